Source: an optimization exercise on an open RTL-to-GDS flow (aim: a short achievable clock period and few clock cycles per item). Production flows keep margins and buffers that such runs may drop. Only simulation tests tie the RTL to the original design; equivalence was not proved. Order is by start time. A run may have started before the one above it ended, and the first run may already hold edits. Some runs may be left out. An edit can pass the tests and still lose a function that they never use. Power and IR drop assume default switching activity.

==> flow/design.v <==
package cpu_pkg;
    typedef logic [32-1:0]       word_t;
    typedef logic [5-1:0] reg_addr_t;
    typedef enum logic [4:0] {
        OP_RTYPE = 5'b00000,
        OP_J     = 5'b00001,
        OP_BNE   = 5'b00010,
        OP_ADDI  = 5'b00101,
        OP_BLT   = 5'b00110,
        OP_SW    = 5'b00111,
        OP_LW    = 5'b01000
    } opcode_e;
    typedef enum logic [4:0] {
        ALU_ADD = 5'd0,
        ALU_SUB = 5'd1,
        ALU_AND = 5'd2,
        ALU_OR  = 5'd3,
        ALU_SLL = 5'd4,
        ALU_SRA = 5'd5
    } alu_op_e;
    typedef enum logic [1:0] {
        FWD_NONE = 2'd0,
        FWD_MEM  = 2'd1,
        FWD_WB   = 2'd2
    } forward_sel_e;
endpackage
`timescale 1ns/100ps
module reg_file (
    input  logic      clock,
    input  logic      rst_n,
    input  cpu_pkg::reg_addr_t rs_addr,
    input  cpu_pkg::reg_addr_t rt_addr,
    output cpu_pkg::word_t     rs_data,
    output cpu_pkg::word_t     rt_data,
    input  logic      wb_en,
    input  cpu_pkg::reg_addr_t wb_addr,
    input  cpu_pkg::word_t     wb_data
);
    cpu_pkg::word_t regs [32];
    logic  wr_valid;
    assign wr_valid = wb_en && (wb_addr != '0);
    always_ff @(posedge clock or negedge rst_n) begin
        if (!rst_n) begin
            for (int i = 0; i < 32; i++) begin
                regs[i] <= '0;
            end
        end else if (wr_valid) begin
            regs[wb_addr] <= wb_data;
        end
    end
    assign rs_data = (wr_valid && wb_addr == rs_addr) ? wb_data : regs[rs_addr];
    assign rt_data = (wr_valid && wb_addr == rt_addr) ? wb_data : regs[rt_addr];
endmodule
`timescale 1ns/100ps
module fetch_stage (
    input  logic  clock,
    input  logic  rst_n,
    input  logic  stall,
    input  logic  redirect,
    input  cpu_pkg::word_t redirect_pc,
    input  cpu_pkg::word_t q_imem,
    output cpu_pkg::word_t address_imem,
    output cpu_pkg::word_t fd_pc,
    output cpu_pkg::word_t fd_ir
);
    cpu_pkg::word_t pc;
    assign address_imem = pc;
    always_ff @(posedge clock or negedge rst_n) begin
        if (!rst_n) begin
            pc    <= '0;
            fd_pc <= '0;
            fd_ir <= 32'h0000_0000;
        end else if (redirect) begin
            pc    <= redirect_pc;
            fd_pc <= '0;
            fd_ir <= 32'h0000_0000;
        end else if (!stall) begin
            pc    <= pc + cpu_pkg::word_t'(1);
            fd_pc <= pc;
            fd_ir <= q_imem;
        end
    end
endmodule
`timescale 1ns/100ps
module decode_stage (
    input  logic      clock,
    input  logic      rst_n,
    input  logic      stall,
    input  logic      redirect,
    input  cpu_pkg::word_t     fd_pc,
    input  cpu_pkg::word_t     fd_ir,
    input  logic      wb_en,
    input  cpu_pkg::reg_addr_t wb_addr,
    input  cpu_pkg::word_t     wb_data,
    output cpu_pkg::word_t     dx_pc,
    output cpu_pkg::word_t     dx_ir,
    output cpu_pkg::word_t     dx_a,
    output cpu_pkg::word_t     dx_b
);
    cpu_pkg::opcode_e   opcode;
    cpu_pkg::reg_addr_t rs_addr;
    cpu_pkg::reg_addr_t b_addr;
    cpu_pkg::word_t     rs_data;
    cpu_pkg::word_t     b_data;
    assign opcode  = cpu_pkg::opcode_e'(fd_ir[31:27]);
    assign rs_addr = fd_ir[17 +: 5];
    assign b_addr = (opcode == cpu_pkg::OP_RTYPE) ? fd_ir[12 +: 5]
                                         : fd_ir[22 +: 5];
    reg_file reg_file_inst (
        .clock   (clock),
        .rst_n   (rst_n),
        .rs_addr (rs_addr),
        .rt_addr (b_addr),
        .rs_data (rs_data),
        .rt_data (b_data),
        .wb_en   (wb_en),
        .wb_addr (wb_addr),
        .wb_data (wb_data)
    );
    always_ff @(posedge clock or negedge rst_n) begin
        if (!rst_n) begin
            dx_pc <= '0;
            dx_ir <= 32'h0000_0000;
            dx_a  <= '0;
            dx_b  <= '0;
        end else if (stall || redirect) begin
            dx_pc <= '0;
            dx_ir <= 32'h0000_0000;
            dx_a  <= '0;
            dx_b  <= '0;
        end else begin
            dx_pc <= fd_pc;
            dx_ir <= fd_ir;
            dx_a  <= rs_data;
            dx_b  <= b_data;
        end
    end
endmodule
`timescale 1ns/100ps
module execute_stage (
    input  logic         clock,
    input  logic         rst_n,
    input  cpu_pkg::word_t        dx_pc,
    input  cpu_pkg::word_t        dx_ir,
    input  cpu_pkg::word_t        dx_a,
    input  cpu_pkg::word_t        dx_b,
    input  cpu_pkg::forward_sel_e fwd_a,
    input  cpu_pkg::forward_sel_e fwd_b,
    input  cpu_pkg::word_t        wb_data,
    output logic         redirect,
    output cpu_pkg::word_t        redirect_pc,
    output cpu_pkg::word_t        xm_ir,
    output cpu_pkg::word_t        xm_result,
    output cpu_pkg::word_t        xm_store_data
);
    cpu_pkg::opcode_e                       opcode;
    cpu_pkg::alu_op_e                       alu_op;
    logic [$clog2(32)-1:0]  shamt;
    cpu_pkg::word_t                         imm;
    cpu_pkg::word_t                         jump_target;
    cpu_pkg::word_t                         op_a;
    cpu_pkg::word_t                         op_b;
    cpu_pkg::word_t                         alu_result;
    logic                          branch_taken;
    assign opcode = cpu_pkg::opcode_e'(dx_ir[31:27]);
    assign alu_op = cpu_pkg::alu_op_e'(dx_ir[2 +: 5]);
    assign shamt  = dx_ir[7 +: $clog2(32)];
    assign imm    = {{(32 - 17){dx_ir[17-1]}}, dx_ir[17-1:0]};
    assign jump_target = {{(32 - 27){1'b0}}, dx_ir[27-1:0]};
    assign op_a = (fwd_a == cpu_pkg::FWD_MEM) ? xm_result :
                  (fwd_a == cpu_pkg::FWD_WB)  ? wb_data   : dx_a;
    assign op_b = (fwd_b == cpu_pkg::FWD_MEM) ? xm_result :
                  (fwd_b == cpu_pkg::FWD_WB)  ? wb_data   : dx_b;
    always_comb begin
        alu_result = op_a + imm;
        if (opcode == cpu_pkg::OP_RTYPE) begin
            case (alu_op)
                cpu_pkg::ALU_ADD: alu_result = op_a + op_b;
                cpu_pkg::ALU_SUB: alu_result = op_a - op_b;
                cpu_pkg::ALU_AND: alu_result = op_a & op_b;
                cpu_pkg::ALU_OR:  alu_result = op_a | op_b;
                cpu_pkg::ALU_SLL: alu_result = op_a << shamt;
                cpu_pkg::ALU_SRA: alu_result = cpu_pkg::word_t'($signed(op_a) >>> shamt);
                default: alu_result = '0;
            endcase
        end
    end
    assign branch_taken = ((opcode == cpu_pkg::OP_BNE) && (op_b != op_a)) ||
                          ((opcode == cpu_pkg::OP_BLT) && ($signed(op_b) < $signed(op_a)));
    assign redirect    = branch_taken || (opcode == cpu_pkg::OP_J);
    assign redirect_pc = (opcode == cpu_pkg::OP_J) ? jump_target : dx_pc + cpu_pkg::word_t'(1) + imm;
    always_ff @(posedge clock or negedge rst_n) begin
        if (!rst_n) begin
            xm_ir         <= 32'h0000_0000;
            xm_result     <= '0;
            xm_store_data <= '0;
        end else begin
            xm_ir         <= dx_ir;
            xm_result     <= alu_result;
            xm_store_data <= op_b;
        end
    end
endmodule
`timescale 1ns/100ps
module hazard_unit (
    input  cpu_pkg::word_t        fd_ir,
    input  cpu_pkg::word_t        dx_ir,
    input  cpu_pkg::word_t        xm_ir,
    input  cpu_pkg::reg_addr_t    mw_rd,
    input  logic         wb_en,
    output cpu_pkg::forward_sel_e fwd_a,
    output cpu_pkg::forward_sel_e fwd_b,
    output logic         stall
);
    cpu_pkg::opcode_e   fd_op;
    cpu_pkg::opcode_e   dx_op;
    cpu_pkg::opcode_e   xm_op;
    cpu_pkg::reg_addr_t dx_rd;
    cpu_pkg::reg_addr_t xm_rd;
    logic      xm_writes;
    assign fd_op = cpu_pkg::opcode_e'(fd_ir[31:27]);
    assign dx_op = cpu_pkg::opcode_e'(dx_ir[31:27]);
    assign xm_op = cpu_pkg::opcode_e'(xm_ir[31:27]);
    assign dx_rd = dx_ir[22 +: 5];
    assign xm_rd = xm_ir[22 +: 5];
    assign xm_writes = (xm_op == cpu_pkg::OP_RTYPE) || (xm_op == cpu_pkg::OP_ADDI);
    function automatic logic [5-1:0] b_reg(input logic [32-1:0] ir);
        if (ir[31:27] == cpu_pkg::OP_RTYPE) begin
            b_reg = ir[12 +: 5];
        end else begin
            b_reg = ir[22 +: 5];
        end
    endfunction
    function automatic logic [1:0] pick(input logic [5-1:0] src,
                                        input logic mem_hit_ok,
                                        input logic [5-1:0] mem_rd,
                                        input logic wb_ok,
                                        input logic [5-1:0] wb_rd);
        if (mem_hit_ok && mem_rd != '0 && mem_rd == src) begin
            pick = cpu_pkg::FWD_MEM;
        end else if (wb_ok && wb_rd != '0 && wb_rd == src) begin
            pick = cpu_pkg::FWD_WB;
        end else begin
            pick = cpu_pkg::FWD_NONE;
        end
    endfunction
    assign fwd_a = cpu_pkg::forward_sel_e'(pick(dx_ir[17 +: 5], xm_writes, xm_rd, wb_en, mw_rd));
    assign fwd_b = cpu_pkg::forward_sel_e'(pick(b_reg(dx_ir), xm_writes, xm_rd, wb_en, mw_rd));
    always_comb begin
        stall = 1'b0;
        if (dx_op == cpu_pkg::OP_LW && dx_rd != '0) begin
            if (fd_op != cpu_pkg::OP_J && fd_ir[17 +: 5] == dx_rd) begin
                stall = 1'b1;
            end
            if ((fd_op == cpu_pkg::OP_RTYPE || fd_op == cpu_pkg::OP_SW ||
                 fd_op == cpu_pkg::OP_BNE || fd_op == cpu_pkg::OP_BLT) &&
                b_reg(fd_ir) == dx_rd) begin
                stall = 1'b1;
            end
        end
    end
endmodule
`timescale 1ns/100ps
module mem_wb_stage (
    input  logic      clock,
    input  logic      rst_n,
    input  cpu_pkg::word_t     xm_ir,
    input  cpu_pkg::word_t     xm_result,
    input  cpu_pkg::word_t     xm_store_data,
    input  cpu_pkg::word_t     q_dmem,
    output cpu_pkg::word_t     address_dmem,
    output cpu_pkg::word_t     data,
    output logic      wren,
    output cpu_pkg::reg_addr_t mw_rd,
    output logic      wb_en,
    output cpu_pkg::reg_addr_t wb_addr,
    output cpu_pkg::word_t     wb_data
);
    cpu_pkg::word_t   mw_ir;
    cpu_pkg::word_t   mw_result;
    cpu_pkg::word_t   mw_load;
    cpu_pkg::opcode_e mw_op;
    assign address_dmem = xm_result;
    assign data         = xm_store_data;
    assign wren         = (xm_ir[31:27] == cpu_pkg::OP_SW);
    always_ff @(posedge clock or negedge rst_n) begin
        if (!rst_n) begin
            mw_ir     <= 32'h0000_0000;
            mw_result <= '0;
            mw_load   <= '0;
        end else begin
            mw_ir     <= xm_ir;
            mw_result <= xm_result;
            mw_load   <= q_dmem;
        end
    end
    assign mw_op   = cpu_pkg::opcode_e'(mw_ir[31:27]);
    assign mw_rd   = mw_ir[22 +: 5];
    assign wb_addr = mw_rd;
    assign wb_en   = (mw_op == cpu_pkg::OP_RTYPE) || (mw_op == cpu_pkg::OP_ADDI) || (mw_op == cpu_pkg::OP_LW);
    assign wb_data = (mw_op == cpu_pkg::OP_LW) ? mw_load : mw_result;
endmodule
`timescale 1ns/100ps
module pipeline_cpu (
    input  logic  clock,
    input  logic  rst_n,
    output cpu_pkg::word_t address_imem,
    input  cpu_pkg::word_t q_imem,
    output cpu_pkg::word_t address_dmem,
    output cpu_pkg::word_t data,
    output logic  wren,
    input  cpu_pkg::word_t q_dmem
);
    cpu_pkg::word_t        fd_pc, fd_ir;
    cpu_pkg::word_t        dx_pc, dx_ir, dx_a, dx_b;
    cpu_pkg::word_t        xm_ir, xm_result, xm_store_data;
    cpu_pkg::word_t        redirect_pc, wb_data;
    cpu_pkg::reg_addr_t    mw_rd, wb_addr;
    logic         stall, redirect, wb_en;
    cpu_pkg::forward_sel_e fwd_a, fwd_b;
    fetch_stage fetch_stage_inst (
        .clock (clock), .rst_n (rst_n), .stall (stall), .redirect (redirect),
        .redirect_pc (redirect_pc), .q_imem (q_imem), .address_imem (address_imem),
        .fd_pc (fd_pc), .fd_ir (fd_ir)
    );
    decode_stage decode_stage_inst (
        .clock (clock), .rst_n (rst_n), .stall (stall), .redirect (redirect),
        .fd_pc (fd_pc), .fd_ir (fd_ir), .wb_en (wb_en), .wb_addr (wb_addr),
        .wb_data (wb_data), .dx_pc (dx_pc), .dx_ir (dx_ir), .dx_a (dx_a), .dx_b (dx_b)
    );
    execute_stage execute_stage_inst (
        .clock (clock), .rst_n (rst_n), .dx_pc (dx_pc), .dx_ir (dx_ir),
        .dx_a (dx_a), .dx_b (dx_b), .fwd_a (fwd_a), .fwd_b (fwd_b),
        .wb_data (wb_data), .redirect (redirect), .redirect_pc (redirect_pc),
        .xm_ir (xm_ir), .xm_result (xm_result), .xm_store_data (xm_store_data)
    );
    hazard_unit hazard_unit_inst (
        .fd_ir (fd_ir), .dx_ir (dx_ir), .xm_ir (xm_ir), .mw_rd (mw_rd),
        .wb_en (wb_en), .fwd_a (fwd_a), .fwd_b (fwd_b), .stall (stall)
    );
    mem_wb_stage mem_wb_stage_inst (
        .clock (clock), .rst_n (rst_n), .xm_ir (xm_ir), .xm_result (xm_result),
        .xm_store_data (xm_store_data), .q_dmem (q_dmem),
        .address_dmem (address_dmem), .data (data), .wren (wren), .mw_rd (mw_rd),
        .wb_en (wb_en), .wb_addr (wb_addr), .wb_data (wb_data)
    );
endmodule
==> flow/run.sh <==
#!/bin/bash
# synth_recipe.tcl (not shown) runs the flow's synth.tcl, then flattens the netlist and writes it again
# the make line also repeats each setting of config.mk as NAME=value (left out here)
make -C /OpenROAD-flow-scripts/flow DESIGN_CONFIG=/design/flow/config.mk WORK_HOME=/design/flow/orfs CLKGATE_MAP_FILE= SYNTH_SCRIPT=/design/flow/synth_recipe.tcl finish
==> flow/config.mk <==
export PLATFORM = sky130hd
export DESIGN_NAME = pipeline_cpu
export DESIGN_NICKNAME = pipeline_cpu
export VERILOG_FILES = /design/flow/design.v
export SDC_FILE = /design/flow/constraint.sdc
export NUM_CORES = 4
export LEC_CHECK = 0
export CAP_MARGIN = 20
export CELL_PAD_IN_SITES_DETAIL_PLACEMENT = 1
export CORE_MARGIN = 2
export CORE_UTILIZATION = 40
export PLACE_DENSITY = 0.45
export SLEW_MARGIN = 20
==> flow/constraint.sdc <==
create_clock -name core_clock -period 8.5 [get_ports {clock}]
set_input_delay 1.7000 -clock core_clock [delete_from_list [all_inputs] [get_ports {clock}]]
set_output_delay 1.7000 -clock core_clock [all_outputs]
set_load 0.01 [all_outputs]
==> results of run 1 <==
[stage by stage]
| step | util, % | total power [uW] | worst slack [ns] |
|---|---|---|---|
| after global placement | 43.1 | 26600 | 1.35 |
| after detailed placement | 43.1 | 27000 | 1.10 |
| after global routing | 46.3 | 36800 | 0.368 |
| final | 46.3 | 35300 | 0.842 |
| after CTS | 46.2 | 34700 | 1.07 |
| after floorplan | - | 19800 | 2.10 |
[path summary, 6_finish.rpt]
path	slack, ns	depth (start not counted)	start	to
worst max-delay path	0.84	24	decode_stage_inst.dx_ir[30]	execute_stage_inst.xm_result[29]
min in group asynchronous	0.88	1	rst_n	decode_stage_inst.reg_file_inst.regs[1][29]
worst max register to register	0.84	24	decode_stage_inst.dx_ir[30]	execute_stage_inst.xm_result[29]
worst min register to register	0.41	0	decode_stage_inst.reg_file_inst.regs[0][16]	decode_stage_inst.reg_file_inst.regs[0][16]
worst min-delay path	0.41	0	decode_stage_inst.reg_file_inst.regs[0][16]	decode_stage_inst.reg_file_inst.regs[0][16]
max in group asynchronous	5.51	3	rst_n	mem_wb_stage_inst.mw_load[1]
[Yosys cell counts, types with 9 or more instances]
cell type and number:
nor4_1 20, a21oi_1 817, a221oi_1 266, xnor2_1 104, o221ai_1 15, nor2_1 872
o211ai_1 51, xor2_1 48, a22oi_1 461, buf_1 44, and2_1 72, a31oi_1 35
nor3_1 87, and3_1 20, o311a_1 12, a211oi_1 34, a21o_1 38, nand4_1 163
nor3b_1 10, o21a_1 39, nor2b_1 27, or3_1 11, a22o_1 224, nand3_1 117
buf_2 27, a222oi_1 35, o21ai_1 9, mux4_2 48, ha_1 191, nand2b_1 36
or2_2 12, dfrtp_1 1396, o31ai_1 16, o32ai_1 37, o22ai_1 49, clkbuf_1 640
inv_1 131, o21ai_0 671, mux2i_1 143, mux2_2 56, nand2_1 819, nand3b_1 11
o311ai_0 9
[worst reg2reg max path, cell delays in order (launching register included)]
cell       delay [ns]
dfrtp_1          0.43
nor2_1           0.54
o2111ai_1        0.27
o211ai_1         0.30
o2111a_1         0.63
nand2_2          0.68
o311ai_1         0.78
inv_1            0.22
nand4_4          0.19
nor3_4           0.09
a21oi_1          0.22
xnor2_1          0.11
ha_1             0.38
a21oi_1          0.17
o21ai_0          0.14
a21o_1           0.21
and2_1           0.19
a221oi_1         0.29
o21ai_0          0.28
a221o_1          0.48
a21oi_1          0.29
xor2_1           0.22
o221ai_1         0.13
a21oi_1          0.20
o22ai_1          0.10
[power by group through the flow]
stage	Combinational, uW	Sequential (uW)	Clock [uW]
floorplan	9080	10800	0
global placement	14700	12000	0
detailed placement	15000	12000	0
CTS	15000	11900	7770
global route	16500	12300	8020
finish	15500	12000	7720
[area by class of cell]
type / instances / area (sq um)
clock buffers: 247 / 4940
flip-flops and latches: 1396 / 34900
inverters: 137 / 519
clock inverters: 59 / 838
diodes: 14 / 35.0
repair buffers: 437 / 3900
well taps: 2480 / 3100
fillers: 20700 / 99400
multi-input cells: 5821 / 37400
[kinds of logic after synthesis]
family          after synthesis  synth area share (%)
compound gates             2901                  25.4
simple gates               2324                  13.8
flops                      1396                  47.0
buf+inv                     854                  4.42
mux                         250                  4.28
fa+ha+maj                   194                  3.30
xor+xnor                    152                  1.79
[routing by layer]
| layer | track usage, % | vias to the layer above | wire [um] |
|---|---|---|---|
| met4 | 23.3 | 28 | 27600 |
| met2 | 60.5 | 4669 | 169000 |
| met3 | 13.2 | 1311 | 46800 |
| li1 | - | 29400 | - |
| met5 | 0.176 | - | 283 |
| met1 | 57.8 | 37400 | 169000 |
[sequential cells by signal, indices dropped and copies added (netlist names)]
name / cells
fetch_stage_inst.fd_pc: 32
decode_stage_inst.reg_file_inst.regs: 1024
fetch_stage_inst.pc: 32
mem_wb_stage_inst.mw_result: 32
decode_stage_inst.dx_b: 32
decode_stage_inst.dx_a: 32
execute_stage_inst.xm_result: 32
decode_stage_inst.dx_pc: 32
decode_stage_inst.dx_ir: 32
fetch_stage_inst.fd_ir: 32
mem_wb_stage_inst.mw_ir: 10
execute_stage_inst.xm_store_data: 32
mem_wb_stage_inst.mw_load: 32
execute_stage_inst.xm_ir: 10
==> results.json, run 1 <==
{
  "sequentialPowerShare_pct": 34.1,
  "final_area_sq_um": 85600,
  "synth_edf_count": 0,
  "grt_pass1_vias": 72200,
  "dpl.cell_count": 10300,
  "start_util_pct": 40.2,
  "hold_buffers": 0,
  "critPathLaunchType": "flip-flop",
  "ys.flop_type": "dfrtp_1",
  "hold_class": "flip-flop to flip-flop",
  "hold_slack_ns": 0.409,
  "post-dp-hpwl_mm": 257,
  "placed_cell_area_sq_um": 79800,
  "cts_buffers": 166,
  "netlist_top_cells_area": "dfrtp_1 (47%), a21oi_1 (5.5%), a22oi_1 (4.7%)",
  "first_pass_iters": 9,
  "avgViaCountPerCell": 6.87,
  "htreeDepth": 4,
  "grt_overflow": 0,
  "clkTransAtPathRegs_ns": 0.06,
  "core_area_sq_um": 185000,
  "worst_slew_pin_slew_ns": 1.29,
  "comb_power_share_pct": 44.0,
  "synth_cells": 8071,
  "syn_nets": 8331,
  "portBuffers": 162,
  "rows": 158,
  "setup_viol": 0,
  "synth_top_area_share_pct": 47.0,
  "via_count": 72800,
  "max_freq_mhz": 131,
  "clk_latency_ns": 0.85,
  "ant_nets": 0,
  "nets": 8219,
  "p_switching_uw": 16400,
  "grt_start_max_net_pins": 148,
  "stdcell_count": 10600,
  "max_stage_delay_ns": 0.77,
  "max_slew_margin_pct": 13.4,
  "layout_commonest_cell": "dfrtp_1",
  "fin_skew_ns": 0.0474,
  "crit_buf_inv": 1,
  "die_h_um": 435,
  "cp_top_family": "compound AO/OA/AOI/OAI gates",
  "period_minus_slack_ns": 7.66,
  "post-cts-setup-buffer-count": 0,
  "yosys.area.top_type": "dfrtp_1",
  "outcome": "timing/DRC/antenna clean",
  "cap_violations": 0,
  "avgSynthCellArea_sq_um": 9.21,
  "crit_type": "flip-flop to flip-flop",
  "wire_per_inst_um": 39.0,
  "root_buffer": "clkbuf_16",
  "drt_wl_total_mm": 413,
  "crit_path_end_kind": "flip-flop",
  "finalSetupTns_ns": 0,
  "internal_power_uw": 18900,
  "cts_resized": 0,
  "drt_iter0_markers": 10200,
  "antenna_found_initial": 26,
  "yosys_warnings": 7,
  "grt.total_usage_pct": 42.7,
  "rsz0062_at_grt": "false",
  "syn2layout_area_growth_pct": 15.2,
  "grt_pass1_wl_mm": 576,
  "synth-seq-cells": 1396,
  "fp.dieArea_sq_um": 189000,
  "routabilityCongestion": 0.963,
  "clockPowerShare_pct": 21.9,
  "cts_tree": "built",
  "p_sw_share_pct": 46.4,
  "fin_crit_sh_pct": 90.1,
  "cp_cell_sequence": "nor2_1, o2111ai_1, o211ai_1, o2111a_1, nand2_2, o311ai_1, inv_1, nand4_4, nor3_4, a21oi_1, xnor2_1, ha_1, a21oi_1, o21ai_0, a21o_1, and2_1, a221oi_1, o21ai_0, a221o_1, a21oi_1, xor2_1, o221ai_1, a21oi_1, o22ai_1",
  "worst-path-max-fanout": 36,
  "ios": 163,
  "report.final.hold_viol_count": 0,
  "powerDensity_nw_per_um2": 412,
  "async_flop_share_pct": 100,
  "crit_arrival_ns": 8.36,
  "yosysUniqueCellTypes": 96,
  "cp_common_cell": "a21oi_1",
  "seq_area_frac_synth_pct": 47.0,
  "drc": 0,
  "clockBufferDepth": 3,
  "final_layout_size_suffix_gt1_share_pct": 10.5,
  "die_w_um": 435,
  "irDropWorstVdd_mv": 0.237,
  "required_ns": 9.20,
  "cellLeakagePower_uw": 0.0366,
  "finalMaxSlewViolations": 0,
  "crit_slowest_cell": "o311ai_1",
  "synth_area_sq_um": 74300,
  "clock-sinks": 1396,
  "layout_common_cells": "dfrtp_1 (1,390), a21oi_1 (817), nand2_1 (810)"
}
Testbench counts, summed over its fixed seeds: cycles 91,692, instrs 69,073.
==> run 2, diff against run 1 <==
==> flow/design.v (replaced) <==
package cpu_pkg;
    typedef logic [32-1:0]       word_t;
    typedef logic [5-1:0] reg_addr_t;
    typedef enum logic [4:0] {
        OP_RTYPE = 5'b00000,
        OP_J     = 5'b00001,
        OP_BNE   = 5'b00010,
        OP_ADDI  = 5'b00101,
        OP_BLT   = 5'b00110,
        OP_SW    = 5'b00111,
        OP_LW    = 5'b01000
    } opcode_e;
    typedef enum logic [4:0] {
        ALU_ADD = 5'd0,
        ALU_SUB = 5'd1,
        ALU_AND = 5'd2,
        ALU_OR  = 5'd3,
        ALU_SLL = 5'd4,
        ALU_SRA = 5'd5
    } alu_op_e;
    typedef enum logic [1:0] {
        FWD_NONE = 2'd0,
        FWD_MEM  = 2'd1,
        FWD_WB   = 2'd2
    } forward_sel_e;
endpackage
`timescale 1ns/100ps
module ks_add32 (
    input  logic [31:0] a,
    input  logic [31:0] b,
    input  logic        cin,
    output logic [31:0] s,
    output logic        cout
);
    logic [191:0] g, p;
    logic [31:0]  x;
    assign x = a ^ b;
    assign p[31:0] = x;
    assign g[31:0] = (a & b) | {31'd0, x[0] & cin};
    genvar k, i;
    generate
        for (k = 1; k < 6; k++) begin : g_lvl
            for (i = 0; i < 32; i++) begin : g_bit
                if (i >= (1 << (k - 1))) begin : g_comb
                    assign g[32*k + i] = g[32*(k-1) + i] |
                                         (p[32*(k-1) + i] & g[32*(k-1) + i - (1 << (k - 1))]);
                    assign p[32*k + i] = p[32*(k-1) + i] & p[32*(k-1) + i - (1 << (k - 1))];
                end else begin : g_pass
                    assign g[32*k + i] = g[32*(k-1) + i];
                    assign p[32*k + i] = p[32*(k-1) + i];
                end
            end
        end
    endgenerate
    assign s    = x ^ {g[32*5 +: 31], cin};
    assign cout = g[32*5 + 31];
endmodule
`timescale 1ns/100ps
module pipeline_cpu (
    input  logic  clock,
    input  logic  rst_n,
    output cpu_pkg::word_t address_imem,
    input  cpu_pkg::word_t q_imem,
    output cpu_pkg::word_t address_dmem,
    output cpu_pkg::word_t data,
    output logic  wren,
    input  cpu_pkg::word_t q_dmem
);
    localparam int BT_IW = 4;
    localparam int BT_N  = 1 << BT_IW;
    localparam int BT_TW = 6;                
    logic [31:0] pc;
    logic        fd_valid;
    logic [31:0] fd_ir, fd_pc, fd_pc1, fd_tgt;
    logic        fd_pred, fd_own, fd_conf;
    logic [1:0]  fd_ctr;
    logic [4:0]  fd_iter, fd_trip;
    logic [31:0] dx_a, dx_b, dx_c, dx_pc, dx_pc1, dx_tgt;
    logic        dx_fa, dx_fb, dx_fc, dx_fc_late;
    logic        dx_add00, dx_add10, dx_add01, dx_add11;
    logic        dx_sub00, dx_sub10, dx_sub01;
    logic        dx_s_and, dx_s_or, dx_s_sll, dx_s_sra;
    logic        dx_ne00, dx_ne10, dx_ne01, dx_lt00, dx_lt10, dx_lt01;
    logic [4:0]  dx_sh, dx_rd;
    logic        dx_writes, dx_is_lw, dx_is_sw, dx_isbr;
    logic        dx_mp_t, dx_mp_n;           
    logic        dx_own, dx_conf;            
    logic [1:0]  dx_ctr;
    logic [4:0]  dx_iter, dx_trip;
    logic [31:0] xm_result, xm_addr, xm_c;
    logic        xm_writes, xm_is_lw, xm_is_sw;
    logic [4:0]  xm_rd;
    logic [31:0] mw_val;
    logic        mw_writes;
    logic [31:1] mw_we;                      
    logic [4:0]  mw_rd;
    logic [31:0] regs [1:31];
    logic [31:0] rf   [32];
    logic             bt_v    [BT_N];
    logic [BT_TW-1:0] bt_tag  [BT_N];
    logic             bt_pt   [BT_N];    
    logic [1:0]       bt_ctr  [BT_N];    
    logic [4:0]       bt_iter [BT_N];    
    logic [4:0]       bt_trip [BT_N];    
    logic             bt_conf [BT_N];    
    logic [31:0] pc1, npc, npc_norm, npc_t, npc_n;
    logic [BT_IW-1:0] f_idx;
    logic        f_hit, f_isj, f_isbr, f_take;
    logic [31:0] f_jt, f_imm, f_btgt;
    logic        f_btgt_co;
    logic        e_redir, e_taken, stall;
    assign address_imem = pc;
    assign pc1   = pc + 32'd1;
    assign f_idx  = pc[BT_IW-1:0];
    assign f_hit  = bt_v[f_idx] && (bt_tag[f_idx] == pc[BT_IW +: BT_TW]);
    assign f_isj  = (q_imem[31:27] == 5'd1);
    assign f_isbr = (q_imem[31:27] == 5'd2) || (q_imem[31:27] == 5'd6);
    assign f_take = f_isbr && (f_hit ? bt_pt[f_idx] : q_imem[16]);
    assign f_jt   = {5'd0, q_imem[26:0]};
    assign f_imm  = {{15{q_imem[16]}}, q_imem[16:0]};
    ks_add32 u_btgt (.a(pc1), .b(f_imm), .cin(1'b0), .s(f_btgt), .cout(f_btgt_co));
    assign npc_norm = stall ? pc : f_isj ? f_jt : f_take ? f_btgt : pc1;
    assign npc_t    = dx_mp_t ? dx_tgt : npc_norm;
    assign npc_n    = dx_mp_n ? dx_pc1 : npc_norm;
    assign npc      = e_taken ? npc_t : npc_n;
    assign e_redir  = e_taken ? dx_mp_t : dx_mp_n;
    always_ff @(posedge clock or negedge rst_n) begin
        if (!rst_n) begin
            pc       <= '0;
            fd_valid <= 1'b0;
        end else begin
            pc       <= npc;
            fd_valid <= e_redir ? 1'b0 : stall ? fd_valid : 1'b1;
        end
    end
    always_ff @(posedge clock) begin
        if (!stall) begin
            fd_ir    <= q_imem;
            fd_pc    <= pc;
            fd_pc1   <= pc1;
            fd_tgt   <= f_btgt;
            fd_pred  <= f_take;
            fd_own   <= f_hit;
            fd_ctr   <= bt_ctr[f_idx];
            fd_iter  <= bt_iter[f_idx];
            fd_trip  <= bt_trip[f_idx];
            fd_conf  <= bt_conf[f_idx];
        end
    end
    logic [4:0]  d_op, d_rd, d_rs, d_rt, d_fn;
    logic        d_is_r, d_is_j, d_is_bne, d_is_addi, d_is_blt, d_is_sw, d_is_lw, d_isbr;
    logic        d_uses_rs, d_uses_rt, d_uses_rd, d_writes, d_go;
    logic [31:0] d_imm, d_ra, d_rb, d_rc, x_val;
    logic        d_fa, d_fb, d_fc, d_fc_late, d_add, d_sub;
    assign d_op = fd_ir[31:27];
    assign d_rd = fd_ir[26:22];
    assign d_rs = fd_ir[21:17];
    assign d_rt = fd_ir[16:12];
    assign d_fn = fd_ir[6:2];
    assign d_is_r    = (d_op == 5'd0);
    assign d_is_j    = (d_op == 5'd1);
    assign d_is_bne  = (d_op == 5'd2);
    assign d_is_addi = (d_op == 5'd5);
    assign d_is_blt  = (d_op == 5'd6);
    assign d_is_sw   = (d_op == 5'd7);
    assign d_is_lw   = (d_op == 5'd8);
    assign d_isbr    = d_is_bne || d_is_blt;
    assign d_uses_rs = d_is_r | d_is_addi | d_is_lw | d_is_sw | d_isbr;
    assign d_uses_rt = d_is_r;
    assign d_uses_rd = d_is_sw | d_isbr;
    assign d_writes  = (d_is_r | d_is_addi | d_is_lw) && (d_rd != 5'd0);
    assign d_imm = {{15{fd_ir[16]}}, fd_ir[16:0]};
    always_comb begin
        rf[0] = 32'd0;
        for (int i = 1; i < 32; i++) rf[i] = regs[i];
    end
    assign x_val = xm_is_lw ? q_dmem : xm_result;
    assign d_ra = (xm_writes && xm_rd == d_rs) ? x_val :
                  (mw_writes && mw_rd == d_rs) ? mw_val : rf[d_rs];
    logic [4:0] d_rb_addr;
    assign d_rb_addr = d_is_r ? d_rt : d_rd;
    assign d_rb = (xm_writes && xm_rd == d_rb_addr) ? x_val :
                  (mw_writes && mw_rd == d_rb_addr) ? mw_val : rf[d_rb_addr];
    assign d_rc = d_rb;
    assign d_fa = d_uses_rs && dx_writes && !dx_is_lw && dx_rd == d_rs;
    assign d_fb = d_uses_rt && dx_writes && !dx_is_lw && dx_rd == d_rt;
    assign d_fc = d_uses_rd && dx_writes && !dx_is_lw && dx_rd == d_rd;
    assign d_fc_late = d_is_sw && dx_writes && dx_is_lw && dx_rd == d_rd;
    assign stall = fd_valid && dx_writes && dx_is_lw &&
                   ((d_uses_rs && dx_rd == d_rs) || (d_uses_rt && dx_rd == d_rt) ||
                    (d_uses_rd && !d_is_sw && dx_rd == d_rd));
    assign d_go  = fd_valid && !stall;
    assign d_add = !d_is_r || d_fn == 5'd0;
    assign d_sub = d_is_r && d_fn == 5'd1;
    logic e_kill;
    logic dx_writes_q, dx_is_lw_q, dx_is_sw_q, dx_isbr_q, dx_mp_t_q, dx_mp_n_q;
    logic dx_ne00_q, dx_ne10_q, dx_ne01_q, dx_lt00_q, dx_lt10_q, dx_lt01_q;
    assign dx_writes = dx_writes_q && !e_kill;
    assign dx_is_lw = dx_is_lw_q && !e_kill;
    assign dx_is_sw = dx_is_sw_q && !e_kill;
    assign dx_isbr = dx_isbr_q && !e_kill;
    assign dx_mp_t = dx_mp_t_q && !e_kill;
    assign dx_mp_n = dx_mp_n_q && !e_kill;
    assign dx_ne00 = dx_ne00_q && !e_kill;
    assign dx_ne10 = dx_ne10_q && !e_kill;
    assign dx_ne01 = dx_ne01_q && !e_kill;
    assign dx_lt00 = dx_lt00_q && !e_kill;
    assign dx_lt10 = dx_lt10_q && !e_kill;
    assign dx_lt01 = dx_lt01_q && !e_kill;
    always_ff @(posedge clock or negedge rst_n) begin
        if (!rst_n) begin
            e_kill    <= 1'b0;
            dx_writes_q <= 1'b0;
            dx_is_lw_q  <= 1'b0;
            dx_is_sw_q  <= 1'b0;
            dx_isbr_q   <= 1'b0;
            dx_mp_t_q   <= 1'b0;
            dx_mp_n_q   <= 1'b0;
            dx_ne00_q   <= 1'b0;
            dx_ne10_q   <= 1'b0;
            dx_ne01_q   <= 1'b0;
            dx_lt00_q   <= 1'b0;
            dx_lt10_q   <= 1'b0;
            dx_lt01_q   <= 1'b0;
        end else begin
            e_kill    <= e_redir;
            dx_writes_q <= d_go && d_writes;
            dx_is_lw_q  <= d_go && d_is_lw;
            dx_is_sw_q  <= d_go && d_is_sw;
            dx_isbr_q   <= d_go && d_isbr;
            dx_mp_t_q   <= d_go && d_isbr && !fd_pred;
            dx_mp_n_q   <= d_go && d_isbr && fd_pred;
            dx_ne00_q   <= d_go && d_is_bne && !d_fc && !d_fa;
            dx_ne10_q   <= d_go && d_is_bne &&  d_fc && !d_fa;
            dx_ne01_q   <= d_go && d_is_bne && !d_fc &&  d_fa;
            dx_lt00_q   <= d_go && d_is_blt && !d_fc && !d_fa;
            dx_lt10_q   <= d_go && d_is_blt &&  d_fc && !d_fa;
            dx_lt01_q   <= d_go && d_is_blt && !d_fc &&  d_fa;
        end
    end
    always_ff @(posedge clock) begin
        dx_rd    <= d_rd;
        dx_a     <= d_ra;
        dx_b     <= d_is_r ? d_rb : d_imm;
        dx_c     <= d_rc;
        dx_pc1   <= fd_pc1;
        dx_pc    <= fd_pc;
        dx_tgt   <= fd_tgt;
        dx_own   <= fd_own;
        dx_ctr   <= fd_ctr;
        dx_iter  <= fd_iter;
        dx_trip  <= fd_trip;
        dx_conf  <= fd_conf;
        dx_fa    <= d_fa;
        dx_fb    <= d_fb;
        dx_fc    <= d_fc;
        dx_fc_late <= d_fc_late;
        dx_sh    <= fd_ir[11:7];
        dx_add00 <= d_add && !d_fa && !d_fb;
        dx_add10 <= d_add &&  d_fa && !d_fb;
        dx_add01 <= d_add && !d_fa &&  d_fb;
        dx_add11 <= d_add &&  d_fa &&  d_fb;
        dx_sub00 <= d_sub && !d_fa && !d_fb;
        dx_sub10 <= d_sub &&  d_fa && !d_fb;
        dx_sub01 <= d_sub && !d_fa &&  d_fb;
        dx_s_and <= d_is_r && d_fn == 5'd2;
        dx_s_or  <= d_is_r && d_fn == 5'd3;
        dx_s_sll <= d_is_r && d_fn == 5'd4;
        dx_s_sra <= d_is_r && d_fn == 5'd5;
    end
    logic [31:0] op_a, op_b, op_c, e_sll, e_sra, e_oth, e_res, e_addr;
    logic [31:0] sum00, sum10, sum01, sum11, dif00, dif10, dif01;
    logic        e_isbr;
    logic        co_s00, co_s10, co_s01, co_d00, co_d10, co_d01;
    logic        lt00, lt10, lt01;
    logic [31:0] lt_s00, lt_s10, lt_s01;
    localparam logic [31:0] MSB = 32'h8000_0000;
    ks_add32 u_s00 (.a(dx_a),      .b(dx_b),       .cin(1'b0), .s(sum00), .cout(co_s00));
    ks_add32 u_s10 (.a(xm_result), .b(dx_b),       .cin(1'b0), .s(sum10), .cout(co_s10));
    ks_add32 u_s01 (.a(dx_a),      .b(xm_result),  .cin(1'b0), .s(sum01), .cout(co_s01));
    ks_add32 u_d00 (.a(dx_a),      .b(~dx_b),      .cin(1'b1), .s(dif00), .cout(co_d00));
    ks_add32 u_d10 (.a(xm_result), .b(~dx_b),      .cin(1'b1), .s(dif10), .cout(co_d10));
    ks_add32 u_d01 (.a(dx_a),      .b(~xm_result), .cin(1'b1), .s(dif01), .cout(co_d01));
    assign sum11 = {xm_result[30:0], 1'b0};
    ks_add32 u_l00 (.a(dx_c ^ MSB),      .b(~(dx_a ^ MSB)),      .cin(1'b1), .s(lt_s00), .cout(lt00));
    ks_add32 u_l10 (.a(xm_result ^ MSB), .b(~(dx_a ^ MSB)),      .cin(1'b1), .s(lt_s10), .cout(lt10));
    ks_add32 u_l01 (.a(dx_c ^ MSB),      .b(~(xm_result ^ MSB)), .cin(1'b1), .s(lt_s01), .cout(lt01));
    assign op_a = dx_fa ? xm_result : dx_a;
    assign op_b = dx_fb ? xm_result : dx_b;
    assign op_c = dx_fc ? xm_result : dx_c;
    assign e_sll = op_a << dx_sh;
    assign e_sra = $signed(op_a) >>> dx_sh;
    assign e_oth = ({32{dx_s_and}} & (op_a & op_b)) | ({32{dx_s_or}} & (op_a | op_b)) |
                   ({32{dx_s_sll}} & e_sll) | ({32{dx_s_sra}} & e_sra);
    assign e_res = ({32{dx_add00}} & sum00) | ({32{dx_add10}} & sum10) |
                   ({32{dx_add01}} & sum01) | ({32{dx_add11}} & sum11) |
                   ({32{dx_sub00}} & dif00) | ({32{dx_sub10}} & dif10) |
                   ({32{dx_sub01}} & dif01) | e_oth;
    assign e_addr = dx_fa ? sum10 : sum00;
    assign e_taken = (dx_ne00 && (dx_c != dx_a)) ||
                     (dx_ne10 && (xm_result != dx_a)) ||
                     (dx_ne01 && (dx_c != xm_result)) ||
                     (dx_lt00 && !lt00) ||
                     (dx_lt10 && !lt10) ||
                     (dx_lt01 && !lt01);
    assign e_isbr = dx_isbr;
    always_ff @(posedge clock or negedge rst_n) begin
        if (!rst_n) begin
            xm_writes <= 1'b0;
            xm_is_lw  <= 1'b0;
            xm_is_sw  <= 1'b0;
        end else begin
            xm_writes <= dx_writes;
            xm_is_lw  <= dx_is_lw;
            xm_is_sw  <= dx_is_sw;
        end
    end
    always_ff @(posedge clock) begin
        xm_rd     <= dx_rd;
        xm_result <= e_res;
        xm_addr   <= e_addr;
        xm_c      <= dx_fc_late ? q_dmem : op_c;
    end
    assign address_dmem = xm_addr;
    assign data         = xm_c;
    assign wren         = xm_is_sw;
    always_ff @(posedge clock or negedge rst_n) begin
        if (!rst_n) begin
            mw_writes <= 1'b0;
        end else begin
            mw_writes <= xm_writes;
        end
    end
    always_ff @(posedge clock) begin
        mw_rd  <= xm_rd;
        mw_val <= x_val;
        for (int i = 1; i < 32; i++) mw_we[i] <= xm_writes && xm_rd == i;
    end
    always_ff @(posedge clock or negedge rst_n) begin
        if (!rst_n) begin
            for (int i = 1; i < 32; i++) regs[i] <= '0;
        end else begin
            for (int i = 1; i < 32; i++) begin
                if (mw_we[i]) regs[i] <= mw_val;
            end
        end
    end
    logic        e_bwr;
    logic [1:0]  e_nctr;
    logic [4:0]  e_niter, e_ntrip;
    logic        e_nconf, e_npt;
    assign e_bwr = e_isbr && (e_taken || dx_own);
    always_comb begin
        e_nctr  = dx_ctr;
        e_niter = dx_iter;
        e_ntrip = dx_trip;
        e_nconf = dx_conf;
        if (!dx_own) begin
            e_nctr  = 2'd3;
            e_niter = 5'd1;
            e_ntrip = 5'd0;
            e_nconf = 1'b0;
        end else if (e_taken) begin
            e_nctr  = (dx_ctr == 2'd3) ? 2'd3 : dx_ctr + 2'd1;
            e_niter = (dx_iter == 5'd31) ? 5'd31 : dx_iter + 5'd1;
        end else begin
            e_nctr  = (dx_ctr == 2'd0) ? 2'd0 : dx_ctr - 2'd1;
            e_niter = 5'd0;
            e_ntrip = dx_iter;
            e_nconf = (dx_iter == dx_trip);
        end
        e_npt = e_nctr[1] && !(e_nconf && e_niter == e_ntrip);
    end
    logic             bu_e;
    logic [BT_IW-1:0] bu_idx;
    logic [BT_TW-1:0] bu_tag;
    logic [1:0]       bu_ctr;
    logic [4:0]       bu_iter, bu_trip;
    logic             bu_conf, bu_pt;
    always_ff @(posedge clock or negedge rst_n) begin
        if (!rst_n) begin
            bu_e <= 1'b0;
        end else begin
            bu_e <= e_bwr;
        end
    end
    always_ff @(posedge clock) begin
        bu_idx  <= dx_pc[BT_IW-1:0];
        bu_tag  <= dx_pc[BT_IW +: BT_TW];
        bu_ctr  <= e_nctr;
        bu_iter <= e_niter;
        bu_trip <= e_ntrip;
        bu_conf <= e_nconf;
        bu_pt   <= e_npt;
    end
    always_ff @(posedge clock or negedge rst_n) begin
        if (!rst_n) begin
            for (int i = 0; i < BT_N; i++) begin
                bt_v[i]    <= 1'b0;
                bt_tag[i]  <= '0;
                bt_pt[i]   <= 1'b0;
                bt_ctr[i]  <= '0;
                bt_iter[i] <= '0;
                bt_trip[i] <= '0;
                bt_conf[i] <= 1'b0;
            end
        end else begin
            for (int i = 0; i < BT_N; i++) begin
                if (bu_e && bu_idx == i) begin
                    bt_v[i]    <= 1'b1;
                    bt_tag[i]  <= bu_tag;
                    bt_pt[i]   <= bu_pt;
                    bt_ctr[i]  <= bu_ctr;
                    bt_iter[i] <= bu_iter;
                    bt_trip[i] <= bu_trip;
                    bt_conf[i] <= bu_conf;
                end
            end
        end
    end
endmodule
--- a/flow/config.mk
+++ b/flow/config.mk
@@ -10,4 +10,5 @@
 export CORE_MARGIN = 2
-export CORE_UTILIZATION = 40
-export PLACE_DENSITY = 0.45
+export CORE_UTILIZATION = 55
+export PLACE_DENSITY = 0.65
+export SETUP_SLACK_MARGIN = 5
 export SLEW_MARGIN = 20
==> run 2 against run 1 <==
The flow now stops in 5_1_grt. Area after synthesis increased by 38%. Synthesized cell count increased by 18%.
==> results.json, run 2 <==
{
  "portBuffers": 162,
  "avgSynthCellArea_sq_um": 10.8,
  "die_w_um": 436,
  "ys.flop_type": "dfrtp_1",
  "synth-seq-cells": 1902,
  "root_buffer": "clkbuf_16",
  "synth_commonest_cells": "mux2_2 (1,380), dfrtp_1 (1,379), a22oi_1 (606), clkbuf_1 (571), nor2_1 (492)",
  "clockBufferDepth": 3,
  "synth_top_area_share_pct": 33.7,
  "synth_most_common_cell": "mux2_2",
  "seq_area_frac_synth_pct": 45.1,
  "clock-sinks": 1902,
  "placed_cell_area_sq_um": 107000,
  "netlist_top_cells_area": "dfrtp_1 (34%), mux2_2 (15%), dfxtp_1 (7.8%)",
  "start_util_pct": 55.3,
  "grt_start_max_net_pins": 192,
  "post-dp-hpwl_mm": 308,
  "syn_nets": 9894,
  "hold_buffers": 0,
  "die_h_um": 436,
  "ios": 163,
  "htreeDepth": 4,
  "grt.total_usage_pct": 86.4,
  "error": "[ERROR GRT-0232] Routing congestion too high. Check the congestion heatmap in the GUI.",
  "dpl.cell_count": 11600,
  "cts_buffers": 196,
  "rows": 158,
  "routabilityCongestion": 1.05,
  "async_flop_share_pct": 72.5,
  "synth_cells": 9503,
  "outcome": "aborted with a tool error",
  "synth_area_sq_um": 103000,
  "synth_edf_count": 121,
  "yosysUniqueCellTypes": 97,
  "grt_overflow": 848,
  "yosys.area.top_type": "dfrtp_1",
  "yosys_warnings": 10,
  "lastStage": "5_1_grt"
}
## run 2: cell types whose count changed after synthesis, sizes merged, moves of 145 or more
cell   previous run  this run
mux2             57      1381
nand2           820       402
dfxtp             0       402
nor2            875       494
o21ai           680       307
a21oi           817       446
buf              77       231
a22oi           461       607
nand3           117       262
## run 2: how the worst min path moves through the flow
stage | endpoint | slack, ns | startpoint
CTS | bu_tag[0] | 0.32 | dx_pc[4]
detailed placement | bu_tag[0] | 0.31 | dx_pc[4]
global placement | bu_tag[1] | 0.31 | dx_pc[5]
floorplan | bu_idx[0] | 0.31 | dx_pc[0]
## run 2: metal layers
metal	GRT usage, %	GRT overflow
met5	63.9	10
met4	84.2	297
met3	78.6	116
met2	95.7	314
met1	86.3	111
## run 2: power by group through the flow
stage,registers (uW),logic (uW),clock network (uW)
after detailed placement,12100,7140,0
after global placement,12000,6900,0
after floorplan,11300,4690,0
after CTS,12000,8800,9100
## run 2: per-stage QoR
step | setup slack [ns] | util [%]
floorplan | 4.31 | -
global placement | 2.66 | 57.8
detailed placement | 2.56 | 57.8
CTS | 4.43 | 66.5
## run 2: cells by family after synthesis
group                    after synthesis  share of synthesized area, %
AO/OA/AOI/OAI                       2630                          18.6
XOR/XNOR                             234                          2.00
adder cells (fa/ha/maj)              325                          4.02
buffers and inverters               1081                          4.10
flip-flops                          1902                          45.1
multiplexers                        1656                          18.4
AND/OR/NAND/NOR                     1675                          7.79
## run 2: repair_timing
action / 4_1_cts
setup endpoints to repair: 382
setup buffers: 386
pin swaps: 306
gates resized for setup: 1225
gates cloned: 35
Testbench counts for the RTL of run 2, summed over its fixed seeds: cycles 73,595, instrs 69,073.
==> run 3, diff against run 2 <==
--- a/flow/design.v
+++ b/flow/design.v
@@ -74,2 +74,4 @@
     logic [31:0] fd_ir, fd_pc, fd_pc1, fd_tgt;
+    logic        fd_isr;                     
+    logic [4:0]  fd_baddr;
     logic        fd_pred, fd_own, fd_conf;
@@ -80,3 +82,3 @@
     logic        dx_add00, dx_add10, dx_add01, dx_add11;
-    logic        dx_sub00, dx_sub10, dx_sub01;
+    logic        dx_sub01, dx_cin;          
     logic        dx_s_and, dx_s_or, dx_s_sll, dx_s_sra;
@@ -120,3 +122,3 @@
     assign f_imm  = {{15{q_imem[16]}}, q_imem[16:0]};
-    ks_add32 u_btgt (.a(pc1), .b(f_imm), .cin(1'b0), .s(f_btgt), .cout(f_btgt_co));
+    ks_add32 u_btgt (.a(pc), .b(f_imm), .cin(1'b1), .s(f_btgt), .cout(f_btgt_co));
     assign npc_norm = stall ? pc : f_isj ? f_jt : f_take ? f_btgt : pc1;
@@ -138,2 +140,4 @@
             fd_ir    <= q_imem;
+            fd_isr   <= (q_imem[31:27] == 5'd0);
+            fd_baddr <= (q_imem[31:27] == 5'd0) ? q_imem[16:12] : q_imem[26:22];
             fd_pc    <= pc;
@@ -159,3 +163,3 @@
     assign d_fn = fd_ir[6:2];
-    assign d_is_r    = (d_op == 5'd0);
+    assign d_is_r    = fd_isr;
     assign d_is_j    = (d_op == 5'd1);
@@ -180,3 +184,3 @@
     logic [4:0] d_rb_addr;
-    assign d_rb_addr = d_is_r ? d_rt : d_rd;
+    assign d_rb_addr = fd_baddr;
     assign d_rb = (xm_writes && xm_rd == d_rb_addr) ? x_val :
@@ -243,3 +247,4 @@
         dx_a     <= d_ra;
-        dx_b     <= d_is_r ? d_rb : d_imm;
+        dx_b     <= d_is_r ? (d_sub ? ~d_rb : d_rb) : d_imm;
+        dx_cin   <= d_sub;
         dx_c     <= d_rc;
@@ -258,8 +263,6 @@
         dx_sh    <= fd_ir[11:7];
-        dx_add00 <= d_add && !d_fa && !d_fb;
-        dx_add10 <= d_add &&  d_fa && !d_fb;
+        dx_add00 <= (d_add || d_sub) && !d_fa && !d_fb;
+        dx_add10 <= (d_add || d_sub) &&  d_fa && !d_fb;
         dx_add01 <= d_add && !d_fa &&  d_fb;
         dx_add11 <= d_add &&  d_fa &&  d_fb;
-        dx_sub00 <= d_sub && !d_fa && !d_fb;
-        dx_sub10 <= d_sub &&  d_fa && !d_fb;
         dx_sub01 <= d_sub && !d_fa &&  d_fb;
@@ -271,5 +274,5 @@
     logic [31:0] op_a, op_b, op_c, e_sll, e_sra, e_oth, e_res, e_addr;
-    logic [31:0] sum00, sum10, sum01, sum11, dif00, dif10, dif01;
+    logic [31:0] sum00, sum10, sum01, sum11, dif01;
     logic        e_isbr;
-    logic        co_s00, co_s10, co_s01, co_d00, co_d10, co_d01;
+    logic        co_s00, co_s10, co_s01, co_d01;
     logic        lt00, lt10, lt01;
@@ -277,7 +280,5 @@
     localparam logic [31:0] MSB = 32'h8000_0000;
-    ks_add32 u_s00 (.a(dx_a),      .b(dx_b),       .cin(1'b0), .s(sum00), .cout(co_s00));
-    ks_add32 u_s10 (.a(xm_result), .b(dx_b),       .cin(1'b0), .s(sum10), .cout(co_s10));
+    ks_add32 u_s00 (.a(dx_a),      .b(dx_b),       .cin(dx_cin), .s(sum00), .cout(co_s00));
+    ks_add32 u_s10 (.a(xm_result), .b(dx_b),       .cin(dx_cin), .s(sum10), .cout(co_s10));
     ks_add32 u_s01 (.a(dx_a),      .b(xm_result),  .cin(1'b0), .s(sum01), .cout(co_s01));
-    ks_add32 u_d00 (.a(dx_a),      .b(~dx_b),      .cin(1'b1), .s(dif00), .cout(co_d00));
-    ks_add32 u_d10 (.a(xm_result), .b(~dx_b),      .cin(1'b1), .s(dif10), .cout(co_d10));
     ks_add32 u_d01 (.a(dx_a),      .b(~xm_result), .cin(1'b1), .s(dif01), .cout(co_d01));
@@ -296,3 +297,2 @@
                    ({32{dx_add01}} & sum01) | ({32{dx_add11}} & sum11) |
-                   ({32{dx_sub00}} & dif00) | ({32{dx_sub10}} & dif10) |
                    ({32{dx_sub01}} & dif01) | e_oth;
--- a/flow/config.mk
+++ b/flow/config.mk
@@ -10,4 +10,4 @@
 export CORE_MARGIN = 2
-export CORE_UTILIZATION = 55
-export PLACE_DENSITY = 0.65
+export CORE_UTILIZATION = 40
+export PLACE_DENSITY = 0.5
 export SETUP_SLACK_MARGIN = 5
==> run 3 against run 2 <==
The run now finishes clean. Synthesized cell count decreased by 7.6%. Area after synthesis decreased by 4.6%.
==> results.json, run 3 <==
{
  "outcome": "timing/DRC/antenna clean",
  "p_sw_share_pct": 35.7,
  "die_w_um": 498,
  "yosys.area.top_type": "dfrtp_1",
  "cts_buffers": 212,
  "yosys_warnings": 10,
  "dpl.cell_count": 11600,
  "regMostFlops": "regs",
  "first_pass_iters": 10,
  "grt.total_usage_pct": 37.7,
  "final_layout_size_suffix_gt1_share_pct": 34.4,
  "via_count": 85200,
  "p_switching_uw": 11100,
  "avgSynthCellArea_sq_um": 11.1,
  "report.final.hold_viol_count": 0,
  "root_buffer": "clkbuf_16",
  "hold_slack_ns": 0.290,
  "portBuffers": 162,
  "layout_commonest_cell": "mux2_2",
  "clockPowerShare_pct": 32.2,
  "internal_power_uw": 19900,
  "start_util_pct": 40.2,
  "antenna_found_initial": 19,
  "required_ns": 9.27,
  "htreeDepth": 4,
  "worst_slew_pin_slew_ns": 1.28,
  "irDropWorstVdd_mv": 0.205,
  "worst-path-max-fanout": 8,
  "regToRegEndpoint": "pc[15]",
  "reg2reg_from": "pc[0]",
  "period_minus_slack_ns": 3.89,
  "synth_top_area_share_pct": 35.3,
  "min_from": "fd_tgt[14]",
  "core_area_sq_um": 243000,
  "max_slew_margin_pct": 13.8,
  "worstHoldEndpoint": "dx_tgt[14]",
  "regArea_sq_um": 46700,
  "cap_violations": 0,
  "die_h_um": 498,
  "seq_area_frac_synth_pct": 47.4,
  "clk_latency_ns": 0.92,
  "netlist_top_cells_area": "dfrtp_1 (35%), mux2_2 (16%), dfxtp_1 (8.2%)",
  "clock-sinks": 1907,
  "fin_crit_sh_pct": 45.8,
  "synth_area_sq_um": 97800,
  "crit_start": "q_imem[27]",
  "avgViaCountPerCell": 6.86,
  "multi_input_area_sq_um": 51800,
  "synth-seq-cells": 1907,
  "drt_iter0_markers": 12200,
  "crit_type": "primary input to flip-flop",
  "grt_start_max_net_pins": 155,
  "ant_nets": 0,
  "finalMaxSlewViolations": 0,
  "hold_buffers": 0,
  "stdcell_count": 12400,
  "setup_viol": 0,
  "crit_path_end_kind": "flip-flop",
  "finalSetupTns_ns": 0,
  "post-dp-hpwl_mm": 284,
  "rr_worst_depth": 16,
  "crit_arrival_ns": 4.66,
  "fp.dieArea_sq_um": 248000,
  "clkTransAtPathRegs_ns": 0.07,
  "hold_class": "flip-flop to flip-flop",
  "grt_overflow": 0,
  "comb_power_share_pct": 28.4,
  "nets": 9349,
  "synth_edf_count": 127,
  "wire_per_inst_um": 39.0,
  "sequentialPowerShare_pct": 39.5,
  "syn_nets": 9106,
  "max_freq_mhz": 257,
  "pre_cts_ws_ns": 3.09,
  "rsz0062_at_grt": "true",
  "synth_most_common_cell": "mux2_2",
  "setup_slack_ns": 4.61,
  "async_flop_share_pct": 72.3,
  "fillers": 25100,
  "rows": 181,
  "clockBufferDepth": 3,
  "syn2layout_area_growth_pct": 21.5,
  "drc": 0,
  "critPathLaunchType": "primary input",
  "largest_register_ff_count": 992,
  "reg2reg_setup_slack_ns": 4.69,
  "hold_path_depth": 0,
  "grt_pass1_vias": 86200,
  "synth_cells": 8779,
  "synth_commonest_cells": "mux2_2 (1,387), dfrtp_1 (1,379), a22oi_1 (614), clkbuf_1 (544), nor2_1 (417)",
  "drt_wl_total_mm": 485,
  "fin_skew_ns": 0.105,
  "reg.largest.list": "regs: 992 flops, bt_tag: 96 flops",
  "ios": 163,
  "cellLeakagePower_uw": 0.0522,
  "ys.flop_type": "dfrtp_1",
  "cts_tree": "built",
  "powerDensity_nw_per_um2": 261,
  "layout_common_cells": "mux2_2 (1,383), dfrtp_1 (1,349), a22oi_1 (608)",
  "grt_pass1_wl_mm": 674,
  "yosysUniqueCellTypes": 90,
  "routabilityCongestion": 0.953,
  "power_uw": 31000
}
==> run 3: worst max-delay path, stage by stage <==
cell             delay, ns
clkdlybuf4s50_1       0.58
nor4b_2               0.66
nand2_1               0.53
mux2_8                0.54
mux2i_2               0.19
a211oi_2              0.25
a21oi_1               0.07
a21oi_1               0.13
==> run 3: power by group through the flow <==
stage	sequential (uW)	combinational [uW]	clock (uW)
after floorplan	11500	4550	0
after CTS	12100	8240	10000
after global routing	12300	9260	10400
after global placement	12300	6720	0
after detailed placement	12400	6850	0
final	12200	8780	9970
==> run 3: timing repair <==
action	in CTS	in global routing
setup buffers	218	107
gates cloned	28	8
gates resized for setup	785	325
hold endpoints to repair	0	0
endpoints found under the setup margin	400	148
pin swaps	146	187
==> run 3: worst max path at each step <==
stage           endpoint  slack, ns  depth (start not counted)
3_5_place_dp      pc[29]       3.09                         16
3_3_place_gp      pc[21]       3.02                         15
6_report          pc[15]       4.61                          8
2_1_floorplan  dx_mp_n_q       4.21                         10
4_1_cts           pc[15]       4.80                         15
5_1_grt           pc[17]       4.56                         17
==> run 3: cells by family (layout without fill, tap and decap cells) <==
kind of cell	after synthesis	after routing	share of synthesized area, %
other cells	0	27	0
mux	1624	1631	18.9
xor+xnor	198	198	1.77
buf+inv	947	1365	3.77
simple gates	1505	1506	7.44
fa+ha+maj	262	262	3.40
flops	1907	1907	47.4
compound gates	2336	2336	17.3
==> run 3: per-stage QoR <==
| step | util [%] | area, sq um |
|---|---|---|
| 2_1_floorplan | - | 98100 |
| 3_3_place_gp | 42.5 | 103000 |
| 3_5_place_dp | 42.5 | 103000 |
| 4_1_cts | 47.7 | 116000 |
| 5_1_grt | 48.9 | 119000 |
| 6_report | 48.9 | 119000 |
==> run 3: area by class of cell <==
type / count / area share [%]
diodes: 27 / 0.0569
clock buffers: 284 / 5.07
clock inverters: 113 / 1.24
inverters: 199 / 0.664
multi-input cells: 5933 / 43.6
flip-flops and latches: 1907 / 39.3
well taps: 3202 / 3.37
repair buffers: 767 / 6.74
repair inverters: 2 / 0.0105
==> run 3: per-layer routing <==
| metal | routed length [um] | GRT usage [%] |
|---|---|---|
| met5 | 206 | 0.540 |
| met4 | 34500 | 22.7 |
| met3 | 50500 | 10.8 |
| met2 | 210000 | 56.1 |
| met1 | 190000 | 48.6 |
Testbench counts for the RTL of run 3, summed over its fixed seeds: cycles 73,595, instrs 69,073.
==> run 4, diff against run 3 <==
--- a/flow/design.v
+++ b/flow/design.v
@@ -68,5 +68,4 @@
 );
-    localparam int BT_IW = 4;
+    localparam int BT_IW = 3;                
     localparam int BT_N  = 1 << BT_IW;
-    localparam int BT_TW = 6;                
     logic [31:0] pc;
@@ -76,2 +75,3 @@
     logic [4:0]  fd_baddr;
+    logic [31:0] fd_rsoh, fd_rboh;           
     logic        fd_pred, fd_own, fd_conf;
@@ -99,5 +99,3 @@
     logic [31:0] regs [1:31];
-    logic [31:0] rf   [32];
     logic             bt_v    [BT_N];
-    logic [BT_TW-1:0] bt_tag  [BT_N];
     logic             bt_pt   [BT_N];    
@@ -113,6 +111,7 @@
     logic        e_redir, e_taken, stall;
-    assign address_imem = pc;
+    logic [31:0] pc_out_n;
+    assign address_imem = ~pc_out_n;
     assign pc1   = pc + 32'd1;
     assign f_idx  = pc[BT_IW-1:0];
-    assign f_hit  = bt_v[f_idx] && (bt_tag[f_idx] == pc[BT_IW +: BT_TW]);
+    assign f_hit  = bt_v[f_idx];
     assign f_isj  = (q_imem[31:27] == 5'd1);
@@ -131,2 +130,3 @@
             pc       <= '0;
+            pc_out_n <= '1;
             fd_valid <= 1'b0;
@@ -134,2 +134,3 @@
             pc       <= npc;
+            pc_out_n <= ~npc;
             fd_valid <= e_redir ? 1'b0 : stall ? fd_valid : 1'b1;
@@ -142,2 +143,4 @@
             fd_baddr <= (q_imem[31:27] == 5'd0) ? q_imem[16:12] : q_imem[26:22];
+            fd_rsoh  <= 32'd1 << q_imem[21:17];
+            fd_rboh  <= 32'd1 << ((q_imem[31:27] == 5'd0) ? q_imem[16:12] : q_imem[26:22]);
             fd_pc    <= pc;
@@ -176,5 +179,10 @@
     assign d_imm = {{15{fd_ir[16]}}, fd_ir[16:0]};
+    logic [31:0] rd_a, rd_b;
     always_comb begin
-        rf[0] = 32'd0;
-        for (int i = 1; i < 32; i++) rf[i] = regs[i];
+        rd_a = 32'd0;
+        rd_b = 32'd0;
+        for (int i = 1; i < 32; i++) begin
+            rd_a = rd_a | ({32{fd_rsoh[i]}} & regs[i]);
+            rd_b = rd_b | ({32{fd_rboh[i]}} & regs[i]);
+        end
     end
@@ -182,3 +190,3 @@
     assign d_ra = (xm_writes && xm_rd == d_rs) ? x_val :
-                  (mw_writes && mw_rd == d_rs) ? mw_val : rf[d_rs];
+                  (mw_writes && mw_rd == d_rs) ? mw_val : rd_a;
     logic [4:0] d_rb_addr;
@@ -186,3 +194,3 @@
     assign d_rb = (xm_writes && xm_rd == d_rb_addr) ? x_val :
-                  (mw_writes && mw_rd == d_rb_addr) ? mw_val : rf[d_rb_addr];
+                  (mw_writes && mw_rd == d_rb_addr) ? mw_val : rd_b;
     assign d_rc = d_rb;
@@ -291,4 +299,9 @@
     assign op_c = dx_fc ? xm_result : dx_c;
-    assign e_sll = op_a << dx_sh;
-    assign e_sra = $signed(op_a) >>> dx_sh;
+    logic [31:0] sll_a, sll_x, sra_a, sra_x;
+    assign sll_a = dx_a << dx_sh;
+    assign sll_x = xm_result << dx_sh;
+    assign sra_a = $signed(dx_a) >>> dx_sh;
+    assign sra_x = $signed(xm_result) >>> dx_sh;
+    assign e_sll = dx_fa ? sll_x : sll_a;
+    assign e_sra = dx_fa ? sra_x : sra_a;
     assign e_oth = ({32{dx_s_and}} & (op_a & op_b)) | ({32{dx_s_or}} & (op_a | op_b)) |
@@ -348,26 +361,24 @@
     logic        e_bwr;
-    logic [1:0]  e_nctr;
-    logic [4:0]  e_niter, e_ntrip;
-    logic        e_nconf, e_npt;
+    logic [1:0]  t_ctr, n_ctr;
+    logic [4:0]  t_iter, t_trip, n_iter, n_trip;
+    logic        t_conf, n_conf, t_pt, n_pt;
     assign e_bwr = e_isbr && (e_taken || dx_own);
     always_comb begin
-        e_nctr  = dx_ctr;
-        e_niter = dx_iter;
-        e_ntrip = dx_trip;
-        e_nconf = dx_conf;
         if (!dx_own) begin
-            e_nctr  = 2'd3;
-            e_niter = 5'd1;
-            e_ntrip = 5'd0;
-            e_nconf = 1'b0;
-        end else if (e_taken) begin
-            e_nctr  = (dx_ctr == 2'd3) ? 2'd3 : dx_ctr + 2'd1;
-            e_niter = (dx_iter == 5'd31) ? 5'd31 : dx_iter + 5'd1;
+            t_ctr  = 2'd3;
+            t_iter = 5'd1;
+            t_trip = 5'd0;
+            t_conf = 1'b0;
         end else begin
-            e_nctr  = (dx_ctr == 2'd0) ? 2'd0 : dx_ctr - 2'd1;
-            e_niter = 5'd0;
-            e_ntrip = dx_iter;
-            e_nconf = (dx_iter == dx_trip);
+            t_ctr  = (dx_ctr == 2'd3) ? 2'd3 : dx_ctr + 2'd1;
+            t_iter = (dx_iter == 5'd31) ? 5'd31 : dx_iter + 5'd1;
+            t_trip = dx_trip;
+            t_conf = dx_conf;
         end
-        e_npt = e_nctr[1] && !(e_nconf && e_niter == e_ntrip);
+        t_pt   = t_ctr[1] && !(t_conf && t_iter == t_trip);
+        n_ctr  = (dx_ctr == 2'd0) ? 2'd0 : dx_ctr - 2'd1;
+        n_iter = 5'd0;
+        n_trip = dx_iter;
+        n_conf = (dx_iter == dx_trip);
+        n_pt   = n_ctr[1] && !(n_conf && n_iter == n_trip);
     end
@@ -375,3 +386,2 @@
     logic [BT_IW-1:0] bu_idx;
-    logic [BT_TW-1:0] bu_tag;
     logic [1:0]       bu_ctr;
@@ -388,8 +398,7 @@
         bu_idx  <= dx_pc[BT_IW-1:0];
-        bu_tag  <= dx_pc[BT_IW +: BT_TW];
-        bu_ctr  <= e_nctr;
-        bu_iter <= e_niter;
-        bu_trip <= e_ntrip;
-        bu_conf <= e_nconf;
-        bu_pt   <= e_npt;
+        bu_ctr  <= e_taken ? t_ctr  : n_ctr;
+        bu_iter <= e_taken ? t_iter : n_iter;
+        bu_trip <= e_taken ? t_trip : n_trip;
+        bu_conf <= e_taken ? t_conf : n_conf;
+        bu_pt   <= e_taken ? t_pt   : n_pt;
     end
@@ -399,3 +408,2 @@
                 bt_v[i]    <= 1'b0;
-                bt_tag[i]  <= '0;
                 bt_pt[i]   <= 1'b0;
@@ -410,3 +418,2 @@
                     bt_v[i]    <= 1'b1;
-                    bt_tag[i]  <= bu_tag;
                     bt_pt[i]   <= bu_pt;
==> run 4 against run 3 <==
Sequential share of layout area grew 0.99 points. Critical path type is now flip-flop to flip-flop. Sequential power shrank 4%. Die area shrank 6.8%. Cell count shrank 7.5%. Critical path depth grew 8. First-iteration DRC count shrank 4.3%. Still clean on timing, DRC and antenna. Fmax grew 4.8%. Largest power group unchanged. Setup slack gained 0.18 ns. Area after synthesis shrank 6.8%. Register-to-register slack gained 0.09 ns. Clock skew shrank 0.028 ns.
==> results.json, run 4 <==
{
  "rows": 175,
  "ys.flop_type": "dfrtp_1",
  "root_buffer": "clkbuf_16",
  "setup_viol": 0,
  "fin_skew_ns": 0.0770,
  "crit_start": "xm_result[27]",
  "seq_area_frac_synth_pct": 47.4,
  "nets": 8646,
  "grt_util_met2_pct": 53.7,
  "cts_tree": "built",
  "outcome": "timing/DRC/antenna clean",
  "die_w_um": 481,
  "setup_slack_ns": 4.78,
  "critPathLaunchType": "flip-flop",
  "regMostFlops": "regs",
  "period_minus_slack_ns": 3.72,
  "layout_common_cells": "mux2_2 (1,196), dfrtp_1 (1,160), a22oi_1 (404)",
  "finalSetupTns_ns": 0,
  "avgSynthCellArea_sq_um": 11.1,
  "final_layout_size_suffix_gt1_share_pct": 30.2,
  "grt_start_max_net_pins": 169,
  "pre_cts_ws_ns": 3.14,
  "max_freq_mhz": 269,
  "first_pass_iters": 9,
  "avgViaCountPerCell": 6.84,
  "drt_wl_total_mm": 440,
  "fp.dieArea_sq_um": 232000,
  "placed_cell_area_sq_um": 96500,
  "async_flop_share_pct": 67.7,
  "crit_path_end_kind": "flip-flop",
  "netlist_top_cells_area": "dfrtp_1 (32%), mux2_2 (15%), dfxtp_1 (8.5%)",
  "ios": 163,
  "clock-sinks": 1764,
  "drc": 0,
  "worst_slew_pin_slew_ns": 1.27,
  "largest_register_ff_count": 992,
  "antenna_found_initial": 29,
  "hold_slack_ns": 0.329,
  "yosysUniqueCellTypes": 98,
  "clkTransAtPathRegs_ns": 0.06,
  "worst-path-max-fanout": 6,
  "regToRegEndpoint": "pc_out_n[28]",
  "postLayoutCoreUtil_pct": 47.5,
  "min_from": "dx_pc[2]",
  "finalMaxSlewViolations": 0,
  "post-dp-hpwl_mm": 263,
  "max_slew_margin_pct": 15.3,
  "reg.largest.list": "regs: 992 flops, bt_iter: 40 flops, bt_trip: 40 flops",
  "met3_usage_pct": 9.74,
  "powerDensity_nw_per_um2": 262,
  "htreeDepth": 4,
  "synth_edf_count": 182,
  "synth_most_common_cell": "mux2_2",
  "synth_cells": 8177,
  "clockBufferDepth": 3,
  "busiest_layer": "met2",
  "core_area_sq_um": 227000,
  "final_area_sq_um": 108000,
  "portBuffers": 162,
  "rr_worst_depth": 16,
  "yosys.area.top_type": "dfrtp_1",
  "hold_class": "flip-flop to flip-flop",
  "syn2layout_area_growth_pct": 18.3,
  "syn_nets": 8507,
  "grt_pass1_vias": 78800,
  "ant_nets": 0,
  "cts_buffers": 197,
  "start_util_pct": 40.2,
  "required_ns": 9.31,
  "grt_overflow": 0,
  "grt.total_usage_pct": 36.8,
  "via_count": 78600,
  "grt_pass1_wl_mm": 611,
  "die_h_um": 481,
  "rsz0062_at_grt": "true",
  "worstHoldEndpoint": "bu_idx[2]",
  "synth_top_area_share_pct": 31.9,
  "report.final.hold_viol_count": 0,
  "hold_path_depth": 0,
  "synth_area_sq_um": 91100,
  "crit_type": "flip-flop to flip-flop",
  "crit_arrival_ns": 4.53,
  "fin_crit_sh_pct": 43.7,
  "layout_commonest_cell": "mux2_2",
  "met1_usage_pct": 49.5,
  "wire_per_inst_um": 38.3,
  "synth_commonest_cells": "mux2_2 (1,200), dfrtp_1 (1,163), clkbuf_1 (475), a22oi_1 (406), dfxtp_1 (387)",
  "cellLeakagePower_uw": 0.0468,
  "drt_iter0_markers": 11700,
  "yosys_warnings": 8,
  "reg2reg_setup_slack_ns": 4.78,
  "clk_latency_ns": 0.89,
  "irDropWorstVdd_mv": 0.194,
  "reg2reg_from": "xm_result[27]",
  "synth-seq-cells": 1764,
  "routabilityCongestion": 0.952,
  "cap_violations": 0
}
run 4: cell count changes in the layout (fill, tap and decap cells not counted), moves of 98 or more:
cell and delta:
dfrtp_1 -189, mux2_2 -187, nand4_1 +118, o21ai_0 +98
nand3_1 -189, a22oi_1 -204, a21oi_1 -113
run 4: through the flow:
| stage | power [uW] | instances |
|---|---|---|
| after detailed placement | 18100 | 10900 |
| after global routing | 29400 | 11500 |
| final | 28300 | 11500 |
| after floorplan | 15300 | 8177 |
| after global placement | 17900 | 10900 |
| after CTS | 27600 | 11400 |
run 4: how the worst max path moves through the flow:
stage | to | slack [ns] | cells after the start
after floorplan | pc[30] | 4.35 | 13
after global placement | fd_tgt[30] | 3.16 | 14
after detailed placement | pc[30] | 3.14 | 14
after CTS | pc[23] | 4.82 | 14
after global routing | pc_out_n[28] | 4.68 | 16
final | pc_out_n[28] | 4.78 | 16
run 4: layer usage:
metal	vias to the layer above	wire, um
met3	1378	46800
li1	31500	-
met5	-	184
met4	20	28900
met1	40800	178000
met2	4917	186000
run 4: layout make-up:
type	instances	area, sq um
Timing Repair inverter	2	16.3
Clock inverter	80	997
Sequential cell	1764	43400
Fill cell	23700	119000
Clock buffer	292	5800
Antenna cell	6	15.0
Multi-Input combinational cell	5528	47100
Tap cell	3009	3760
Inverter	226	917
Timing Repair Buffer	597	5800
run 4: power breakdown:
part	internal [uW]	switching, uW
combinational	3190	4400
sequential	10000	1650
clock	5200	3830
total	18400	9880
run 4: logic make-up (layout without fill, tap and decap cells):
logic type,count (synthesis),in the layout,synth area share (%)
adder cells (fa/ha/maj),264,264,3.68
flip-flops,1764,1764,47.4
multiplexers,1416,1416,17.7
XOR/XNOR,191,191,1.84
AND/OR/NAND/NOR,1415,1415,7.45
AO/OA/AOI/OAI,2242,2242,18.3
other,0,6,0
buffers and inverters,885,1197,3.69
run 4: worst max-delay path, cell delays in order (launching register included):
cell and delay (ns):
dfxtp_2 0.31, buf_6 0.13, ha_4 0.26, nand4_1 0.18
or4_4 0.54, nor2_4 0.14, nand4_1 0.24, o31ai_2 0.27
a31oi_1 0.15, buf_4 0.16, a311oi_2 0.17, buf_4 0.20
and3_4 0.25, nor2_4 0.05, buf_12 0.14, buf_8 0.13
a311o_1 0.34
run 4: timing repair:
action,CTS,global route
pin swaps,69,86
setup endpoints to repair,398,221
cloned,12,8
setup buffers,87,76
resized for setup,444,307
hold buffers,0,0
Testbench counts for the RTL of run 4, summed over its fixed seeds: cycles 73,827, instrs 69,073.
==> run 5, diff against run 4 <==
--- a/flow/design.v
+++ b/flow/design.v
@@ -121,3 +121,11 @@
     assign f_imm  = {{15{q_imem[16]}}, q_imem[16:0]};
-    ks_add32 u_btgt (.a(pc), .b(f_imm), .cin(1'b1), .s(f_btgt), .cout(f_btgt_co));
+    logic [17:0] f_lo;
+    logic [14:0] pc_hi, pc_hi_p1, pc_hi_m1;
+    assign f_lo     = {1'b0, pc[16:0]} + {1'b0, q_imem[16:0]} + 18'd1;
+    assign pc_hi    = pc[31:17];
+    assign pc_hi_p1 = pc[31:17] + 15'd1;
+    assign pc_hi_m1 = pc[31:17] - 15'd1;
+    assign f_btgt[16:0]  = f_lo[16:0];
+    assign f_btgt[31:17] = (q_imem[16] == f_lo[17]) ? pc_hi : q_imem[16] ? pc_hi_m1 : pc_hi_p1;
+    assign f_btgt_co = 1'b0;
     assign npc_norm = stall ? pc : f_isj ? f_jt : f_take ? f_btgt : pc1;
==> run 5 against run 4 <==
Sequential share of layout area fell by 0.13 points. Final area rose by 0.44%. Cell count rose by 1.1%. Worst hold slack got worse by 0.0018 ns. Critical path depth fell by 7. Non-clock buffer count rose by 25.
==> results.json, run 5 <==
{
  "outcome": "timing/DRC/antenna clean",
  "min_from": "dx_pc[2]",
  "cp_top_family": "compound AO/OA/AOI/OAI gates",
  "largest_register_ff_count": 992,
  "setup_viol": 0,
  "synth-seq-cells": 1764,
  "max_stage_delay_ns": 0.66,
  "cap_violations": 0,
  "critPathLaunchType": "primary input",
  "start_util_pct": 40.2,
  "rr_worst_depth": 9,
  "rsz0062_at_grt": "true",
  "wire_per_inst_um": 38.8,
  "netlist_top_cells_area": "dfrtp_1 (32%), mux2_2 (15%), dfxtp_1 (8.5%)",
  "hold_path_depth": 0,
  "worstHoldEndpoint": "bu_idx[2]",
  "fp.dieArea_sq_um": 232000,
  "syn2layout_area_growth_pct": 18.6,
  "antenna_found_initial": 24,
  "rows": 175,
  "routabilityCongestion": 0.973,
  "synth_top_area_share_pct": 31.9,
  "crit_path_end_kind": "flip-flop",
  "drt_iter0_markers": 12300,
  "synth_edf_count": 182,
  "placed_cell_area_sq_um": 96400,
  "cp_cell_sequence": "clkdlybuf4s50_1, ha_2, a21oi_1, a21oi_4, nor2_4, buf_12, mux2_4, a21o_1, a32o_1",
  "first_pass_iters": 9,
  "layout_commonest_cell": "mux2_2",
  "portBuffers": 162,
  "reg.largest.list": "regs: 992 flops, bt_iter: 40 flops, bt_trip: 40 flops",
  "ant_nets": 0,
  "syn_nets": 8619,
  "synth_area_sq_um": 91300,
  "grt.total_usage_pct": 37.6,
  "clk_latency_ns": 0.89,
  "async_flop_share_pct": 67.7,
  "reg2reg_from": "pc[3]",
  "drt_wl_total_mm": 452,
  "synth_commonest_cells": "mux2_2 (1,179), dfrtp_1 (1,163), clkbuf_1 (507), nand2_1 (433), a22oi_1 (413)",
  "period_minus_slack_ns": 3.87,
  "post-dp-hpwl_mm": 269,
  "grt_pass1_vias": 79900,
  "ys.flop_type": "dfrtp_1",
  "worst_slew_pin_slew_ns": 1.29,
  "clock-sinks": 1764,
  "powerDensity_nw_per_um2": 264,
  "nets": 8771,
  "core_area_sq_um": 227000,
  "clkTransAtPathRegs_ns": 0.06,
  "root_buffer": "clkbuf_16",
  "crit_arrival_ns": 4.63,
  "grt_overflow": 0,
  "die_w_um": 482,
  "die_h_um": 482,
  "finalSetupTns_ns": 0,
  "crit_type": "primary input to flip-flop",
  "clockBufferDepth": 3,
  "regToRegEndpoint": "pc[16]",
  "hold_buffers": 0,
  "yosys_warnings": 8,
  "reg2reg_setup_slack_ns": 4.74,
  "final_area_sq_um": 108000,
  "ios": 163,
  "fin_crit_sh_pct": 45.5,
  "max_slew_margin_pct": 13.3,
  "yosys.area.top_type": "dfrtp_1",
  "required_ns": 9.26,
  "cellLeakagePower_uw": 0.0470,
  "fin_skew_ns": 0.0541,
  "cts_buffers": 199,
  "layout_common_cells": "mux2_2 (1,174), dfrtp_1 (1,159), nand2_1 (420)",
  "crit_buf_inv": 2,
  "grt_start_max_net_pins": 166,
  "regMostFlops": "regs",
  "seq_area_frac_synth_pct": 47.3,
  "crit_slowest_cell": "clkdlybuf4s50_1",
  "worst-path-max-fanout": 6,
  "grt_pass1_wl_mm": 623,
  "finalMaxSlewViolations": 0,
  "drc": 0,
  "hold_class": "flip-flop to flip-flop",
  "htreeDepth": 4,
  "avgSynthCellArea_sq_um": 11.0,
  "avgViaCountPerCell": 6.92,
  "cts_tree": "built",
  "final_layout_size_suffix_gt1_share_pct": 30.0,
  "yosysUniqueCellTypes": 98,
  "via_count": 80400,
  "synth_most_common_cell": "mux2_2",
  "irDropWorstVdd_mv": 0.229,
  "max_freq_mhz": 259,
  "report.final.hold_viol_count": 0,
  "synth_cells": 8289
}
-- run 5: logic make-up (layout without fill, tap and decap cells) --
| logic type | Yosys count | in the layout | share of synthesized area (%) |
|---|---|---|---|
| buf+inv | 932 | 1241 | 3.89 |
| other cells | 0 | 12 | 0 |
| xor+xnor | 203 | 203 | 1.96 |
| simple gates | 1489 | 1500 | 7.69 |
| flops | 1764 | 1764 | 47.3 |
| mux | 1379 | 1379 | 17.3 |
| compound gates | 2258 | 2258 | 18.3 |
| fa+ha+maj | 264 | 264 | 3.68 |
-- run 5: per-stage QoR --
stage | hold WS [ns] | power (uW) | std cells | worst slack (ns) | util, %
floorplan | 0.310 | 15200 | 8289 | 4.28 | -
global placement | 0.313 | 17800 | 11000 | 3.10 | 42.5
detailed placement | 0.313 | 18000 | 11000 | 3.09 | 42.5
CTS | 0.327 | 27500 | 11500 | 4.80 | 46.5
global route | 0.334 | 29600 | 11600 | 4.66 | 47.7
finish | 0.327 | 28600 | 11600 | 4.63 | 47.7
-- run 5: routing by layer --
layer / vias up / global-route usage [%] / routed length (um) / part of all wire [%]
li1: 31800 / - / - / -
met1: 41800 / 50.4 / 181000 / 40
met2: 5300 / 55.0 / 193000 / 43
met3: 1501 / 9.85 / 47900 / 11
met4: 8 / 20.8 / 29800 / 6.6
met5: - / 0.166 / 93 / 0.021
-- run 5: final cells by class --
| class | count | area (sq um) |
|---|---|---|
| Fill cell | 23600 | 119000 |
| Multi-Input combinational cell | 5604 | 47400 |
| Sequential cell | 1764 | 43400 |
| Timing Repair Buffer | 622 | 5900 |
| Clock buffer | 301 | 5820 |
| Tap cell | 3009 | 3760 |
| Inverter | 248 | 1010 |
| Clock inverter | 68 | 858 |
| Antenna cell | 12 | 30.0 |
| Timing Repair inverter | 2 | 25.0 |
-- run 5: worst max path at each step --
stage,to,depth (start not counted),slack [ns],start
6_report,pc[24],9,4.63,q_imem[15]
5_1_grt,pc[25],9,4.66,q_imem[15]
4_1_cts,xm_result[30],14,4.80,dx_cin
3_5_place_dp,pc[24],12,3.09,q_imem[1]
3_3_place_gp,pc[24],12,3.10,q_imem[1]
2_1_floorplan,pc[24],11,4.28,q_imem[6]
-- run 5: power by group --
| group | switching, uW | internal, uW | leakage [uW] |
|---|---|---|---|
| combinational | 4630 | 3360 | 0.0222 |
| sequential | 1640 | 9990 | 0.0216 |
| clock | 3760 | 5200 | 0.00326 |
| total | 10000 | 18500 | 0.0470 |
-- run 5: worst reg2reg max path, delay by kind of cell, from the launching register on --
kind,cells,cell delay [ns]
flops,1,0.55
xor+xnor,1,0.20
simple gates,5,2.20
compound gates,3,0.70
-- run 5: what timing repair did --
| action | in CTS | in global routing |
|---|---|---|
| endpoints found under the setup margin | 429 | 219 |
| pin swaps | 66 | 109 |
| cloned | 15 | 9 |
| setup buffers | 96 | 95 |
| gates resized for setup | 447 | 382 |
Testbench counts for the RTL of run 5, summed over its fixed seeds: cycles 73,827, instrs 69,073.
==> run 6, diff against run 5 <==
--- a/flow/design.v
+++ b/flow/design.v
@@ -394,5 +394,11 @@
     logic [BT_IW-1:0] bu_idx;
-    logic [1:0]       bu_ctr;
-    logic [4:0]       bu_iter, bu_trip;
-    logic             bu_conf, bu_pt;
+    logic             bu_tk;
+    logic [1:0]       bu_tctr, bu_nctr, bu_ctr;
+    logic [4:0]       bu_titer, bu_niter, bu_ttrip, bu_ntrip, bu_iter, bu_trip;
+    logic             bu_tconf, bu_nconf, bu_tpt, bu_npt, bu_conf, bu_pt;
+    assign bu_ctr  = bu_tk ? bu_tctr  : bu_nctr;
+    assign bu_iter = bu_tk ? bu_titer : bu_niter;
+    assign bu_trip = bu_tk ? bu_ttrip : bu_ntrip;
+    assign bu_conf = bu_tk ? bu_tconf : bu_nconf;
+    assign bu_pt   = bu_tk ? bu_tpt   : bu_npt;
     always_ff @(posedge clock or negedge rst_n) begin
@@ -406,7 +412,13 @@
         bu_idx  <= dx_pc[BT_IW-1:0];
-        bu_ctr  <= e_taken ? t_ctr  : n_ctr;
-        bu_iter <= e_taken ? t_iter : n_iter;
-        bu_trip <= e_taken ? t_trip : n_trip;
-        bu_conf <= e_taken ? t_conf : n_conf;
-        bu_pt   <= e_taken ? t_pt   : n_pt;
+        bu_tk    <= e_taken;
+        bu_tctr  <= t_ctr;
+        bu_nctr  <= n_ctr;
+        bu_titer <= t_iter;
+        bu_niter <= n_iter;
+        bu_ttrip <= t_trip;
+        bu_ntrip <= n_trip;
+        bu_tconf <= t_conf;
+        bu_nconf <= n_conf;
+        bu_tpt   <= t_pt;
+        bu_npt   <= n_pt;
     end
==> run 6 against run 5 <==
First-iteration DRC count fell by 5.2%. Still clean on timing, DRC and antenna. Critical path type is now flip-flop to flip-flop. Setup slack lost 0.028 ns. Largest power group unchanged. Sequential share of layout area up 0.57 points. Global-route usage is 0.24 points lower. Area after synthesis grew 0.15%. Non-clock buffer count down 49. Sequential power about the same. Worst hold slack is essentially flat. Utilization down 0.51 points. Count of clock-buffer cells in the layout shrank 3.
==> results.json, run 6 <==
{
  "crit_slowest_cell": "o32ai_4",
  "postLayoutCoreUtil_pct": 47.2,
  "reg2reg_from": "xm_result[30]",
  "regMostFlops": "regs",
  "ios": 163,
  "crit_buf_inv": 5,
  "netlist_top_cells_area": "dfrtp_1 (32%), mux2_2 (14%), dfxtp_1 (8.7%)",
  "hold_buffers": 0,
  "outcome": "timing/DRC/antenna clean",
  "grt_pass1_wl_mm": 623,
  "die_h_um": 482,
  "cts_buffers": 198,
  "yosys_warnings": 8,
  "cap_violations": 0,
  "max_freq_mhz": 257,
  "layout_commonest_cell": "dfrtp_1",
  "worst-path-max-fanout": 5,
  "synth-seq-cells": 1774,
  "setup_slack_ns": 4.60,
  "yosysUniqueCellTypes": 96,
  "cp_top_family": "compound AO/OA/AOI/OAI gates",
  "regToRegEndpoint": "pc[18]",
  "nets": 8832,
  "hold_class": "flip-flop to flip-flop",
  "synth_area_sq_um": 91400,
  "comb_power_share_pct": 27.5,
  "setup_viol": 0,
  "start_util_pct": 40.2,
  "drc": 0,
  "synth_edf_count": 182,
  "reg.largest.list": "regs: 992 flops, bt_iter: 40 flops, bt_trip: 40 flops",
  "synth_top_area_share_pct": 31.8,
  "crit_path_end_kind": "flip-flop",
  "rows": 175,
  "period_minus_slack_ns": 3.90,
  "crit_arrival_ns": 4.65,
  "reg2reg_setup_slack_ns": 4.60,
  "hold_path_depth": 0,
  "syn_nets": 8748,
  "worst_slew_pin_slew_ns": 1.31,
  "final_layout_size_suffix_gt1_share_pct": 26.9,
  "wire_per_inst_um": 38.1,
  "ys.flop_type": "dfrtp_1",
  "async_flop_share_pct": 67.4,
  "fin_skew_ns": 0.0498,
  "rr_worst_depth": 15,
  "grt.total_usage_pct": 37.3,
  "avgSynthCellArea_sq_um": 10.9,
  "muxShareOfSynthArea_pct": 16.4,
  "seq_area_frac_synth_pct": 47.4,
  "first_pass_iters": 8,
  "root_buffer": "clkbuf_16",
  "powerDensity_nw_per_um2": 268,
  "drt_iter0_markers": 11600,
  "crit_type": "flip-flop to flip-flop",
  "min_from": "dx_pc[1]",
  "finalSetupTns_ns": 0,
  "ant_nets": 0,
  "synth_compound_area_share_pct": 18.6,
  "synth_commonest_cells": "dfrtp_1 (1,163), mux2_2 (1,099), nand2_1 (542), clkbuf_1 (508), o21ai_0 (448)",
  "fin_crit_sh_pct": 45.8,
  "syn2layout_area_growth_pct": 17.2,
  "rsz0062_at_grt": "true",
  "htreeDepth": 4,
  "synth-xor-area-share_pct": 1.91,
  "clock-sinks": 1774,
  "max_stage_delay_ns": 0.56,
  "antenna_found_initial": 22,
  "finalMaxSlewViolations": 0,
  "cts_tree": "built",
  "pre_cts_ws_ns": 2.95,
  "critPathLaunchType": "flip-flop",
  "core_area_sq_um": 227000,
  "portBuffers": 162,
  "grt_pass1_vias": 81300,
  "synth_cells": 8418,
  "cp_cell_sequence": "inv_1, ha_1, a21oi_2, nand2_1, a2111oi_4, o211ai_1, o32ai_4, o31a_1, buf_12, nor2_4, buf_4, buf_6, buf_16, a22o_1, a221o_1",
  "largest_register_ff_count": 992,
  "clkTransAtPathRegs_ns": 0.06,
  "clockBufferDepth": 3,
  "layout_common_cells": "dfrtp_1 (1,159), mux2_2 (1,094), nand2_1 (540)",
  "synthSimpleGateAreaFrac_pct": 8.07,
  "avgViaCountPerCell": 6.87,
  "yosys.area.top_type": "dfrtp_1",
  "irDropWorstVdd_mv": 0.244,
  "grt_overflow": 0,
  "drt_wl_total_mm": 445,
  "clockPowerShare_pct": 31.6,
  "internal_power_uw": 18600,
  "report.final.hold_viol_count": 0,
  "worstHoldEndpoint": "bu_idx[1]",
  "routabilityCongestion": 0.988,
  "post-dp-hpwl_mm": 265,
  "sequentialPowerShare_pct": 40.9,
  "p_switching_uw": 10100,
  "max_slew_margin_pct": 13.0,
  "synthAdderAreaFrac_pct": 3.68,
  "synth_most_common_cell": "dfrtp_1",
  "required_ns": 9.25,
  "grt_start_max_net_pins": 176,
  "die_w_um": 482,
  "fp.dieArea_sq_um": 232000,
  "cellLeakagePower_uw": 0.0463,
  "via_count": 80300,
  "p_sw_share_pct": 35.1,
  "clk_latency_ns": 0.90,
  "synth_comb_area_leader": "compound AO/OA/AOI/OAI gates",
  "fillers": 23900
}
## run 6: worst reg2reg max path: cells and delay by family (launching register included)
kind / cells / cell delay [ns]
AOI/OAI and AO/OA: 7 / 2.34
adders and majority gates: 1 / 0.34
buffers and inverters: 5 / 0.59
DFF: 1 / 0.37
and+or+nand+nor: 2 / 0.14
## run 6: cell families after synthesis
group / Yosys count
simple gates: 1578
flops: 1774
buf+inv: 935
xor+xnor: 199
mux: 1311
compound gates: 2357
fa+ha+maj: 264
## run 6: cell type report
class | count | area [sq um] | area share, %
Antenna cell | 7 | 17.5 | 0.0163
Clock buffer | 298 | 5810 | 5.42
Clock inverter | 69 | 942 | 0.879
Inverter | 242 | 996 | 0.929
Multi-Input combinational cell | 5710 | 46500 | 43.4
Sequential cell | 1774 | 43600 | 40.7
Tap cell | 3009 | 3760 | 3.51
Timing Repair Buffer | 573 | 5470 | 5.10
Timing Repair inverter | 3 | 43.8 | 0.0409
## run 6: worst max path at each step
stage | cells past startpoint | to | start
after floorplan | 11 | pc[18] | q_imem[5]
after global placement | 13 | pc[24] | q_imem[0]
after global routing | 15 | pc[29] | xm_result[31]
final | 15 | pc[18] | xm_result[30]
after detailed placement | 13 | pc[24] | q_imem[0]
after CTS | 15 | pc[28] | dx_a[30]
## run 6: layer usage
metal  routed length (um)  global-route usage [%]  vias up
met3                48200                    10.4     1448
li1                     -                       -    32000
met2               189000                    54.8     5127
met5                   77                   0.143        -
met1               179000                    49.7    41700
met4                29300                    20.6       14
## run 6: power by group through the flow
stage	Sequential (uW)	Combinational [uW]	Clock, uW
3_5_place_dp	11700	6670	0
4_1_cts	11600	7390	9150
2_1_floorplan	10900	4560	0
3_3_place_gp	11700	6510	0
6_report	11700	7890	9060
5_1_grt	11900	8420	9500
## run 6: per-stage QoR
stage / hold WS, ns / power, uW / instance area (sq um) / instances
after floorplan: 0.310 / 15500 / 91700 / 8418
after global placement: 0.313 / 18200 / 96600 / 11200
after detailed placement: 0.317 / 18400 / 96600 / 11200
after CTS: 0.325 / 28200 / 106000 / 11600
after global routing: 0.338 / 29800 / 107000 / 11700
final: 0.327 / 28700 / 107000 / 11700
## run 6: timing repair
item                                    CTS  global route
setup buffers                           105            39
pin swaps                                92            68
cloned                                   10             2
resized for setup                       499           165
endpoints found under the setup margin  352           230
Testbench counts for the RTL of run 6, summed over its fixed seeds: cycles 73,827, instrs 69,073.
==> run 7, diff against run 6 <==
--- a/flow/design.v
+++ b/flow/design.v
@@ -121,11 +121,3 @@
     assign f_imm  = {{15{q_imem[16]}}, q_imem[16:0]};
-    logic [17:0] f_lo;
-    logic [14:0] pc_hi, pc_hi_p1, pc_hi_m1;
-    assign f_lo     = {1'b0, pc[16:0]} + {1'b0, q_imem[16:0]} + 18'd1;
-    assign pc_hi    = pc[31:17];
-    assign pc_hi_p1 = pc[31:17] + 15'd1;
-    assign pc_hi_m1 = pc[31:17] - 15'd1;
-    assign f_btgt[16:0]  = f_lo[16:0];
-    assign f_btgt[31:17] = (q_imem[16] == f_lo[17]) ? pc_hi : q_imem[16] ? pc_hi_m1 : pc_hi_p1;
-    assign f_btgt_co = 1'b0;
+    ks_add32 u_btgt (.a(pc), .b(f_imm), .cin(1'b1), .s(f_btgt), .cout(f_btgt_co));
     assign npc_norm = stall ? pc : f_isj ? f_jt : f_take ? f_btgt : pc1;
@@ -394,11 +386,5 @@
     logic [BT_IW-1:0] bu_idx;
-    logic             bu_tk;
-    logic [1:0]       bu_tctr, bu_nctr, bu_ctr;
-    logic [4:0]       bu_titer, bu_niter, bu_ttrip, bu_ntrip, bu_iter, bu_trip;
-    logic             bu_tconf, bu_nconf, bu_tpt, bu_npt, bu_conf, bu_pt;
-    assign bu_ctr  = bu_tk ? bu_tctr  : bu_nctr;
-    assign bu_iter = bu_tk ? bu_titer : bu_niter;
-    assign bu_trip = bu_tk ? bu_ttrip : bu_ntrip;
-    assign bu_conf = bu_tk ? bu_tconf : bu_nconf;
-    assign bu_pt   = bu_tk ? bu_tpt   : bu_npt;
+    logic [1:0]       bu_ctr;
+    logic [4:0]       bu_iter, bu_trip;
+    logic             bu_conf, bu_pt;
     always_ff @(posedge clock or negedge rst_n) begin
@@ -412,13 +398,7 @@
         bu_idx  <= dx_pc[BT_IW-1:0];
-        bu_tk    <= e_taken;
-        bu_tctr  <= t_ctr;
-        bu_nctr  <= n_ctr;
-        bu_titer <= t_iter;
-        bu_niter <= n_iter;
-        bu_ttrip <= t_trip;
-        bu_ntrip <= n_trip;
-        bu_tconf <= t_conf;
-        bu_nconf <= n_conf;
-        bu_tpt   <= t_pt;
-        bu_npt   <= n_pt;
+        bu_ctr  <= e_taken ? t_ctr  : n_ctr;
+        bu_iter <= e_taken ? t_iter : n_iter;
+        bu_trip <= e_taken ? t_trip : n_trip;
+        bu_conf <= e_taken ? t_conf : n_conf;
+        bu_pt   <= e_taken ? t_pt   : n_pt;
     end
==> flow/flow/run.sh (new file) <==
#!/bin/bash
# The standard layout (standard.sh, unchanged synthesis and steps), with
# one change: the port buffers that global placement inserts on every input
# and output are plain sky130_fd_sc_hd__buf_4 cells instead of the delay
# buffer buffer_ports picks by default. make's full output goes to
# flow_make.log in the work folder; ORFS keeps each step's own log under
# orfs/logs.
set -uo pipefail
bash standard.sh 'BUFFER_PORTS_ARGS=-buffer_cell sky130_fd_sc_hd__buf_4' finish > flow_make.log 2>&1
rc=$?
tail -40 flow_make.log
exit $rc
==> flow/standard.sh (new file) <==
#!/bin/bash
# synth_recipe.tcl (not shown) runs the flow's synth.tcl, then flattens the netlist and writes it again
# the make line also repeats each setting of config.mk as NAME=value (left out here)
make -C /OpenROAD-flow-scripts/flow DESIGN_CONFIG=/design/flow/config.mk WORK_HOME=/design/flow/orfs CLKGATE_MAP_FILE= SYNTH_SCRIPT=/design/flow/synth_recipe.tcl "${@:-finish}"
removed: flow/run.sh
==> run 7 against run 6 <==
Still clean. Largest cell class unchanged. Count of clock-buffer cells in the layout down 13. Highest routed layer unchanged. Power fell by 2.4%. Cell count shrank 1.9%. Setup slack got worse by 0.039 ns. Clock skew is 0.013 ns higher. Sequential power about the same. Synthesized cell count is 2.9% lower. Critical path depth increased by 2. Critical path type unchanged. Final area fell by 0.26%.
==> results.json, run 7 <==
{
  "wire_per_inst_um": 38.2,
  "layout_common_cells": "mux2_2 (1,198), dfrtp_1 (1,160), buf_4 (466)",
  "synthSimpleGateAreaFrac_pct": 7.45,
  "crit_type": "flip-flop to flip-flop",
  "avgSynthCellArea_sq_um": 11.1,
  "fillers": 23700,
  "finalMaxSlewViolations": 0,
  "cts_buffers": 196,
  "synthAdderAreaFrac_pct": 3.68,
  "grt_pass1_wl_mm": 608,
  "hold_buffers": 0,
  "synth-xor-area-share_pct": 1.84,
  "max_freq_mhz": 254,
  "clk_latency_ns": 0.89,
  "drt_iter0_markers": 11700,
  "synth_cells": 8177,
  "multi_input_area_sq_um": 47000,
  "stdcell_count": 11500,
  "synth_compound_area_share_pct": 18.3,
  "layout_commonest_cell": "mux2_2",
  "reg.largest.list": "regs: 992 flops, bt_iter: 40 flops, bt_trip: 40 flops",
  "synth_top_area_share_pct": 31.9,
  "synth_area_sq_um": 91100,
  "yosysUniqueCellTypes": 98,
  "core_area_sq_um": 227000,
  "hold_class": "flip-flop to flip-flop",
  "max_slew_margin_pct": 17.1,
  "post-dp-hpwl_mm": 259,
  "seq_area_frac_synth_pct": 47.4,
  "final_layout_size_suffix_gt1_share_pct": 31.1,
  "syn_nets": 8507,
  "clkTransAtPathRegs_ns": 0.06,
  "regMostFlops": "regs",
  "rsz0062_at_grt": "true",
  "root_buffer": "clkbuf_16",
  "yosys.area.top_type": "dfrtp_1",
  "synth_comb_area_leader": "compound AO/OA/AOI/OAI gates",
  "netlist_top_cells_area": "dfrtp_1 (32%), mux2_2 (15%), dfxtp_1 (8.5%)",
  "grt_pass1_vias": 79000,
  "start_util_pct": 40.2,
  "portBuffers": 162,
  "synth-seq-cells": 1764,
  "fp.dieArea_sq_um": 232000,
  "postLayoutCoreUtil_pct": 47.1,
  "syn2layout_area_growth_pct": 17.3,
  "outcome": "timing/DRC/antenna clean",
  "regToRegEndpoint": "pc_out_n[27]",
  "irDropWorstVdd_mv": 0.224,
  "critPathLaunchType": "flip-flop",
  "first_pass_iters": 7,
  "setup_viol": 0,
  "worst-path-max-fanout": 8,
  "period_minus_slack_ns": 3.93,
  "async_flop_share_pct": 67.7,
  "ys.flop_type": "dfrtp_1",
  "internal_power_uw": 18100,
  "finalSetupTns_ns": 0,
  "dpl.cell_count": 10900,
  "cellLeakagePower_uw": 0.0467,
  "antenna_found_initial": 15,
  "die_h_um": 481,
  "sequentialPowerShare_pct": 41.7,
  "drt_wl_total_mm": 438,
  "clockBufferDepth": 3,
  "reg2reg_setup_slack_ns": 4.57,
  "synth_commonest_cells": "mux2_2 (1,200), dfrtp_1 (1,163), clkbuf_1 (475), a22oi_1 (406), dfxtp_1 (387)",
  "p_switching_uw": 9850,
  "reg2reg_from": "dx_a[30]",
  "rr_worst_depth": 17,
  "rows": 175,
  "routabilityCongestion": 0.954,
  "power_uw": 28000,
  "largest_register_ff_count": 992,
  "crit_path_end_kind": "flip-flop",
  "fin_crit_sh_pct": 46.3,
  "clock-sinks": 1764,
  "comb_power_share_pct": 26.4,
  "clockPowerShare_pct": 31.9,
  "synth_most_common_cell": "mux2_2",
  "synth_edf_count": 182,
  "grt_start_max_net_pins": 165,
  "die_w_um": 481,
  "p_sw_share_pct": 35.2,
  "yosys_warnings": 8,
  "min_from": "dx_pc[0]",
  "grt_overflow": 0,
  "ant_nets": 0,
  "grt.total_usage_pct": 36.5,
  "fin_skew_ns": 0.0631,
  "report.final.hold_viol_count": 0,
  "powerDensity_nw_per_um2": 262,
  "worstHoldEndpoint": "bu_idx[0]",
  "nets": 8607,
  "hold_path_depth": 0,
  "via_count": 78700,
  "crit_arrival_ns": 4.73,
  "worst_slew_pin_slew_ns": 1.24,
  "drc": 0,
  "cap_violations": 0,
  "avgViaCountPerCell": 6.87,
  "cts_tree": "built",
  "regArea_sq_um": 43400,
  "muxShareOfSynthArea_pct": 17.7,
  "required_ns": 9.30,
  "htreeDepth": 4,
  "ios": 163,
  "hold_slack_ns": 0.336
}
## run 7: power groups by stage
stage | clock network (uW) | registers (uW) | logic (uW)
2_1_floorplan | 0 | 10900 | 4400
3_3_place_gp | 0 | 11600 | 6270
3_5_place_dp | 0 | 11600 | 6410
4_1_cts | 9030 | 11600 | 6950
5_1_grt | 9370 | 11800 | 7880
6_report | 8930 | 11700 | 7390
## run 7: final cells by class
class | count | share of cell area [%]
Antenna cell | 7 | 0.0164
Clock buffer | 285 | 5.38
Clock inverter | 86 | 0.882
Inverter | 226 | 0.841
Multi-Input combinational cell | 5532 | 44.0
Sequential cell | 1764 | 40.6
Tap cell | 3009 | 3.52
Timing Repair Buffer | 557 | 4.82
## run 7: critical path, stage by stage (launching register included)
cell and delay [ns]:
dfxtp_4 0.36, inv_4 0.04, ha_4 0.26, nand4_1 0.22
or4_4 0.56, nor2_4 0.11, nand4_1 0.26, o31ai_1 0.35
a31oi_1 0.18, a311o_2 0.41, o21ai_4 0.21, buf_6 0.13
buf_12 0.10, buf_12 0.12, buf_16 0.17, buf_12 0.12
o22ai_4 0.06, a21o_1 0.16
## run 7: worst max path at each step
| stage | start | endpoint | slack (ns) | cells after the start |
|---|---|---|---|---|
| floorplan | q_imem[0] | pc[30] | 4.35 | 13 |
| global placement | dx_a[29] | pc_out_n[28] | 3.58 | 12 |
| detailed placement | dx_a[29] | pc_out_n[28] | 3.47 | 12 |
| CTS | dx_a[20] | pc_out_n[28] | 4.77 | 17 |
| global route | dx_a[30] | pc[3] | 4.53 | 16 |
| finish | dx_a[30] | pc_out_n[27] | 4.57 | 17 |
## run 7: per-stage QoR
stage          instance area (sq um)  setup WS (ns)
5_1_grt                       107000           4.53
6_report                      107000           4.57
4_1_cts                       106000           4.77
2_1_floorplan                  91400           4.35
3_5_place_dp                   95900           3.47
3_3_place_gp                   95900           3.58
## run 7: per-layer routing
| metal | vias to the layer above | track usage (%) | routed length (um) |
|---|---|---|---|
| met2 | 5034 | 53.7 | 187000 |
| met4 | 18 | 21.3 | 29800 |
| met5 | - | 0.249 | 144 |
| met3 | 1460 | 9.24 | 45700 |
| li1 | 31400 | - | - |
| met1 | 40800 | 48.6 | 176000 |
## run 7: timing repair
action / 4_1_cts / 5_1_grt
pin swaps: 91 / 61
setup buffers: 91 / 41
cloned: 19 / 6
gates resized for setup: 416 / 160
hold endpoints to repair: 0 / 0
endpoints found under the setup margin: 239 / 129
## run 7: logic make-up (layout without fill, tap and decap cells)
family,count (synthesis),after routing
AO/OA/AOI/OAI,2242,2242
multiplexers,1416,1416
adder cells (fa/ha/maj),264,264
buffers and inverters,885,1154
XOR/XNOR,191,191
AND/OR/NAND/NOR,1415,1419
flip-flops,1764,1764
other,0,7
Testbench counts for the RTL of run 7, summed over its fixed seeds: cycles 73,827, instrs 69,073.
==> run 8, diff against run 7 <==
--- a/flow/design.v
+++ b/flow/design.v
@@ -121,3 +121,11 @@
     assign f_imm  = {{15{q_imem[16]}}, q_imem[16:0]};
-    ks_add32 u_btgt (.a(pc), .b(f_imm), .cin(1'b1), .s(f_btgt), .cout(f_btgt_co));
+    logic [17:0] f_lo;
+    logic [14:0] pc_hi, pc_hi_p1, pc_hi_m1;
+    assign f_lo     = {1'b0, pc[16:0]} + {1'b0, q_imem[16:0]} + 18'd1;
+    assign pc_hi    = pc[31:17];
+    assign pc_hi_p1 = pc[31:17] + 15'd1;
+    assign pc_hi_m1 = pc[31:17] - 15'd1;
+    assign f_btgt[16:0]  = f_lo[16:0];
+    assign f_btgt[31:17] = (q_imem[16] == f_lo[17]) ? pc_hi : q_imem[16] ? pc_hi_m1 : pc_hi_p1;
+    assign f_btgt_co = 1'b0;
     assign npc_norm = stall ? pc : f_isj ? f_jt : f_take ? f_btgt : pc1;
@@ -386,5 +394,11 @@
     logic [BT_IW-1:0] bu_idx;
-    logic [1:0]       bu_ctr;
-    logic [4:0]       bu_iter, bu_trip;
-    logic             bu_conf, bu_pt;
+    logic             bu_tk;
+    logic [1:0]       bu_tctr, bu_nctr, bu_ctr;
+    logic [4:0]       bu_titer, bu_niter, bu_ttrip, bu_ntrip, bu_iter, bu_trip;
+    logic             bu_tconf, bu_nconf, bu_tpt, bu_npt, bu_conf, bu_pt;
+    assign bu_ctr  = bu_tk ? bu_tctr  : bu_nctr;
+    assign bu_iter = bu_tk ? bu_titer : bu_niter;
+    assign bu_trip = bu_tk ? bu_ttrip : bu_ntrip;
+    assign bu_conf = bu_tk ? bu_tconf : bu_nconf;
+    assign bu_pt   = bu_tk ? bu_tpt   : bu_npt;
     always_ff @(posedge clock or negedge rst_n) begin
@@ -398,7 +412,13 @@
         bu_idx  <= dx_pc[BT_IW-1:0];
-        bu_ctr  <= e_taken ? t_ctr  : n_ctr;
-        bu_iter <= e_taken ? t_iter : n_iter;
-        bu_trip <= e_taken ? t_trip : n_trip;
-        bu_conf <= e_taken ? t_conf : n_conf;
-        bu_pt   <= e_taken ? t_pt   : n_pt;
+        bu_tk    <= e_taken;
+        bu_tctr  <= t_ctr;
+        bu_nctr  <= n_ctr;
+        bu_titer <= t_iter;
+        bu_niter <= n_iter;
+        bu_ttrip <= t_trip;
+        bu_ntrip <= n_trip;
+        bu_tconf <= t_conf;
+        bu_nconf <= n_conf;
+        bu_tpt   <= t_pt;
+        bu_npt   <= n_pt;
     end
==> run 8 against run 7 <==
Combinational power up 7.6%. Cell count up 2.4%. Clock skew down 0.014 ns. Worst hold slack worse by 0.0039 ns. Count of clock-buffer cells in the layout up 10. Sequential cell count up 10. Clock power up 0.4%. Still clean on timing, DRC and antenna. Sequential share of layout area up 0.13 points. Register-to-register slack better by 0.14 ns. Non-clock buffer count up 60. Final area up 0.26%.
==> results.json, run 8 <==
{
  "ys.flop_type": "dfrtp_1",
  "highest_layer": "met5",
  "finalMaxSlewViolations": 0,
  "synth_cells": 8418,
  "layout_commonest_cell": "dfrtp_1",
  "cts_buffers": 200,
  "worst-path-max-fanout": 10,
  "crit_arrival_ns": 4.56,
  "yosys.area.top_type": "dfrtp_1",
  "synth-seq-cells": 1774,
  "critPathLaunchType": "flip-flop",
  "core_area_sq_um": 227000,
  "via_count": 80600,
  "avgViaCountPerCell": 6.86,
  "crit_type": "flip-flop to flip-flop",
  "drt_wl_total_mm": 445,
  "layout_common_cells": "dfrtp_1 (1,160), mux2_2 (1,095), buf_4 (533)",
  "hold_path_depth": 0,
  "clockBufferDepth": 3,
  "max_freq_mhz": 263,
  "synth_commonest_cells": "dfrtp_1 (1,163), mux2_2 (1,099), nand2_1 (542), clkbuf_1 (508), o21ai_0 (448)",
  "sequentialPowerShare_pct": 40.9,
  "hold_buffers": 0,
  "htreeDepth": 4,
  "crit_slowest_cell": "o211ai_1",
  "grt_pass1_vias": 80300,
  "first_pass_iters": 8,
  "synth_top_area_share_pct": 31.8,
  "cts_tree": "built",
  "fin_crit_sh_pct": 44.7,
  "syn_nets": 8748,
  "post-dp-hpwl_mm": 264,
  "drc": 0,
  "grt.total_usage_pct": 37.0,
  "largest_register_ff_count": 992,
  "hold_class": "flip-flop to flip-flop",
  "die_h_um": 482,
  "outcome": "timing/DRC/antenna clean",
  "p_sw_share_pct": 35.3,
  "synth_edf_count": 182,
  "drt_iter0_markers": 11900,
  "die_w_um": 482,
  "cap_violations": 0,
  "finalSetupTns_ns": 0,
  "synth_most_common_cell": "dfrtp_1",
  "final_area_sq_um": 107000,
  "p_switching_uw": 10100,
  "period_minus_slack_ns": 3.80,
  "max_slew_margin_pct": 13.6,
  "rows": 175,
  "fp.dieArea_sq_um": 232000,
  "final_layout_size_suffix_gt1_share_pct": 29.4,
  "report.final.hold_viol_count": 0,
  "reg.largest.list": "regs: 992 flops, bt_iter: 40 flops, bt_trip: 40 flops",
  "crit_path_end_kind": "flip-flop",
  "postLayoutCoreUtil_pct": 47.2,
  "grt_start_max_net_pins": 177,
  "seq_area_frac_synth_pct": 47.4,
  "ios": 163,
  "drt-met1-wl_mm": 180,
  "wl_met2_mm": 188,
  "cp_cell_sequence": "inv_1, ha_4, nand4_1, buf_4, o211ai_1, o32ai_4, buf_6, nor4_4, buf_12, nor2_4, buf_12, a22o_4, a221o_1",
  "rr_worst_depth": 13,
  "setup_viol": 0,
  "yosysUniqueCellTypes": 96,
  "routabilityCongestion": 0.946,
  "start_util_pct": 40.2,
  "clockPowerShare_pct": 31.3,
  "ant_nets": 0,
  "cellLeakagePower_uw": 0.0466,
  "max_stage_delay_ns": 0.71,
  "netlist_top_cells_area": "dfrtp_1 (32%), mux2_2 (14%), dfxtp_1 (8.7%)",
  "synth_area_sq_um": 91400,
  "yosys_warnings": 8,
  "clkTransAtPathRegs_ns": 0.06,
  "antenna_found_initial": 23,
  "grt_pass1_wl_mm": 617,
  "wl_met3_mm": 47.8,
  "required_ns": 9.26,
  "worst_slew_pin_slew_ns": 1.28,
  "powerDensity_nw_per_um2": 267,
  "nets": 8878,
  "syn2layout_area_growth_pct": 17.2,
  "grt_overflow": 0,
  "root_buffer": "clkbuf_16",
  "portBuffers": 162,
  "internal_power_uw": 18500,
  "clk_latency_ns": 0.89,
  "rsz0062_at_grt": "true",
  "cp_common_cell": "buf_12",
  "irDropWorstVdd_mv": 0.204,
  "fin_skew_ns": 0.0488,
  "async_flop_share_pct": 67.4,
  "regMostFlops": "regs",
  "clock-sinks": 1774,
  "avgSynthCellArea_sq_um": 10.9,
  "comb_power_share_pct": 27.8,
  "wire_per_inst_um": 37.8,
  "placed_cell_area_sq_um": 96200
}
## run 8: worst max-delay path: cells and delay by family, from the launching register on
family	cells	cell delay, ns
compound gates	4	1.49
buf+inv	5	0.87
simple gates	3	0.64
flops	1	0.40
fa+ha+maj	1	0.29
## run 8: power by group through the flow
stage | Clock, uW | Sequential [uW] | Combinational (uW)
2_1_floorplan | 0 | 10900 | 4560
3_3_place_gp | 0 | 11700 | 6470
3_5_place_dp | 0 | 11700 | 6620
4_1_cts | 9060 | 11600 | 7300
5_1_grt | 9380 | 11800 | 8490
6_report | 8970 | 11700 | 7950
## run 8: repair_timing
| item | CTS | global route |
|---|---|---|
| pin swaps | 72 | 73 |
| setup buffers | 107 | 73 |
| resized for setup | 376 | 200 |
| gates cloned | 8 | 6 |
| setup endpoints to repair | 264 | 220 |
## run 8: logic make-up (layout without fill, tap and decap cells)
family	Yosys count	in the layout	synth area share [%]
and+or+nand+nor	1578	1580	8.07
other	0	20	0
DFF	1774	1774	47.4
AOI/OAI and AO/OA	2357	2357	18.6
xor gates and xnor gates	199	199	1.91
muxes	1311	1311	16.4
buffers and inverters	935	1231	3.89
adders and majority gates	264	264	3.68
## run 8: path summary, 6_finish.rpt
check / start / to / slack (ns)
max: xm_result[29] / pc[18] / 4.70
min: dx_pc[1] / bu_idx[1] / 0.33
max reg2reg: xm_result[29] / pc[18] / 4.70
min reg2reg: dx_pc[1] / bu_idx[1] / 0.33
max in group asynchronous: rst_n / pc[1] / 5.65
min in group asynchronous: rst_n / regs[8][26] / 0.76
## run 8: final cells by class
| type | instances | area [sq um] |
|---|---|---|
| Sequential cell | 1774 | 43600 |
| Timing Repair inverter | 2 | 20.0 |
| Antenna cell | 20 | 50.0 |
| Inverter | 242 | 995 |
| Clock buffer | 295 | 5930 |
| Timing Repair Buffer | 617 | 5400 |
| Multi-Input combinational cell | 5711 | 46600 |
| Fill cell | 24000 | 120000 |
| Clock inverter | 75 | 786 |
| Tap cell | 3009 | 3760 |
## run 8: stage by stage
step                      cells  total power (uW)  worst slack, ns  hold slack (ns)
after floorplan            8418             15500             4.28            0.310
after global placement    11200             18100             3.28            0.311
after detailed placement  11200             18300             3.24            0.314
after CTS                 11600             28000             4.85            0.331
after global routing      11700             29700             4.69            0.346
final                     11700             28600             4.70            0.332
## run 8: metal layers
layer | GRT usage (%) | up-vias
met5 | 0 | -
met4 | 20.3 | 14
met3 | 9.73 | 1395
met2 | 53.9 | 5295
met1 | 50.1 | 41800
li1 | - | 32100
Testbench counts for the RTL of run 8, summed over its fixed seeds: cycles 73,827, instrs 69,073.
==> run 9, diff against run 8 <==
--- a/flow/design.v
+++ b/flow/design.v
@@ -111,4 +111,3 @@
     logic        e_redir, e_taken, stall;
-    logic [31:0] pc_out_n;
-    assign address_imem = ~pc_out_n;
+    assign address_imem = pc;
     assign pc1   = pc + 32'd1;
@@ -121,11 +120,3 @@
     assign f_imm  = {{15{q_imem[16]}}, q_imem[16:0]};
-    logic [17:0] f_lo;
-    logic [14:0] pc_hi, pc_hi_p1, pc_hi_m1;
-    assign f_lo     = {1'b0, pc[16:0]} + {1'b0, q_imem[16:0]} + 18'd1;
-    assign pc_hi    = pc[31:17];
-    assign pc_hi_p1 = pc[31:17] + 15'd1;
-    assign pc_hi_m1 = pc[31:17] - 15'd1;
-    assign f_btgt[16:0]  = f_lo[16:0];
-    assign f_btgt[31:17] = (q_imem[16] == f_lo[17]) ? pc_hi : q_imem[16] ? pc_hi_m1 : pc_hi_p1;
-    assign f_btgt_co = 1'b0;
+    ks_add32 u_btgt (.a(pc), .b(f_imm), .cin(1'b1), .s(f_btgt), .cout(f_btgt_co));
     assign npc_norm = stall ? pc : f_isj ? f_jt : f_take ? f_btgt : pc1;
@@ -138,3 +129,2 @@
             pc       <= '0;
-            pc_out_n <= '1;
             fd_valid <= 1'b0;
@@ -142,3 +132,2 @@
             pc       <= npc;
-            pc_out_n <= ~npc;
             fd_valid <= e_redir ? 1'b0 : stall ? fd_valid : 1'b1;
@@ -394,11 +383,5 @@
     logic [BT_IW-1:0] bu_idx;
-    logic             bu_tk;
-    logic [1:0]       bu_tctr, bu_nctr, bu_ctr;
-    logic [4:0]       bu_titer, bu_niter, bu_ttrip, bu_ntrip, bu_iter, bu_trip;
-    logic             bu_tconf, bu_nconf, bu_tpt, bu_npt, bu_conf, bu_pt;
-    assign bu_ctr  = bu_tk ? bu_tctr  : bu_nctr;
-    assign bu_iter = bu_tk ? bu_titer : bu_niter;
-    assign bu_trip = bu_tk ? bu_ttrip : bu_ntrip;
-    assign bu_conf = bu_tk ? bu_tconf : bu_nconf;
-    assign bu_pt   = bu_tk ? bu_tpt   : bu_npt;
+    logic [1:0]       bu_ctr;
+    logic [4:0]       bu_iter, bu_trip;
+    logic             bu_conf, bu_pt;
     always_ff @(posedge clock or negedge rst_n) begin
@@ -412,13 +395,7 @@
         bu_idx  <= dx_pc[BT_IW-1:0];
-        bu_tk    <= e_taken;
-        bu_tctr  <= t_ctr;
-        bu_nctr  <= n_ctr;
-        bu_titer <= t_iter;
-        bu_niter <= n_iter;
-        bu_ttrip <= t_trip;
-        bu_ntrip <= n_trip;
-        bu_tconf <= t_conf;
-        bu_nconf <= n_conf;
-        bu_tpt   <= t_pt;
-        bu_npt   <= n_pt;
+        bu_ctr  <= e_taken ? t_ctr  : n_ctr;
+        bu_iter <= e_taken ? t_iter : n_iter;
+        bu_trip <= e_taken ? t_trip : n_trip;
+        bu_conf <= e_taken ? t_conf : n_conf;
+        bu_pt   <= e_taken ? t_pt   : n_pt;
     end
==> flow/run.sh (new file) <==
#!/bin/bash
# synth_recipe.tcl (not shown) runs the flow's synth.tcl, then flattens the netlist and writes it again
# the make line also repeats each setting of config.mk as NAME=value (left out here)
make -C /OpenROAD-flow-scripts/flow DESIGN_CONFIG=/design/flow/config.mk WORK_HOME=/design/flow/orfs CLKGATE_MAP_FILE= SYNTH_SCRIPT=/design/flow/synth_recipe.tcl finish
removed: flow/flow/run.sh
removed: flow/standard.sh
==> run 9 against run 8 <==
Power fell by 2.2%. Cell count fell by 3.5%. Clock power barely moved. Synthesized cell count fell by 4.2%. Area after synthesis fell by 1.5%. Largest power group unchanged. Critical endpoint is now dx_a[15]. Count of clock-buffer cells in the layout fell by 15. Fmax rose by 3.5%. Setup slack improved by 0.13 ns. Still clean on timing, DRC and antenna.
==> results.json, run 9 <==
{
  "outcome": "timing/DRC/antenna clean",
  "layout_commonest_cell": "mux2_2",
  "postLayoutCoreUtil_pct": 46.9,
  "min_from": "fd_tgt[7]",
  "ant_nets": 0,
  "die_h_um": 478,
  "grt_overflow": 0,
  "synth_cells": 8068,
  "grt_start_max_net_pins": 163,
  "setup_viol": 0,
  "antenna_found_initial": 27,
  "power_uw": 28000,
  "cap_violations": 0,
  "grt.total_usage_pct": 37.5,
  "cellLeakagePower_uw": 0.0454,
  "via_count": 78500,
  "regMostFlops": "regs",
  "post-dp-hpwl_mm": 270,
  "clock-sinks": 1732,
  "final_layout_size_suffix_gt1_share_pct": 29.2,
  "pre_cts_ws_ns": 2.93,
  "grt_pass1_vias": 77700,
  "finalMaxSlewViolations": 0,
  "required_ns": 9.09,
  "htreeDepth": 4,
  "synth_most_common_cell": "mux2_2",
  "first_pass_iters": 10,
  "reg.largest.list": "regs: 992 flops, bt_iter: 40 flops, bt_trip: 40 flops",
  "syn_nets": 8398,
  "drc": 0,
  "max_slew_margin_pct": 17.2,
  "fp.dieArea_sq_um": 229000,
  "start_util_pct": 40.2,
  "clk_latency_ns": 0.91,
  "grt_pass1_wl_mm": 616,
  "async_flop_share_pct": 67.1,
  "crit_path_end_kind": "flip-flop",
  "synth_commonest_cells": "mux2_2 (1,203), dfrtp_1 (1,163), clkbuf_1 (454), a22oi_1 (419), nand2_1 (395)",
  "hold_buffers": 0,
  "drt_wl_total_mm": 445,
  "nets": 8491,
  "crit_type": "flip-flop to flip-flop",
  "critPathLaunchType": "flip-flop",
  "rr_worst_depth": 7,
  "yosys.area.top_type": "dfrtp_1",
  "worstHoldEndpoint": "dx_tgt[7]",
  "rows": 174,
  "rsz0062_at_grt": "true",
  "placed_cell_area_sq_um": 94800,
  "synth_area_sq_um": 90000,
  "synthSimpleGateAreaFrac_pct": 7.21,
  "wire_per_inst_um": 39.3,
  "worst_slew_pin_slew_ns": 1.24,
  "worst-path-max-fanout": 26,
  "synth_compound_area_share_pct": 18.5,
  "fin_crit_sh_pct": 43.2,
  "ys.flop_type": "dfrtp_1",
  "seq_area_frac_synth_pct": 47.0,
  "irDropWorstVdd_mv": 0.227,
  "max_freq_mhz": 273,
  "cts_buffers": 193,
  "synth_comb_area_leader": "compound AO/OA/AOI/OAI gates",
  "clockBufferDepth": 3,
  "largest_register_ff_count": 992,
  "reg2reg_setup_slack_ns": 4.83,
  "finalSetupTns_ns": 0,
  "hold_path_depth": 0,
  "crit_arrival_ns": 4.26,
  "routabilityCongestion": 0.952,
  "report.final.hold_viol_count": 0,
  "root_buffer": "clkbuf_16",
  "ios": 163,
  "regToRegEndpoint": "dx_a[15]",
  "synth_top_area_share_pct": 32.3,
  "yosys_warnings": 8,
  "die_w_um": 478,
  "synth-seq-cells": 1732,
  "final_area_sq_um": 105000,
  "syn2layout_area_growth_pct": 16.9,
  "reg2reg_from": "fd_rsoh[7]",
  "muxShareOfSynthArea_pct": 17.9,
  "avgViaCountPerCell": 6.93,
  "setup_slack_ns": 4.83,
  "period_minus_slack_ns": 3.67,
  "synthAdderAreaFrac_pct": 3.73,
  "cts_tree": "built",
  "hold_class": "flip-flop to flip-flop",
  "portBuffers": 162,
  "clkTransAtPathRegs_ns": 0.06,
  "core_area_sq_um": 224000,
  "drt_iter0_markers": 11900,
  "yosysUniqueCellTypes": 102,
  "fin_skew_ns": 0.0678,
  "synth-xor-area-share_pct": 1.85,
  "layout_common_cells": "mux2_2 (1,203), dfrtp_1 (1,132), a22oi_1 (417)",
  "netlist_top_cells_area": "dfrtp_1 (32%), mux2_2 (15%), dfxtp_1 (8.6%)",
  "powerDensity_nw_per_um2": 266,
  "avgSynthCellArea_sq_um": 11.2,
  "synth_edf_count": 182
}
run 9: cell types whose count changed after synthesis, moves of 30 or more:
cell / change
dfstp_2: -32
nand2_1: -147
clkbuf_1: -54
inv_1: -37
xor2_1: -30
o21ai_0: -112
mux2_2: +104
run 9: cell families after synthesis:
family                     count (synthesis)
DFF                                     1732
muxes                                   1407
and+or+nand+nor                         1365
xor gates and xnor gates                 190
AOI/OAI and AO/OA                       2250
adders and majority gates                264
buffers and inverters                    860
run 9: where the power goes:
| part | total (uW) | internal [uW] | switching (uW) |
|---|---|---|---|
| registers | 11500 | 9750 | 1750 |
| clock network | 8970 | 5130 | 3850 |
| logic | 7500 | 3080 | 4420 |
| total | 28000 | 18000 | 10000 |
run 9: worst max-delay path: stages, from the launching register on:
cell      delay, ns
edfxtp_1       0.63
buf_4          0.48
a222oi_1       0.49
nand4_1        0.18
nor3_1         0.43
nand2_1        0.11
o211ai_1       0.55
o21ai_1        0.43
run 9: cell type report:
cell class / instances / area [sq um]
diodes: 11 / 27.5
clock buffers: 280 / 5740
clock inverters: 83 / 1040
fillers: 23500 / 119000
inverters: 204 / 830
multi-input cells: 5480 / 46200
flip-flops and latches: 1732 / 42600
well taps: 2992 / 3740
repair buffers: 549 / 4970
repair inverters: 1 / 8.76
run 9: per-stage QoR:
stage	cells	hold WS (ns)
final	11300	0.303
after global placement	10800	0.315
after floorplan	8068	0.310
after detailed placement	10800	0.313
after global routing	11300	0.308
after CTS	11200	0.299
run 9: what timing repair did:
item                                    4_1_cts  5_1_grt
cloned                                        8        3
gates resized for setup                     424      212
setup buffers                                83       75
pin swaps                                    62       98
endpoints found under the setup margin      318      132
run 9: worst max-delay path by stage:
stage                           from  endpoint  slack (ns)  cells past startpoint
after global placement    q_imem[16]    pc[31]        2.96                     12
after detailed placement  q_imem[16]    pc[31]        2.93                     12
after CTS                      pc[1]    pc[23]        4.90                     14
after global routing        dx_a[28]    pc[31]        4.76                     13
after floorplan            q_imem[0]    pc[26]        4.57                     14
final                     fd_rsoh[7]  dx_a[15]        4.83                      7
run 9: metal layers:
layer	share of wire, %	GRT usage [%]	vias to the layer above
li1	-	-	31000
met1	41	51.7	40800
met2	41	53.3	5349
met3	12	10.6	1362
met4	6.2	19.5	16
met5	0.043	0	-
Testbench counts for the RTL of run 9, summed over its fixed seeds: cycles 73,827, instrs 69,073.
==> run 10, diff against run 9 <==
--- a/flow/design.v
+++ b/flow/design.v
@@ -111,3 +111,4 @@
     logic        e_redir, e_taken, stall;
-    assign address_imem = pc;
+    logic [31:0] pc_out_n;
+    assign address_imem = ~pc_out_n;
     assign pc1   = pc + 32'd1;
@@ -129,2 +130,3 @@
             pc       <= '0;
+            pc_out_n <= '1;
             fd_valid <= 1'b0;
@@ -132,2 +134,3 @@
             pc       <= npc;
+            pc_out_n <= ~npc;
             fd_valid <= e_redir ? 1'b0 : stall ? fd_valid : 1'b1;
--- a/flow/config.mk
+++ b/flow/config.mk
@@ -10,4 +10,4 @@
 export CORE_MARGIN = 2
-export CORE_UTILIZATION = 40
-export PLACE_DENSITY = 0.5
+export CORE_UTILIZATION = 35
+export PLACE_DENSITY = 0.45
 export SETUP_SLACK_MARGIN = 5
==> run 10 against run 9 <==
Cell count increased by 5.2%. Via count increased by 0.13%. Critical path depth increased by 7. Die area increased by 16%. Sequential cell count increased by 32. Power increased by 2.6%. Clock power increased by 4.3%. Utilization decreased by 4.9 points. Critical endpoint is now pc[30].
==> results.json, run 10 <==
{
  "grt.total_usage_pct": 33.5,
  "yosys.area.top_type": "dfrtp_1",
  "synth_most_common_cell": "mux2_2",
  "cap_violations": 0,
  "max_slew_margin_pct": 16.0,
  "die_h_um": 514,
  "pre_cts_ws_ns": 3.11,
  "dpl.cell_count": 11300,
  "hold_class": "flip-flop to flip-flop",
  "synth_cells": 8177,
  "crit_path_end_kind": "flip-flop",
  "via_count": 78600,
  "antenna_found_initial": 29,
  "p_switching_uw": 9990,
  "max_stage_delay_ns": 0.38,
  "comb_power_share_pct": 26.8,
  "required_ns": 9.25,
  "core_area_sq_um": 259000,
  "async_flop_share_pct": 67.7,
  "post-dp-hpwl_mm": 275,
  "report.final.hold_viol_count": 0,
  "cellLeakagePower_uw": 0.0471,
  "setup_slack_ns": 4.85,
  "clock-sinks": 1764,
  "synth-seq-cells": 1764,
  "crit_slowest_cell": "a211oi_2",
  "avgViaCountPerCell": 6.60,
  "synth_top_area_share_pct": 31.9,
  "worst_slew_pin_slew_ns": 1.26,
  "ant_nets": 0,
  "hold_path_depth": 0,
  "sequentialPowerShare_pct": 40.6,
  "hold_buffers": 0,
  "cts_tree": "built",
  "syn_nets": 8507,
  "cp_cell_sequence": "buf_12, inv_12, ha_4, fa_2, nand2b_4, a21oi_4, o2111ai_4, a21boi_4, o211ai_2, a211oi_2, o41a_1, mux2i_1, nand4_1, o221a_2",
  "stdcell_count": 11900,
  "largest_register_ff_count": 992,
  "drt_iter0_markers": 10300,
  "clk_latency_ns": 0.91,
  "crit_buf_inv": 2,
  "max_freq_mhz": 274,
  "rows": 187,
  "fillers": 27300,
  "setup_viol": 0,
  "crit_arrival_ns": 4.40,
  "rr_worst_depth": 11,
  "finalSetupTns_ns": 0,
  "reg.largest.list": "regs: 992 flops, bt_iter: 40 flops, bt_trip: 40 flops",
  "avgSynthCellArea_sq_um": 11.1,
  "ios": 163,
  "synth_commonest_cells": "mux2_2 (1,200), dfrtp_1 (1,163), clkbuf_1 (475), a22oi_1 (406), dfxtp_1 (387)",
  "clockPowerShare_pct": 32.6,
  "powerDensity_nw_per_um2": 263,
  "htreeDepth": 4,
  "netlist_top_cells_area": "dfrtp_1 (32%), mux2_2 (15%), dfxtp_1 (8.5%)",
  "layout_common_cells": "mux2_2 (1,197), dfrtp_1 (1,160), a22oi_1 (404)",
  "layout_commonest_cell": "mux2_2",
  "routabilityCongestion": 0.935,
  "postLayoutCoreUtil_pct": 42.0,
  "final_layout_size_suffix_gt1_share_pct": 30.6,
  "hold_slack_ns": 0.322,
  "grt_pass1_wl_mm": 632,
  "grt_pass1_vias": 78800,
  "outcome": "timing/DRC/antenna clean",
  "rsz0062_at_grt": "true",
  "irDropWorstVdd_mv": 0.170,
  "fin_crit_sh_pct": 43.0,
  "critPathLaunchType": "primary input",
  "yosys_warnings": 8,
  "root_buffer": "clkbuf_16",
  "die_w_um": 514,
  "ys.flop_type": "dfrtp_1",
  "grt_overflow": 0,
  "cp_top_family": "compound AO/OA/AOI/OAI gates",
  "first_pass_iters": 9,
  "start_util_pct": 35.2,
  "grt_start_max_net_pins": 155,
  "synth_area_sq_um": 91100,
  "regMostFlops": "regs",
  "portBuffers": 162,
  "yosysUniqueCellTypes": 98,
  "fp.dieArea_sq_um": 264000,
  "internal_power_uw": 18700,
  "synth_edf_count": 182,
  "syn2layout_area_growth_pct": 19.5,
  "fin_skew_ns": 0.104,
  "period_minus_slack_ns": 3.65,
  "p_sw_share_pct": 34.8,
  "clockBufferDepth": 4,
  "seq_area_frac_synth_pct": 47.4,
  "cts_buffers": 209,
  "clkTransAtPathRegs_ns": 0.06,
  "wire_per_inst_um": 38.8,
  "nets": 8675,
  "drc": 0,
  "crit_type": "primary input to flip-flop",
  "finalMaxSlewViolations": 0,
  "worst-path-max-fanout": 3,
  "worst-path-stages": 14,
  "drt_wl_total_mm": 462
}
[run 10: changes by cell type after synthesis, moves of 15 or more]
cell	previous run	this run
dfstp_2	0	32
inv_1	198	223
o22ai_2	24	0
a21oi_1	267	244
clkbuf_1	454	475
o221a_2	8	27
o221ai_1	18	36
o21ai_0	336	352
mux2i_1	163	178
[run 10: cell families (layout without fill, tap and decap cells)]
logic type	count (synthesis)	after routing	synth area share [%]
AOI/OAI and AO/OA	2242	2243	18.3
DFF	1764	1764	47.4
muxes	1416	1416	17.7
and+or+nand+nor	1415	1416	7.45
buffers and inverters	885	1213	3.69
adders and majority gates	264	264	3.68
xor gates and xnor gates	191	191	1.84
other	0	9	0
[run 10: metal layers]
layer	up-vias	global-route usage, %	wire length, um	share of wire (%)
met4	16	17.6	28300	6.1
met5	-	0.146	160	0.035
met3	1206	8.10	44200	9.6
li1	31600	-	-	-
met1	41400	45.3	192000	41
met2	4519	49.5	198000	43
[run 10: power by group through the flow]
stage                     logic (uW)  registers (uW)  clock network (uW)
after floorplan                 4400           10900                   0
after global placement          6500           11600                   0
after detailed placement        6600           11600                   0
after CTS                       7200           11500                9460
after global routing            8230           11800                9800
final                           7700           11600                9360
[run 10: worst paths after layout]
kind	start	endpoint	slack [ns]
hold reg to reg	fd_pc[1]	dx_pc[1]	0.32
hold / removal	fd_pc[1]	dx_pc[1]	0.32
setup / recovery	q_imem[0]	pc[30]	4.85
min in group asynchronous	rst_n	regs[6][28]	0.76
setup reg to reg	dx_fa	xm_result[30]	4.86
max in group asynchronous	rst_n	pc[1]	5.65
[run 10: final cells by class]
class	count	area (sq um)	area share, %
diodes	9	22.5	0.0207
clock buffers	316	6350	5.83
clock inverters	57	651	0.597
inverters	226	895	0.821
multi-input cells	5530	47300	43.4
flip-flops and latches	1764	43400	39.9
well taps	3402	4260	3.91
repair buffers	614	6080	5.58
[run 10: timing repair]
item / in CTS / in global routing
endpoints found under the setup margin: 373 / 132
gates cloned: 8 / 15
setup buffers: 122 / 44
pin swaps: 91 / 95
hold endpoints to repair: 0 / 0
gates resized for setup: 524 / 279
[run 10: metrics by stage]
| step | instance area (sq um) | total power (uW) |
|---|---|---|
| 2_1_floorplan | 91400 | 15300 |
| 3_3_place_gp | 97000 | 18100 |
| 3_5_place_dp | 97000 | 18200 |
| 4_1_cts | 107000 | 28200 |
| 5_1_grt | 109000 | 29800 |
| 6_report | 109000 | 28700 |
Testbench counts for the RTL of run 10, summed over its fixed seeds: cycles 73,827, instrs 69,073.

separate check: timing with driven ports:
Ports are ideal in the flow. The routed layouts listed here were re-timed in OpenROAD.
Step 1 assumes that a clkbuf_16 drives the clock port and a buf_2 every other input.
Step 2 adds t to the input delays and takes it off the output delays; t is the mean of the earliest and latest rising clock arrival at the registers after step 1. Input paths then give back, and output paths get back, about the clock's delay inside the block.
Three values: ideal, step 1, step 2; two values: the first two.
run | t (ns) | slack for setup (ns) | hold slack, ns | latest minus earliest clock arrival (ns) | worst register clock-pin slew, ns
run 1 | 0.929 | 0.842 / 0.842 / 0.842 | 0.409 / 0.409 / 0.409 | 0.053 / 0.053 | 0.07 / 0.07
run 3 | 0.975 | 4.607 / 4.691 / 3.716 | 0.290 / 0.290 / 0.290 | 0.108 / 0.108 | 0.07 / 0.07
run 4 | 0.958 | 4.784 / 4.784 / 3.949 | 0.329 / 0.329 / 0.329 | 0.089 / 0.089 | 0.07 / 0.07
run 5 | 0.967 | 4.632 / 4.722 / 3.755 | 0.327 / 0.327 / 0.327 | 0.062 / 0.062 | 0.07 / 0.07
run 6 | 0.967 | 4.604 / 4.604 / 3.714 | 0.327 / 0.327 / 0.327 | 0.054 / 0.054 | 0.07 / 0.07
run 7 | 0.964 | 4.565 / 4.565 / 3.890 | 0.336 / 0.336 / 0.336 | 0.065 / 0.065 | 0.07 / 0.07
run 8 | 0.966 | 4.704 / 4.704 / 3.889 | 0.332 / 0.332 / 0.332 | 0.052 / 0.052 | 0.07 / 0.07
run 9 | 0.972 | 4.832 / 4.832 / 4.055 | 0.303 / 0.303 / 0.303 | 0.072 / 0.072 | 0.07 / 0.07
run 10 | 0.950 | 4.848 / 4.856 / 3.933 | 0.322 / 0.322 / 0.322 | 0.113 / 0.113 | 0.07 / 0.07
After both steps every run listed still meets setup and hold. For run 10, which loses most, drivers alone change the setup slack by +0.008 ns; drivers and shift together by -0.915 ns.
